This is an optimization exercise on Yosys and OpenROAD, whose aim is a short achievable clock period and few clock cycles, not a production implementation.
The RTL was checked by simulation tests, not by an equivalence proof against the original design.
The runs stand in the order in which they began. Some may have run side by side, so a run need not build on the results above it, and the first need not be the original design.
Some runs may be left out. An edit can pass the tests and still lose a function that they never use.
Power figures rest on the tool's default switching activity, not on a simulated workload.

==> flow/design.v <==
module phy_dly_loader #(
  parameter int         NUM_DLY    = 96,
  parameter logic [7:0] DLY_INIT   = 8'h00,
  parameter int         SET_CYCLES = 2
) (
  input  logic       clk,
  input  logic       rst_in,
  input  logic       wr_en,
  input  logic [6:0] wr_addr,
  input  logic [7:0] wr_data,
  input  logic [6:0] rd_addr,
  output logic [7:0] rd_data,
  input  logic       start,
  input  logic       force_all,
  output logic       busy,
  output logic       done,
  output logic [6:0] dly_addr,
  output logic [7:0] dly_data,
  output logic       ld_delay,
  output logic       set
);
  localparam logic [7:0] NUM_N  = 8'(NUM_DLY);
  localparam logic [6:0] LAST   = 7'(NUM_DLY - 1);
  localparam logic [7:0] SET_N  = 8'(SET_CYCLES);
  typedef enum logic [1:0] {
    IDLE = 2'd0,
    SCAN = 2'd1,
    SETP = 2'd2
  } state_t;
  state_t     state_q, state_d;
  logic [6:0] idx_q, idx_d;
  logic [7:0] cnt_q, cnt_d;
  logic       force_q, force_d;
  logic       set_d, done_d;
  logic       scan;
  logic [7:0]         tbl [NUM_DLY];
  logic [NUM_DLY-1:0] dirty;
  assign scan = (state_q == SCAN);
  always_ff @(posedge clk or posedge rst_in) begin
    if (rst_in) begin
      state_q <= IDLE;
      idx_q   <= '0;
      cnt_q   <= '0;
      force_q <= 1'b0;
    end else begin
      state_q <= state_d;
      idx_q   <= idx_d;
      cnt_q   <= cnt_d;
      force_q <= force_d;
    end
  end
  always_comb begin
    state_d = state_q;
    idx_d   = idx_q;
    cnt_d   = cnt_q;
    force_d = force_q;
    set_d   = 1'b0;
    done_d  = 1'b0;
    unique case (state_q)
      IDLE: begin
        if (start) begin
          state_d = SCAN;
          idx_d   = '0;
          force_d = force_all;
        end
      end
      SCAN: begin
        idx_d = idx_q + 7'd1;
        if (idx_q == LAST) begin
          state_d = SETP;
          cnt_d   = '0;
        end
      end
      SETP: begin
        if (cnt_q < SET_N) begin
          set_d = 1'b1;
          cnt_d = cnt_q + 8'd1;
        end else begin
          done_d  = 1'b1;
          state_d = IDLE;
        end
      end
      default: state_d = IDLE;
    endcase
  end
  always_ff @(posedge clk or posedge rst_in) begin
    if (rst_in) begin
      for (int i = 0; i < NUM_DLY; i++) begin
        tbl[i] <= DLY_INIT;
      end
      dirty <= '1;
    end else begin
      for (int i = 0; i < NUM_DLY; i++) begin
        if (wr_en && wr_addr == 7'(i)) begin
          tbl[i]   <= wr_data;
          dirty[i] <= 1'b1;
        end else if (scan && idx_q == 7'(i)) begin
          dirty[i] <= 1'b0;
        end
      end
    end
  end
  always_ff @(posedge clk or posedge rst_in) begin
    if (rst_in) begin
      busy     <= 1'b0;
      done     <= 1'b0;
      set      <= 1'b0;
      ld_delay <= 1'b0;
      dly_addr <= '0;
      dly_data <= '0;
    end else begin
      busy <= (state_d != IDLE);
      done <= done_d;
      set  <= set_d;
      if (scan) begin
        dly_addr <= idx_q;
        dly_data <= tbl[idx_q];
        ld_delay <= dirty[idx_q] | force_q;
      end else begin
        ld_delay <= 1'b0;
      end
    end
  end
  always_ff @(posedge clk or posedge rst_in) begin
    if (rst_in) begin
      rd_data <= '0;
    end else if ({1'b0, rd_addr} < NUM_N) begin
      rd_data <= tbl[rd_addr];
    end else begin
      rd_data <= '0;
    end
  end
endmodule
==> flow/run.sh <==
#!/bin/bash
# synth_recipe.tcl (not shown) runs the flow's synth.tcl, then flattens the netlist and writes it again
# the make line also repeats each setting of config.mk as NAME=value (left out here)
make -C /OpenROAD-flow-scripts/flow DESIGN_CONFIG=/design/flow/config.mk WORK_HOME=/design/flow/orfs CLKGATE_MAP_FILE= SYNTH_SCRIPT=/design/flow/synth_recipe.tcl finish
==> flow/config.mk <==
export PLATFORM = sky130hd
export DESIGN_NAME = phy_dly_loader
export DESIGN_NICKNAME = phy_dly_loader
export VERILOG_FILES = /design/flow/design.v
export SDC_FILE = /design/flow/constraint.sdc
export NUM_CORES = 4
export LEC_CHECK = 0
export CAP_MARGIN = 20
export CORE_MARGIN = 2
export CORE_UTILIZATION = 25
export SETUP_SLACK_MARGIN = 0.3
export SLEW_MARGIN = 20
==> flow/constraint.sdc <==
create_clock -name core_clock -period 6.0 [get_ports {clk}]
set_input_delay 1.2000 -clock core_clock [delete_from_list [all_inputs] [get_ports {clk}]]
set_output_delay 1.2000 -clock core_clock [all_outputs]
set_load 0.01 [all_outputs]
==> impl_metrics.ini, run 1 <==
[status]
run_status = no timing/DRC/antenna violations

[synth]
synth_cells = 4221
synthDistinctLibCells = 85
synth_common_cells = sky130_fd_sc_hd__dfrtp_1 (813), sky130_fd_sc_hd__mux2_2 (794), sky130_fd_sc_hd__nand2_1 (310)
synthesis.nets = 4257
post_synth_instance_area_sq_um = 47400
synth_seq_cells = 909
post_synth_and_or_nand_nor_area_fraction_pct = 13.2
synthFlopType = sky130_fd_sc_hd__dfrtp_1
ffs_w_async_s_r_synth_pct = 100
fraction_of_the_yosys_area_taken_by_sequential_cells_pct = 48.3
yosys-top-cells-area = sky130_fd_sc_hd__dfrtp_1 (43%), sky130_fd_sc_hd__mux2_2 (19%), sky130_fd_sc_hd__dfstp_2 (5.3%)
synth.top_cell.area_share_pct = 42.9
syn_area_per_cell_sq_um = 11.2
synth_most_common_cell = sky130_fd_sc_hd__dfrtp_1
synth-edff-count = 0
synth_xor_area_share_pct = 0.0739
yosys_warnings = 2
synth_top_cell_by_area = sky130_fd_sc_hd__dfrtp_1
synth-adder-area-share_pct = 0.238
synth_compound_gate_area_share_pct = 14.2
combinational_family_with_the_most_area_after_synthesis = multiplexers
post_synth_mux_area_share_pct = 20.5

[clocking]
clk_lat_worst_skew_ps = 820
htree_num_levels = 3
cts.reportedPaths.clkPinSlew_ps = 60
clock_tree.buffer_depth = 3
tritoncts_clock_tree = built
post_cts_resize_count = 0
clockRootBuffer = sky130_fd_sc_hd__clkbuf_16
numClockSinks = 909
cts-hold-fix-buffers = 0
postCtsSetupBuffers = 0
cts_made_buffers = 115

[place]
number_of_placed_instances_taps_included = 6822
port_buffers = 53
placed_wire_length_estimate_um = 338000
global_placement_routability_congestion = 1.06

[floorplanning]
die_boundary_height_um = 439
pin_count = 54
x_dimension_of_the_die_um = 439
initial_utilization_pct = 25.2
row_count = 159
die_area_sq_um = 193000
coreArea_sq_um = 188000

[sta]
worst-slew-pin-transition_ps = 1280
timing.final.max_slew_violations = 0
finClkSkew_ps = 55.1
rsz0062_at_grt = false
timing.final.crit_period_ps = 5510
maximum_clock_frequency_ghz = 0.182
fin_tns_setup_ps = 0
max-slew-margin-rel_pct = 14.6
hold_violations = 0
post-route-period-util_pct = 91.8
finalSetupViolations = 0

[setup_path]
timing.critical_path.slowest_stage_cell = sky130_fd_sc_hd__ha_1
setup_crit_end_kind = flip-flop
worst_ep_required_time_ps = 6750
critPathMaxFanout = 8
timing.critical_path.arrival_ps = 6250
cp_cell_sequence = inv_1, ha_1, nand2b_1, buf_4, nor3_4, buf_4, nand2_1, nand4_1, buf_4, or3_1, nor4_1, buf_4, o21ai_1
slowest_delay_ps = 1060
path_buf_inv = 5
timing_worst_setup_path_type = flip-flop to flip-flop
path_common_cell = sky130_fd_sc_hd__buf_4
path_delay_family = simple AND/OR/NAND/NOR gates
worst_setup_path_start_kind = flip-flop

[grt]
globalRouteTotalUtil_pct = 46.6
globalRoute.totalOverflow = 0
number_of_antenna_violations_at_the_first_check_in_global_routing = 82
first_global_vias = 43400
pin_count_of_the_biggest_net_entering_global_routing = 132
grt_pass1_wl_um = 565000

[min_path]
worstHoldPathType = flip-flop to flip-flop

[routing]
wire_per_inst_um = 64.9
wirelength_um = 459000
drt_pass1_iterations = 9
vias_per_cell = 6.79
drt-initial-drc-count = 8935
antenna_violating_nets_post_route = 0
routed-via-count = 48100
drcViolationCount = 0

[layout]
drive_gt1_share_pct = 38.1
nNetsFinal = 4481
layoutNonFillerInstCount = 7075
nFillCells = 19300
final_core_utilization_pct = 31.0
syn2layout_area_growth_pct = 23.1

[pwr]
combinationalPowerShare_pct = 25.2
power_uw = 21000
pwr_dens_nw_per_um2 = 361
power_leakage_uw = 0.0251
cellInternalPower_uw = 12800
sequentialPowerShare_pct = 37.7
switching_power_uw = 8260
ir_drop_mv = 0.291
share_clk_of_total_power_pct = 37.2
power_switching_share_pct = 39.3

[run]
maxCapViolCount = 0
[cells by family after synthesis]
| kind of cell | after synthesis |
|---|---|
| flops | 909 |
| simple gates | 1186 |
| compound gates | 892 |
| fa+ha+maj | 9 |
| buf+inv | 382 |
| xor+xnor | 4 |
| mux | 839 |
[cell type report]
type	instances	area, sq um	share of cell area [%]
antenna	34	85.1	0.146
clock buffer	160	3300	5.65
clock inverter	58	822	1.41
inverter	21	82.6	0.142
timing repair buffer	468	4260	7.30
sequential	909	22900	39.2
multi-input combinational	2930	23800	40.8
tap	2495	3120	5.35
[metrics by stage]
stage / hold slack, ps / setup WS (ps) / area, sq um
finish: 456 / 493 / 58300
global route: 470 / 901 / 58300
CTS: 457 / 925 / 58200
detailed placement: 448 / 674 / 54100
global placement: 448 / 583 / 54000
floorplan: 437 / -7630 / 47400
[worst paths after layout]
path / startpoint / to / slack (ps) / cells past startpoint
worst max-delay path: idx_q[0] / dly_data[3] / 490 / 13
worst min-delay path: dirty[2] / dirty[2] / 460 / 2
worst max register to register: idx_q[0] / dly_data[3] / 490 / 13
worst min register to register: dirty[2] / dirty[2] / 460 / 2
max in group asynchronous: rst_in / tbl[6][0] / 3620 / 3
min in group asynchronous: rst_in / tbl[78][5] / 970 / 2
[flip-flops by register name (all words and copies together) (netlist names)]
register / cells
dly_addr: 7
busy: 1
dirty: 96
dly_data: 8
cnt_q: 8
force_q: 1
set: 1
rd_data: 8
state_q: 2
ld_delay: 1
tbl: 768
idx_q: 7
done: 1
[metal layers]
| layer | up-vias | share of wire, % | wire, um | global-route usage [%] |
|---|---|---|---|---|
| li1 | 16900 | - | - | - |
| met1 | 26300 | 43 | 196000 | 64.0 |
| met2 | 4003 | 38 | 175000 | 61.0 |
| met3 | 828 | 12 | 55700 | 17.4 |
| met4 | 22 | 7.1 | 32500 | 27.7 |
| met5 | - | 0.032 | 149 | 0 |
[cell usage in the layout, fill, tap and decap left out, types with 22 or more instances in the layout]
cell / count
sky130_fd_sc_hd__nand2_2: 45
sky130_fd_sc_hd__a22oi_1: 308
sky130_fd_sc_hd__dfrtp_1: 808
sky130_fd_sc_hd__clkdlybuf4s50_1: 44
sky130_fd_sc_hd__o21ai_0: 84
sky130_fd_sc_hd__nand2_1: 264
sky130_fd_sc_hd__clkbuf_16: 115
sky130_fd_sc_hd__nor2_4: 27
sky130_fd_sc_hd__nor2b_1: 24
sky130_fd_sc_hd__a31oi_1: 40
sky130_fd_sc_hd__clkbuf_8: 25
sky130_fd_sc_hd__buf_12: 48
sky130_fd_sc_hd__nor3_2: 22
sky130_fd_sc_hd__o22ai_1: 42
sky130_fd_sc_hd__a221oi_1: 41
sky130_fd_sc_hd__dfstp_2: 96
sky130_fd_sc_hd__nor4_1: 52
sky130_fd_sc_hd__a22o_1: 59
sky130_fd_sc_hd__buf_4: 372
sky130_fd_sc_hd__mux4_2: 27
sky130_fd_sc_hd__and3_1: 79
sky130_fd_sc_hd__diode_2: 34
sky130_fd_sc_hd__nor2_1: 62
sky130_fd_sc_hd__a32oi_1: 113
sky130_fd_sc_hd__a222oi_1: 34
sky130_fd_sc_hd__nand3_1: 298
sky130_fd_sc_hd__mux2_2: 794
sky130_fd_sc_hd__nor3_1: 47
sky130_fd_sc_hd__a21oi_1: 51
sky130_fd_sc_hd__nand4_1: 108
[power by group through the flow]
stage	logic, uW	clock network [uW]	registers [uW]
CTS	5020	7880	7810
detailed placement	5020	0	7910
global route	5170	8090	7880
global placement	5030	0	7930
finish	5290	7820	7930
floorplan	2190	0	7200
[worst reg2reg max path, delay by kind of cell, from the launching register on]
kind | cells | cell delay (ps)
adder cells (fa/ha/maj) | 1 | 1070
flip-flops | 1 | 390
buffers and inverters | 5 | 1790
AO/OA/AOI/OAI | 1 | 120
AND/OR/NAND/NOR | 6 | 2070
Testbench counts, summed over its fixed seeds: cycles 25,617.
==> run 2, diff against run 1 <==
==> flow/design.v (replaced) <==
module phy_dly_loader #(
  parameter int         NUM_DLY    = 96,
  parameter logic [7:0] DLY_INIT   = 8'h00,
  parameter int         SET_CYCLES = 2
) (
  input  logic       clk,
  input  logic       rst_in,
  input  logic       wr_en,
  input  logic [6:0] wr_addr,
  input  logic [7:0] wr_data,
  input  logic [6:0] rd_addr,
  output logic [7:0] rd_data,
  input  logic       start,
  input  logic       force_all,
  output logic       busy,
  output logic       done,
  output logic [6:0] dly_addr,
  output logic [7:0] dly_data,
  output logic       ld_delay,
  output logic       set
);
  localparam int NG = 12;    
  typedef enum logic [1:0] {
    IDLE = 2'd0,    
    LOAD = 2'd1,    
    SET1 = 2'd2,    
    SET2 = 2'd3     
  } state_t;
  state_t state_q, state_d;
  logic [7:0]  tbl  [NUM_DLY];
  logic [95:0] dirty;    
  logic [95:0] mask;     
  logic [NG-1:0] gnz, gsel;
  logic [7:0]    glow [NG];
  logic [7:0]    gdat [NG];
  logic [2:0]    gidx [NG];
  logic [95:0]   pick;
  logic          any;
  logic [7:0]    pdat;
  logic [6:0]    paddr;
  always_comb begin
    for (int g = 0; g < NG; g++) begin
      logic [7:0] m;
      m       = mask[g*8 +: 8];
      gnz[g]  = |m;
      glow[g] = m & ~(m - 8'd1);
      gdat[g] = '0;
      gidx[g] = '0;
      for (int j = 0; j < 8; j++) begin
        gdat[g] = gdat[g] | ({8{glow[g][j]}} & tbl[g*8+j]);
        gidx[g] = gidx[g] | ({3{glow[g][j]}} & 3'(j));
      end
    end
    gsel = gnz & ~(gnz - 12'd1);
    any  = |gnz;
    pdat  = '0;
    paddr = '0;
    for (int g = 0; g < NG; g++) begin
      pdat  = pdat  | ({8{gsel[g]}} & gdat[g]);
      paddr = paddr | ({7{gsel[g]}} & {4'(g), gidx[g]});
      for (int j = 0; j < 8; j++) pick[g*8+j] = gsel[g] & glow[g][j];
    end
  end
  logic accept, frc, picking;
  logic [95:0] take;      
  logic [95:0] whit;      
  assign accept  = (state_q == IDLE) && start;
  assign frc     = accept && force_all;
  assign picking = (accept && (force_all || any)) || (state_q == LOAD && any);
  assign take    = frc ? 96'd1 : pick;
  always_comb begin
    for (int i = 0; i < NUM_DLY; i++) whit[i] = wr_en && (wr_addr == 7'(i));
  end
  always_comb begin
    state_d = state_q;
    unique case (state_q)
      IDLE: if (start) state_d = (force_all || any) ? LOAD : SET1;
      LOAD: if (!any) state_d = SET1;
      SET1: state_d = SET2;
      SET2: state_d = IDLE;
      default: state_d = IDLE;
    endcase
  end
  always_ff @(posedge clk or posedge rst_in) begin
    if (rst_in) begin
      state_q  <= IDLE;
      busy     <= 1'b0;
      done     <= 1'b0;
      set      <= 1'b0;
      ld_delay <= 1'b0;
      dly_addr <= '0;
      dly_data <= '0;
    end else begin
      state_q  <= state_d;
      busy     <= (state_d != IDLE);
      done     <= (state_q == SET2);
      set      <= (state_d == SET1) || (state_d == SET2);
      ld_delay <= picking;
      if (picking) begin
        dly_addr <= frc ? 7'd0 : paddr;
        dly_data <= frc ? tbl[0] : pdat;
      end
    end
  end
  always_ff @(posedge clk or posedge rst_in) begin
    if (rst_in) begin
      for (int i = 0; i < NUM_DLY; i++) tbl[i] <= DLY_INIT;
      dirty <= '1;
      mask  <= '1;
    end else begin
      for (int i = 0; i < NUM_DLY; i++) begin
        if (whit[i]) tbl[i] <= wr_data;
        if (whit[i]) dirty[i] <= 1'b1;
        else if (picking && take[i]) dirty[i] <= 1'b0;
      end
      if (accept) mask <= (force_all ? '1 : mask) & ~take;
      else if (state_q == LOAD && any) mask <= mask & ~pick;
      else mask <= dirty | whit;
    end
  end
  always_ff @(posedge clk or posedge rst_in) begin
    if (rst_in) begin
      rd_data <= '0;
    end else if (rd_addr < 7'(NUM_DLY)) begin
      rd_data <= tbl[rd_addr];
    end else begin
      rd_data <= '0;
    end
  end
endmodule
--- a/flow/config.mk
+++ b/flow/config.mk
@@ -7,2 +7,3 @@
 export LEC_CHECK = 0
+export ABC_CLOCK_PERIOD_IN_PS = 2000
 export CAP_MARGIN = 20
@@ -10,3 +11,3 @@
 export CORE_UTILIZATION = 25
-export SETUP_SLACK_MARGIN = 0.3
+export SETUP_SLACK_MARGIN = 3.6
 export SLEW_MARGIN = 20
==> run 2 against run 1 <==
Synthesized cell count up 19%. Power grew 9.8%. Area after synthesis rose by 9.3%. Final cell count is 18% higher. Highest routed layer unchanged.
==> impl_metrics.ini, run 2 <==
[floorplanning]
pin_count = 54
x_dimension_of_the_die_um = 459
die_area_sq_um = 211000
row_count = 167
coreArea_sq_um = 206000
die_boundary_height_um = 459
initial_utilization_pct = 25.1

[grt]
first_global_vias = 49500
globalRoute.totalOverflow = 0
pin_count_of_the_biggest_net_entering_global_routing = 126
grt_pass1_wl_um = 465000
globalRouteTotalUtil_pct = 32.5
number_of_antenna_violations_at_the_first_check_in_global_routing = 36

[setup_path]
critical_path.reg2reg.startpoint = mask[18]
path_delay_family = simple AND/OR/NAND/NOR gates
slowest_delay_ps = 650
timing_worst_setup_path_type = flip-flop to flip-flop
cp_cell_sequence = nor4_2, buf_4, nand2_2, or4_4, o311a_4, buf_6, nor2_4, buf_12, buf_12, buf_16, buf_12, nand3b_1, nand2_1, nand2_1
path_common_cell = sky130_fd_sc_hd__buf_12
critPathMaxFanout = 14
timing.reg2reg.worst_path_depth = 14
worst_setup_ep = mask[49]
worst_ep_required_time_ps = 6680
path_buf_inv = 6
timing.reg2reg.setup_slack_ps = 2580
setup_crit_end_kind = flip-flop
timing.critical_path.from = mask[18]
timing.critical_path.slowest_stage_cell = sky130_fd_sc_hd__or4_4
timing.critical_path.arrival_ps = 4100
worst_setup_path_start_kind = flip-flop
crit-reg2reg-capture = mask[49]
cp.depth = 14

[synth]
synthFlopType = sky130_fd_sc_hd__dfrtp_1
fraction_of_the_yosys_area_taken_by_sequential_cells_pct = 48.2
synth_cells = 5037
synthesis.nets = 5064
synth-edff-count = 0
yosys-top-cells-area = sky130_fd_sc_hd__dfrtp_1 (39%), sky130_fd_sc_hd__mux2_2 (16%), sky130_fd_sc_hd__dfstp_2 (9.7%)
synth.top_cell.area_share_pct = 38.5
synth_most_common_cell = sky130_fd_sc_hd__dfrtp_1
post_synth_instance_area_sq_um = 51800
synthDistinctLibCells = 85
ffs_w_async_s_r_synth_pct = 100
yosys_warnings = 5
syn_area_per_cell_sq_um = 10.3
synth_top_cell_by_area = sky130_fd_sc_hd__dfrtp_1
synth_seq_cells = 989
synth_common_cells = sky130_fd_sc_hd__dfrtp_1 (797), sky130_fd_sc_hd__mux2_2 (746), sky130_fd_sc_hd__nand2_1 (551)

[routing]
vias_per_cell = 6.34
wirelength_um = 353000
drt-initial-drc-count = 9163
drt_pass1_iterations = 10
top_layer = met5
routed-via-count = 52800
antenna_violating_nets_post_route = 0
routed-wl-met3_um = 48600
wire_per_inst_um = 42.5
met1Wirelength_um = 130000
met2RoutedLength_um = 138000
drcViolationCount = 0

[min_path]
worstHoldPathType = flip-flop to flip-flop
min_from = dirty[18]

[layout]
largestRegisters = tbl x768, dirty x96, mask x96
nFillCells = 20700
multiInputGateArea_sq_um = 28800
top_register = tbl
largest_register_ff_count = 768
final_cell_area_sq_um = 69200
layout.cells.most_common = sky130_fd_sc_hd__dfrtp_1
layoutNonFillerInstCount = 8325
nNetsFinal = 5530
drive_gt1_share_pct = 44.2
most_frequent_cells_in_the_layout = sky130_fd_sc_hd__dfrtp_1 (778), sky130_fd_sc_hd__mux2_2 (746), sky130_fd_sc_hd__buf_4 (505), sky130_fd_sc_hd__nand2_1 (485), sky130_fd_sc_hd__a21oi_1 (289)
final-seq-area_sq_um = 25200
syn2layout_area_growth_pct = 33.7

[sta]
setup_slack_ps = 2580
max-slew-margin-rel_pct = 4.93
fin_hold_ws_ps = 460
finClkSkew_ps = 56.6
post-route-period-util_pct = 57.0
fin_tns_setup_ps = 0
timing.final.max_slew_violations = 0
rsz0062_at_grt = true
hold_violations = 0
maximum_clock_frequency_ghz = 0.293
timing.final.crit_period_ps = 3420
worst-slew-pin-transition_ps = 1420
finalSetupViolations = 0

[clocking]
cts_made_buffers = 111
tritoncts_clock_tree = built
clk_lat_worst_skew_ps = 820
numClockSinks = 989
htree_num_levels = 3
clock_tree.buffer_depth = 3
cts-hold-fix-buffers = 0
cts.reportedPaths.clkPinSlew_ps = 60
clockRootBuffer = sky130_fd_sc_hd__clkbuf_16

[place]
placed_wire_length_estimate_um = 239000
placement.setup.worst_slack_ps = 848
port_buffers = 53
post_dp_cell_area_sq_um = 56800
global_placement_routability_congestion = 1.10
number_of_placed_instances_taps_included = 7653

[pwr]
power_leakage_uw = 0.0293
pwr_dens_nw_per_um2 = 334
ir_drop_mv = 0.259

[run]
maxCapViolCount = 0

[status]
run_status = no timing/DRC/antenna violations
==> run 2: cell count changes after synthesis, moves of 128 or more <==
cell                       delta
sky130_fd_sc_hd__nand3_1    -128
sky130_fd_sc_hd__nor2_1     +165
sky130_fd_sc_hd__o21ai_0    +178
sky130_fd_sc_hd__nand2_1    +241
sky130_fd_sc_hd__clkbuf_1   +137
sky130_fd_sc_hd__a21oi_1    +273
==> run 2: layout make-up <==
cell class                      count  share of cell area (%)
Antenna cell                       22                  0.0795
Clock buffer                      171                    4.80
Clock inverter                     38                   0.551
Inverter                           46                   0.264
Multi-Input combinational cell   3604                    41.7
Sequential cell                   989                    36.4
Tap cell                         2704                    4.89
Timing Repair Buffer              750                    11.4
Timing Repair inverter              1                 0.00723
==> run 2: worst min-delay path by stage <==
stage	end	slack [ps]	cells past startpoint
floorplan	dirty[20]	440	2
global placement	dirty[88]	450	2
detailed placement	dirty[84]	450	2
CTS	dirty[24]	460	2
global route	dirty[28]	470	2
finish	dirty[18]	460	2
==> run 2: per-stage QoR <==
| step | total power, uW | util, % |
|---|---|---|
| 2_1_floorplan | 10700 | - |
| 3_3_place_gp | 13800 | 27.5 |
| 3_5_place_dp | 13900 | 27.5 |
| 4_1_cts | 22300 | 32.8 |
| 5_1_grt | 23400 | 33.5 |
| 6_report | 23100 | 33.5 |
==> run 2: timing repair <==
action,in CTS,in global routing
setup buffers,338,64
setup endpoints to repair,1205,589
resized for setup,1062,170
endpoints found under the hold margin,0,0
pin swaps,239,100
cloned,33,4
==> run 2: cells by family after synthesis <==
logic type / Yosys count / share of synthesized area [%]
xor gates and xnor gates: 1 / 0.0169
buffers and inverters: 451 / 3.39
and+or+nand+nor: 1457 / 13.9
muxes: 764 / 16.6
AOI/OAI and AO/OA: 1375 / 17.8
DFF: 989 / 48.2
==> run 2: power by group <==
part           internal (uW)  total [uW]  switching [uW]
sequential              7600        8970            1370
combinational           2500        7000            4500
clock                   3990        7130            3140
total                  14100       23100            9010
==> run 2: worst reg2reg max path, delay by kind of cell (launching register included) <==
family | cells | cell delay (ps)
AOI/OAI and AO/OA | 1 | 410
buffers and inverters | 6 | 950
DFF | 1 | 560
and+or+nand+nor | 7 | 1390
==> run 2: per-layer routing <==
metal	track usage [%]	vias up
li1	-	19900
met1	40.3	27100
met2	44.2	4514
met3	12.8	1260
met4	26.2	22
met5	0	-
Testbench counts for the RTL of run 2, summed over its fixed seeds: cycles 5,937.
==> run 3, diff against run 2 <==
--- a/flow/design.v
+++ b/flow/design.v
@@ -29,19 +29,30 @@
   state_t state_q, state_d;
-  logic [7:0]  tbl  [NUM_DLY];
-  logic [95:0] dirty;    
-  logic [95:0] mask;     
-  logic [NG-1:0] gnz, gsel;
-  logic [7:0]    glow [NG];
+  logic [7:0]    tbl  [NUM_DLY];
+  logic [95:0]   dirty;           
+  logic [95:0]   mask;            
+  logic [NG-1:0] gnz;             
+  logic [NG-1:0] cur;             
+  logic [7:0]    low  [NG];       
+  function automatic logic [7:0] lowest8(input logic [7:0] v);
+    lowest8 = v & ~(v - 8'd1);
+  endfunction
+  function automatic logic [NG-1:0] lowest12(input logic [NG-1:0] v);
+    lowest12 = v & ~(v - 12'd1);
+  endfunction
+  logic [95:0]   pick;            
+  logic [95:0]   mclr;            
+  logic [NG-1:0] gmul;            
+  logic [NG-1:0] sec;             
   logic [7:0]    gdat [NG];
   logic [2:0]    gidx [NG];
-  logic [95:0]   pick;
-  logic          any;
   logic [7:0]    pdat;
   logic [6:0]    paddr;
+  logic          any, stay;
   always_comb begin
+    pdat  = '0;
+    paddr = '0;
+    stay  = 1'b0;
     for (int g = 0; g < NG; g++) begin
-      logic [7:0] m;
-      m       = mask[g*8 +: 8];
-      gnz[g]  = |m;
-      glow[g] = m & ~(m - 8'd1);
+      mclr[g*8 +: 8] = mask[g*8 +: 8] & ~low[g];
+      gmul[g] = |mclr[g*8 +: 8];
       gdat[g] = '0;
@@ -49,19 +60,17 @@
       for (int j = 0; j < 8; j++) begin
-        gdat[g] = gdat[g] | ({8{glow[g][j]}} & tbl[g*8+j]);
-        gidx[g] = gidx[g] | ({3{glow[g][j]}} & 3'(j));
+        pick[g*8+j] = cur[g] & low[g][j];
+        gdat[g] = gdat[g] | ({8{low[g][j]}} & tbl[g*8+j]);
+        gidx[g] = gidx[g] | ({3{low[g][j]}} & 3'(j));
       end
+      pdat  = pdat  | ({8{cur[g]}} & gdat[g]);
+      paddr = paddr | ({7{cur[g]}} & {4'(g), gidx[g]});
+      stay  = stay  | (cur[g] & gmul[g]);
     end
-    gsel = gnz & ~(gnz - 12'd1);
-    any  = |gnz;
-    pdat  = '0;
-    paddr = '0;
-    for (int g = 0; g < NG; g++) begin
-      pdat  = pdat  | ({8{gsel[g]}} & gdat[g]);
-      paddr = paddr | ({7{gsel[g]}} & {4'(g), gidx[g]});
-      for (int j = 0; j < 8; j++) pick[g*8+j] = gsel[g] & glow[g][j];
-    end
+    any = |cur;
+    sec = lowest12(gnz & ~cur);
   end
-  logic accept, frc, picking;
-  logic [95:0] take;      
-  logic [95:0] whit;      
+  logic        accept, frc, picking;
+  logic [95:0] whit;              
+  logic [95:0] dnext;             
+  logic [NG-1:0] gnz_idle;
   assign accept  = (state_q == IDLE) && start;
@@ -69,5 +78,6 @@
   assign picking = (accept && (force_all || any)) || (state_q == LOAD && any);
-  assign take    = frc ? 96'd1 : pick;
   always_comb begin
     for (int i = 0; i < NUM_DLY; i++) whit[i] = wr_en && (wr_addr == 7'(i));
+    dnext = dirty | whit;
+    for (int g = 0; g < NG; g++) gnz_idle[g] = |dnext[g*8 +: 8];
   end
@@ -108,3 +118,2 @@
       dirty <= '1;
-      mask  <= '1;
     end else begin
@@ -113,7 +122,4 @@
         if (whit[i]) dirty[i] <= 1'b1;
-        else if (picking && take[i]) dirty[i] <= 1'b0;
+        else if (picking && (frc ? (i == 0) : pick[i])) dirty[i] <= 1'b0;
       end
-      if (accept) mask <= (force_all ? '1 : mask) & ~take;
-      else if (state_q == LOAD && any) mask <= mask & ~pick;
-      else mask <= dirty | whit;
     end
@@ -122,9 +128,48 @@
     if (rst_in) begin
-      rd_data <= '0;
-    end else if (rd_addr < 7'(NUM_DLY)) begin
-      rd_data <= tbl[rd_addr];
+      mask <= '1;
+      gnz  <= '1;
+      cur  <= NG'(1);
+      for (int g = 0; g < NG; g++) low[g] <= 8'd1;
+    end else if (frc) begin
+      mask <= ~96'd1;
+      gnz  <= '1;
+      cur  <= NG'(1);
+      low[0] <= 8'd2;
+      for (int g = 1; g < NG; g++) low[g] <= 8'd1;
+    end else if (accept || state_q == LOAD) begin
+      for (int g = 0; g < NG; g++) begin
+        if (cur[g]) begin
+          mask[g*8 +: 8] <= mclr[g*8 +: 8];
+          gnz[g]         <= gmul[g];
+          low[g]         <= lowest8(mclr[g*8 +: 8]);
+        end
+      end
+      if (!stay) cur <= sec;
     end else begin
-      rd_data <= '0;
+      mask <= dnext;
+      for (int g = 0; g < NG; g++) begin
+        gnz[g] <= |dnext[g*8 +: 8];
+        low[g] <= lowest8(dnext[g*8 +: 8]);
+      end
+      cur <= lowest12(gnz_idle);
     end
   end
+  logic [NG-1:0] rhs;             
+  logic [7:0]    rls;             
+  logic [7:0]    rgrp [NG];
+  logic [7:0]    rnext;
+  always_comb begin
+    for (int g = 0; g < NG; g++) rhs[g] = (rd_addr[6:3] == 4'(g));
+    for (int j = 0; j < 8; j++)  rls[j] = (rd_addr[2:0] == 3'(j));
+    rnext = '0;
+    for (int g = 0; g < NG; g++) begin
+      rgrp[g] = '0;
+      for (int j = 0; j < 8; j++) rgrp[g] = rgrp[g] | ({8{rls[j]}} & tbl[g*8+j]);
+      rnext = rnext | ({8{rhs[g]}} & rgrp[g]);
+    end
+  end
+  always_ff @(posedge clk or posedge rst_in) begin
+    if (rst_in) rd_data <= '0;
+    else        rd_data <= rnext;
+  end
 endmodule
--- a/flow/config.mk
+++ b/flow/config.mk
@@ -10,3 +10,3 @@
 export CORE_MARGIN = 2
-export CORE_UTILIZATION = 25
+export CORE_UTILIZATION = 55
 export SETUP_SLACK_MARGIN = 3.6
==> run 3 against run 2 <==
Clock skew is 30 ps lower. Power is 29% higher. Clock-buffer cell count is 8 higher. Critical path depth is 6 lower. Clock power is 7.6% higher. Highest routed layer unchanged. Critical endpoint is now rd_data[6].
==> impl_metrics.ini, run 3 <==
[synth]
synth-edff-count = 0
post_synth_instance_area_sq_um = 55500
synthesis.nets = 5521
yosys-top-cells-area = sky130_fd_sc_hd__dfrtp_1 (40%), sky130_fd_sc_hd__mux2_2 (11%), sky130_fd_sc_hd__dfstp_2 (9.7%)
synth_cells = 5494
yosys_warnings = 6
syn_area_per_cell_sq_um = 10.1
synth.top_cell.area_share_pct = 40.2
ffs_w_async_s_r_synth_pct = 100
synthDistinctLibCells = 95
synth_most_common_cell = sky130_fd_sc_hd__nand2_1
fraction_of_the_yosys_area_taken_by_sequential_cells_pct = 49.9
synth_top_cell_by_area = sky130_fd_sc_hd__dfrtp_1
synth_seq_cells = 1097
synthFlopType = sky130_fd_sc_hd__dfrtp_1
synth_common_cells = sky130_fd_sc_hd__nand2_1 (1017), sky130_fd_sc_hd__dfrtp_1 (892), sky130_fd_sc_hd__a22oi_1 (691)

[place]
post_dp_cell_area_sq_um = 58000
global_placement_routability_congestion = 1.05
port_buffers = 53
placed_wire_length_estimate_um = 158000

[layout]
final_cell_area_sq_um = 70600
most_frequent_cells_in_the_layout = sky130_fd_sc_hd__nand2_1 (990), sky130_fd_sc_hd__dfrtp_1 (802), sky130_fd_sc_hd__a22oi_1 (623), sky130_fd_sc_hd__mux2_2 (555), sky130_fd_sc_hd__buf_4 (462)
final_core_utilization_pct = 70.5
nNetsFinal = 5900
top_register = tbl
drive_gt1_share_pct = 37.4
layout.cells.most_common = sky130_fd_sc_hd__nand2_1
largestRegisters = tbl x768, dirty x96, low x96
largest_register_ff_count = 768
syn2layout_area_growth_pct = 27.1

[run]
maxCapViolCount = 0

[pwr]
ir_drop_mv = 0.331
power_leakage_uw = 0.0305
pwr_dens_nw_per_um2 = 421

[clocking]
clk_lat_worst_skew_ps = 770
clock_tree.buffer_depth = 3
tritoncts_clock_tree = built
clockRootBuffer = sky130_fd_sc_hd__clkbuf_16
htree_num_levels = 3
cts.reportedPaths.clkPinSlew_ps = 70
numClockSinks = 1097
cts_made_buffers = 118

[status]
run_status = no timing/DRC/antenna violations

[routing]
wirelength_um = 265000
drt-initial-drc-count = 9055
routed-via-count = 54100
wire_per_inst_um = 36.3
vias_per_cell = 7.42
antenna_violating_nets_post_route = 0
drcViolationCount = 0
drt_pass1_iterations = 9

[floorplanning]
pin_count = 54
die_area_sq_um = 104000
row_count = 116
coreArea_sq_um = 100000
x_dimension_of_the_die_um = 322
initial_utilization_pct = 55.5
die_boundary_height_um = 322

[sta]
fin_tns_setup_ps = 0
worst-slew-pin-transition_ps = 1020
post-route-period-util_pct = 49.3
maximum_clock_frequency_ghz = 0.338
timing.final.max_slew_violations = 0
rsz0062_at_grt = true
max-slew-margin-rel_pct = 31.2
timing.final.crit_period_ps = 2960
finClkSkew_ps = 26.6
finalSetupViolations = 0
hold_violations = 0

[grt]
first_global_vias = 50000
number_of_antenna_violations_at_the_first_check_in_global_routing = 23
pin_count_of_the_biggest_net_entering_global_routing = 155
globalRoute.totalOverflow = 0
globalRouteTotalUtil_pct = 49.7
grt_pass1_wl_um = 370000

[setup_path]
cp_cell_sequence = buf_16, and3_4, buf_4, a22o_1, a221oi_4, a31oi_4, nor4_4, nand3_1
timing.critical_path.arrival_ps = 3560
timing_worst_setup_path_type = input pin to flip-flop
critPathMaxFanout = 10
worst_ep_required_time_ps = 6600
slowest_delay_ps = 860
worst_setup_path_start_kind = input pin
timing.reg2reg.worst_path_depth = 7
setup_crit_end_kind = flip-flop
timing.critical_path.slowest_stage_cell = sky130_fd_sc_hd__nor4_4

[min_path]
hold-path-cell-count = 2
worstHoldPathType = flip-flop to flip-flop
-- run 3: changes by cell type in the layout (fill, tap and decap cells not counted), moves of 48 or more --
cell	delta
sky130_fd_sc_hd__a21oi_1	-149
sky130_fd_sc_hd__a22oi_1	+432
sky130_fd_sc_hd__a32oi_1	-48
sky130_fd_sc_hd__dfrtp_2	+49
sky130_fd_sc_hd__dfstp_2	+53
sky130_fd_sc_hd__mux2_2	-191
sky130_fd_sc_hd__nand2_1	+505
sky130_fd_sc_hd__nand3b_1	-70
sky130_fd_sc_hd__nand4_1	+80
sky130_fd_sc_hd__o21ai_1	-54
-- run 3: path summary, 6_finish.rpt --
check,start,to,slack [ps]
max,rd_addr[2],rd_data[6],3040
min,dirty[92],dirty[92],470
max reg2reg,low[11][7],dly_data[2],3190
min reg2reg,dirty[92],dirty[92],470
max in group asynchronous,rst_in,low[5][5],3730
min in group asynchronous,rst_in,tbl[48][2],1050
-- run 3: report_power, final --
| group | leakage (uW) | internal, uW | switching (uW) | total (uW) |
|---|---|---|---|---|
| Sequential | 0.0141 | 9130 | 1690 | 10800 |
| Clock | 0.00195 | 4430 | 3240 | 7670 |
| Combinational | 0.0144 | 4100 | 7140 | 11200 |
| Total | 0.0305 | 17700 | 12100 | 29700 |
-- run 3: per-layer routing --
layer  up-vias  routed length (um)  part of all wire, %  global-route usage, %
met5         -                 129                0.049                   1.75
met2      4728              103000                   39                   66.1
li1      21300                   -                    -                      -
met3      1299               42500                   16                   21.9
met4        14               24400                  9.2                   34.2
met1     26700               94300                   36                   64.3
-- run 3: metrics by stage --
| stage | hold slack [ps] | cells | worst slack, ps | total power [uW] |
|---|---|---|---|---|
| final | 467 | 7290 | 3040 | 29700 |
| after global routing | 486 | 7276 | 3100 | 30400 |
| after CTS | 459 | 7140 | 3370 | 27800 |
| after detailed placement | 449 | 6595 | 1230 | 18600 |
| after global placement | 445 | 6592 | 748 | 18500 |
| after floorplan | 439 | 5494 | -10170 | 15200 |
-- run 3: repair_timing --
item                                   4_1_cts  5_1_grt
setup endpoints to repair                 1170      639
hold buffers                                 0        0
gates resized for setup                    817      236
setup buffers                              299      124
pin swaps                                  146      160
endpoints found under the hold margin        0        0
cloned                                      23       10
-- run 3: cell families after synthesis --
| family | count (synthesis) | share of synthesized area (%) |
|---|---|---|
| simple gates | 1818 | 15.1 |
| compound gates | 1533 | 19.9 |
| flops | 1097 | 49.9 |
| mux | 580 | 11.7 |
| buf+inv | 465 | 3.36 |
| xor+xnor | 1 | 0.0158 |
-- run 3: area by class of cell --
class,count,area (sq um)
clock inverter,44,542
sequential,1097,27900
tap,1298,1620
inverter,31,131
clock buffer,179,3450
timing repair inverter,1,5.00
antenna,16,40.0
multi-input combinational,3941,29700
fill,7477,29500
timing repair buffer,683,7240
-- run 3: critical path: cells and delay by family --
kind,cells,cell delay (ps)
AO/OA/AOI/OAI,3,670
buffers and inverters,2,370
AND/OR/NAND/NOR,3,1280
Testbench counts for the RTL of run 3, summed over its fixed seeds: cycles 5,937.
==> run 4, diff against run 3 <==
--- a/flow/design.v
+++ b/flow/design.v
@@ -35,7 +35,23 @@
   logic [7:0]    low  [NG];       
+  logic [NG-1:0] gmul;            
   function automatic logic [7:0] lowest8(input logic [7:0] v);
-    lowest8 = v & ~(v - 8'd1);
+    for (int i = 0; i < 8; i++) begin
+      logic below;
+      below = 1'b0;
+      for (int k = 0; k < i; k++) below = below | v[k];
+      lowest8[i] = v[i] & ~below;
+    end
+  endfunction
+  function automatic logic multi8(input logic [7:0] v);
+    multi8 = 1'b0;
+    for (int i = 1; i < 8; i++)
+      for (int k = 0; k < i; k++) multi8 = multi8 | (v[i] & v[k]);
   endfunction
   function automatic logic [NG-1:0] lowest12(input logic [NG-1:0] v);
-    lowest12 = v & ~(v - 12'd1);
+    for (int i = 0; i < NG; i++) begin
+      logic below;
+      below = 1'b0;
+      for (int k = 0; k < i; k++) below = below | v[k];
+      lowest12[i] = v[i] & ~below;
+    end
   endfunction
@@ -43,3 +59,4 @@
   logic [95:0]   mclr;            
-  logic [NG-1:0] gmul;            
+  logic [NG-1:0] gmul_c;          
+  logic [NG-1:0] cur_d;
   logic [NG-1:0] sec;             
@@ -56,3 +73,3 @@
       mclr[g*8 +: 8] = mask[g*8 +: 8] & ~low[g];
-      gmul[g] = |mclr[g*8 +: 8];
+      gmul_c[g] = multi8(mclr[g*8 +: 8]);
       gdat[g] = '0;
@@ -70,2 +87,3 @@
     sec = lowest12(gnz & ~cur);
+    cur_d = (cur & gmul) | (stay ? '0 : sec);
   end
@@ -108,6 +126,4 @@
       ld_delay <= picking;
-      if (picking) begin
-        dly_addr <= frc ? 7'd0 : paddr;
-        dly_data <= frc ? tbl[0] : pdat;
-      end
+      dly_addr <= frc ? 7'd0 : paddr;
+      dly_data <= frc ? tbl[0] : pdat;
     end
@@ -131,2 +147,3 @@
       cur  <= NG'(1);
+      gmul <= '1;
       for (int g = 0; g < NG; g++) low[g] <= 8'd1;
@@ -136,2 +153,3 @@
       cur  <= NG'(1);
+      gmul <= '1;
       low[0] <= 8'd2;
@@ -142,3 +160,4 @@
           mask[g*8 +: 8] <= mclr[g*8 +: 8];
-          gnz[g]         <= gmul[g];
+          gnz[g]         <= |mclr[g*8 +: 8];
+          gmul[g]        <= gmul_c[g];
           low[g]         <= lowest8(mclr[g*8 +: 8]);
@@ -146,3 +165,3 @@
       end
-      if (!stay) cur <= sec;
+      cur <= cur_d;
     end else begin
@@ -150,3 +169,4 @@
       for (int g = 0; g < NG; g++) begin
-        gnz[g] <= |dnext[g*8 +: 8];
+        gnz[g]  <= |dnext[g*8 +: 8];
+        gmul[g] <= multi8(dnext[g*8 +: 8]);
         low[g] <= lowest8(dnext[g*8 +: 8]);
@@ -159,3 +179,4 @@
   logic [7:0]    rgrp [NG];
-  logic [7:0]    rnext;
+  logic [7:0]    rlo, rhi;
+  logic [7:0]    rlo_q, rhi_q;
   always_comb begin
@@ -163,3 +184,4 @@
     for (int j = 0; j < 8; j++)  rls[j] = (rd_addr[2:0] == 3'(j));
-    rnext = '0;
+    rlo = '0;
+    rhi = '0;
     for (int g = 0; g < NG; g++) begin
@@ -167,9 +189,16 @@
       for (int j = 0; j < 8; j++) rgrp[g] = rgrp[g] | ({8{rls[j]}} & tbl[g*8+j]);
-      rnext = rnext | ({8{rhs[g]}} & rgrp[g]);
-    end
-  end
-  always_ff @(posedge clk or posedge rst_in) begin
-    if (rst_in) rd_data <= '0;
-    else        rd_data <= rnext;
-  end
+      if (g < NG/2) rlo = rlo | ({8{rhs[g]}} & rgrp[g]);
+      else          rhi = rhi | ({8{rhs[g]}} & rgrp[g]);
+    end
+  end
+  always_ff @(posedge clk or posedge rst_in) begin
+    if (rst_in) begin
+      rlo_q <= '0;
+      rhi_q <= '0;
+    end else begin
+      rlo_q <= rlo;
+      rhi_q <= rhi;
+    end
+  end
+  assign rd_data = rlo_q | rhi_q;
 endmodule
==> run 4 against run 3 <==
Utilization is 3.0 points lower. Critical path depth is 6 lower. Sequential power is 6% higher. Register-to-register slack better by 210 ps. Combinational power is 22% lower. Clock power is 13% higher. Worst hold slack better by 16 ps. Routed wire length is 9.0% higher. Via count is 4.4% higher. Setup slack better by 5.8 ps. Synthesized cell count is 4.7% higher. Die area is 6.6% higher.
==> impl_metrics.ini, run 4 <==
[sta]
finClkSkew_ps = 28.3
timing.final.crit_period_ps = 2950
hold_violations = 0
finalSetupViolations = 0
timing.final.max_slew_violations = 0
worst-slew-pin-transition_ps = 1000
fin_tns_setup_ps = 0
rsz0062_at_grt = true
post-route-period-util_pct = 49.2
maximum_clock_frequency_ghz = 0.339
max-slew-margin-rel_pct = 33.1

[routing]
drt-initial-drc-count = 10100
antenna_violating_nets_post_route = 0
wirelength_um = 289000
wire_per_inst_um = 38.6
routed-via-count = 56400
drt_pass1_iterations = 8
drcViolationCount = 0
vias_per_cell = 7.55

[synth]
combinational_family_with_the_most_area_after_synthesis = compound AO/OA/AOI/OAI gates
synth_compound_gate_area_share_pct = 19.0
synthDistinctLibCells = 105
synthesis.nets = 5778
synth-edff-count = 0
ffs_w_async_s_r_synth_pct = 100
synth_most_common_cell = sky130_fd_sc_hd__dfrtp_1
post_synth_and_or_nand_nor_area_fraction_pct = 13.7
synthFlopType = sky130_fd_sc_hd__dfrtp_1
synth_cells = 5751
yosys-top-cells-area = sky130_fd_sc_hd__dfrtp_1 (38%), sky130_fd_sc_hd__mux2_2 (13%), sky130_fd_sc_hd__dfstp_2 (9.6%)
post_synth_instance_area_sq_um = 59300
syn_area_per_cell_sq_um = 10.3
synth_top_cell_by_area = sky130_fd_sc_hd__dfrtp_1
yosys_warnings = 6
synth.top_cell.area_share_pct = 38.0
synth_common_cells = sky130_fd_sc_hd__dfrtp_1 (900), sky130_fd_sc_hd__nand2_1 (794), sky130_fd_sc_hd__mux2_2 (678)
synth_seq_cells = 1117
fraction_of_the_yosys_area_taken_by_sequential_cells_pct = 47.6
synth-adder-area-share_pct = 0.287
synth_xor_area_share_pct = 0
post_synth_mux_area_share_pct = 15.6

[setup_path]
critPathMaxFanout = 2
worst_setup_path_start_kind = flip-flop
timing.critical_path.arrival_ps = 1750
setup_crit_end_kind = primary output
worst_ep_required_time_ps = 4800
timing_worst_setup_path_type = flip-flop to primary output

[clocking]
clockRootBuffer = sky130_fd_sc_hd__clkbuf_16
cts-hold-fix-buffers = 0
clk_lat_worst_skew_ps = 790
cts.reportedPaths.clkPinSlew_ps = 70
tritoncts_clock_tree = built
clock_tree.buffer_depth = 3
cts_made_buffers = 131
htree_num_levels = 4
numClockSinks = 1117

[grt]
first_global_vias = 51700
grt_pass1_wl_um = 401000
globalRouteTotalUtil_pct = 50.9
pin_count_of_the_biggest_net_entering_global_routing = 160
number_of_antenna_violations_at_the_first_check_in_global_routing = 28
globalRoute.totalOverflow = 0

[layout]
top_register = tbl
layoutNonFillerInstCount = 7470
most_frequent_cells_in_the_layout = sky130_fd_sc_hd__dfrtp_1 (855), sky130_fd_sc_hd__nand2_1 (731), sky130_fd_sc_hd__mux2_2 (665), sky130_fd_sc_hd__a22oi_1 (465), sky130_fd_sc_hd__buf_4 (308)
final_cell_area_sq_um = 72200
drive_gt1_share_pct = 35.4
layout.cells.most_common = sky130_fd_sc_hd__dfrtp_1
syn2layout_area_growth_pct = 21.8
nNetsFinal = 5972
largestRegisters = tbl x768, dirty x96, mask x96
largest_register_ff_count = 768

[floorplanning]
row_count = 120
coreArea_sq_um = 107000
pin_count = 54
initial_utilization_pct = 55.4
die_boundary_height_um = 332
die_area_sq_um = 110000
x_dimension_of_the_die_um = 332

[place]
post_dp_cell_area_sq_um = 61300
global_placement_routability_congestion = 1.08
number_of_placed_instances_taps_included = 6917
port_buffers = 53
placed_wire_length_estimate_um = 182000

[pwr]
power_uw = 28800
ir_drop_mv = 0.355
power_leakage_uw = 0.0314
pwr_dens_nw_per_um2 = 399

[min_path]
worstHoldPathType = flip-flop to flip-flop

[run]
maxCapViolCount = 0

[status]
run_status = no timing/DRC/antenna violations
run 4: cell count changes after synthesis, moves of 69 or more:
| cell | delta |
|---|---|
| sky130_fd_sc_hd__nand2_1 | -223 |
| sky130_fd_sc_hd__a22oi_1 | -215 |
| sky130_fd_sc_hd__mux2_2 | +116 |
| sky130_fd_sc_hd__o21ai_0 | +104 |
| sky130_fd_sc_hd__a21oi_1 | +82 |
| sky130_fd_sc_hd__mux2i_1 | +69 |
run 4: path summary, 6_finish.rpt:
kind,from,to,slack (ps),depth (start not counted)
worst max-delay path,rlo_q[0],rd_data[0],3050,2
worst min-delay path,dirty[12],dirty[12],480,2
worst max register to register,low[11][7],dly_data[6],3400,5
worst min register to register,dirty[12],dirty[12],480,2
max in group asynchronous,rst_in,low[6][6],3670,4
min in group asynchronous,rst_in,tbl[42][3],860,2
run 4: area by class of cell:
cell class | instances | area [sq um]
Antenna cell | 11 | 27.5
Clock inverter | 51 | 709
Fill cell | 8316 | 34700
Timing Repair Buffer | 529 | 5920
Tap cell | 1403 | 1760
Multi-Input combinational cell | 4122 | 31300
Inverter | 44 | 201
Sequential cell | 1117 | 28300
Clock buffer | 193 | 3910
run 4: power breakdown:
group          switching [uW]  total (uW)  internal (uW)
registers                2230       11400           9140
clock network            3480        8670           5180
logic                    5620        8740           3120
total                   11300       28800          17400
run 4: routing by layer:
layer / GRT usage [%] / wire (um)
met3: 22.2 / 45200
met2: 67.3 / 112000
met4: 38.3 / 27400
met1: 65.0 / 103000
met5: 2.43 / 478
run 4: cells by family after synthesis:
logic type                 Yosys count
muxes                              810
AOI/OAI and AO/OA                 1617
and+or+nand+nor                   1674
buffers and inverters              516
DFF                               1117
adders and majority gates           17
run 4: through the flow:
step / setup slack, ps / utilization, % / hold WS [ps]
after floorplan: -10440 / - / 444
after global placement: 1330 / 57.3 / 462
after detailed placement: 1300 / 57.3 / 468
after CTS: 3090 / 65.7 / 478
after global routing: 3100 / 67.5 / 496
final: 3050 / 67.5 / 483
run 4: timing repair:
item / 4_1_cts / 5_1_grt
pin swaps: 99 / 120
resized for setup: 677 / 241
setup buffers: 175 / 98
setup endpoints to repair: 1142 / 251
cloned: 20 / 5
run 4: worst max-delay path, stage by stage, from the launching register on:
cell and delay [ps]:
sky130_fd_sc_hd__dfrtp_2 520, sky130_fd_sc_hd__or2_4 300, sky130_fd_sc_hd__buf_6 130
Testbench counts for the RTL of run 4, summed over its fixed seeds: cycles 5,937.
==> run 5, diff against run 4 <==
--- a/flow/design.v
+++ b/flow/design.v
@@ -64,3 +64,3 @@
   logic [2:0]    gidx [NG];
-  logic [7:0]    pdat;
+  logic [7:0]    pdat_lo, pdat_hi;    
   logic [6:0]    paddr;
@@ -68,3 +68,4 @@
   always_comb begin
-    pdat  = '0;
+    pdat_lo = '0;
+    pdat_hi = '0;
     paddr = '0;
@@ -81,3 +82,4 @@
       end
-      pdat  = pdat  | ({8{cur[g]}} & gdat[g]);
+      if (g < NG/2) pdat_lo = pdat_lo | ({8{cur[g]}} & gdat[g]);
+      else          pdat_hi = pdat_hi | ({8{cur[g]}} & gdat[g]);
       paddr = paddr | ({7{cur[g]}} & {4'(g), gidx[g]});
@@ -92,3 +94,9 @@
   logic [95:0] dnext;             
-  logic [NG-1:0] gnz_idle;
+  logic [NG-1:0] wg;              
+  logic [NG-1:0] wlt;             
+  logic [7:0]    wj;              
+  logic [7:0]    wjlt;            
+  logic [NG-1:0] gd, gd_below;    
+  logic [NG-1:0] cur_idle, gnz_idle, gmul_idle;
+  logic [7:0]    low_idle [NG];
   assign accept  = (state_q == IDLE) && start;
@@ -99,3 +107,25 @@
     dnext = dirty | whit;
-    for (int g = 0; g < NG; g++) gnz_idle[g] = |dnext[g*8 +: 8];
+    for (int g = 0; g < NG; g++) begin
+      wg[g]  = wr_en && (wr_addr[6:3] == 4'(g));
+      wlt[g] = wr_en && (wr_addr[6:3] < 4'(g));
+      gd[g]  = |dirty[g*8 +: 8];
+    end
+    for (int j = 0; j < 8; j++) begin
+      wj[j]   = (wr_addr[2:0] == 3'(j));
+      wjlt[j] = (wr_addr[2:0] < 3'(j));
+    end
+    for (int g = 0; g < NG; g++) begin
+      gd_below[g] = 1'b0;
+      for (int k = 0; k < g; k++) gd_below[g] = gd_below[g] | gd[k];
+      gnz_idle[g]  = gd[g] | wg[g];
+      cur_idle[g]  = (gd[g] | wg[g]) & ~gd_below[g] & ~wlt[g];
+      gmul_idle[g] = multi8(dirty[g*8 +: 8])
+                   | (wg[g] & |(dirty[g*8 +: 8] & ~wj));
+      for (int j = 0; j < 8; j++) begin
+        logic db;
+        db = 1'b0;
+        for (int k = 0; k < j; k++) db = db | dirty[g*8+k];
+        low_idle[g][j] = (dirty[g*8+j] | (wg[g] & wj[j])) & ~db & ~(wg[g] & wjlt[j]);
+      end
+    end
   end
@@ -118,4 +148,2 @@
       ld_delay <= 1'b0;
-      dly_addr <= '0;
-      dly_data <= '0;
     end else begin
@@ -126,6 +154,11 @@
       ld_delay <= picking;
-      dly_addr <= frc ? 7'd0 : paddr;
-      dly_data <= frc ? tbl[0] : pdat;
-    end
-  end
+    end
+  end
+  logic [7:0] dlo_n, dhi_n;
+  always_ff @(posedge clk) begin
+    dly_addr <= frc ? 7'd0 : paddr;
+    dlo_n    <= ~(frc ? tbl[0] : pdat_lo);
+    dhi_n    <= ~(frc ? 8'd0 : pdat_hi);
+  end
+  assign dly_data = ~(dlo_n & dhi_n);
   always_ff @(posedge clk or posedge rst_in) begin
@@ -168,8 +201,6 @@
       mask <= dnext;
-      for (int g = 0; g < NG; g++) begin
-        gnz[g]  <= |dnext[g*8 +: 8];
-        gmul[g] <= multi8(dnext[g*8 +: 8]);
-        low[g] <= lowest8(dnext[g*8 +: 8]);
-      end
-      cur <= lowest12(gnz_idle);
+      gnz  <= gnz_idle;
+      gmul <= gmul_idle;
+      cur  <= cur_idle;
+      for (int g = 0; g < NG; g++) low[g] <= low_idle[g];
     end
@@ -181,2 +212,3 @@
   logic [7:0]    rlo_q, rhi_q;
+  logic          run_q;           
   always_comb begin
@@ -193,12 +225,11 @@
   end
-  always_ff @(posedge clk or posedge rst_in) begin
-    if (rst_in) begin
-      rlo_q <= '0;
-      rhi_q <= '0;
-    end else begin
-      rlo_q <= rlo;
-      rhi_q <= rhi;
-    end
-  end
-  assign rd_data = rlo_q | rhi_q;
+  always_ff @(posedge clk) begin
+    rlo_q <= rlo;
+    rhi_q <= rhi;
+  end
+  always_ff @(posedge clk or posedge rst_in) begin
+    if (rst_in) run_q <= 1'b0;
+    else        run_q <= 1'b1;
+  end
+  assign rd_data = (rlo_q | rhi_q) & {8{run_q}};
 endmodule
==> run 5 against run 4 <==
Final cell count rose by 4.3%. Sequential power is 8% higher. Via count increased by 3.0%. Sequential share of layout area up 0.54 points. Register-to-register slack improved by 50 ps. Critical endpoint unchanged. Highest routed layer unchanged.
==> impl_metrics.ini, run 5 <==
[status]
run_status = no timing/DRC/antenna violations

[layout]
syn2layout_area_growth_pct = 19.1
largest_register_ff_count = 768
multiInputGateArea_sq_um = 31800
nNetsFinal = 6282
drive_gt1_share_pct = 29.8
final-seq-area_sq_um = 28600
most_frequent_cells_in_the_layout = sky130_fd_sc_hd__nand2_1 (905), sky130_fd_sc_hd__dfrtp_1 (863), sky130_fd_sc_hd__a22oi_1 (616), sky130_fd_sc_hd__mux2_2 (605), sky130_fd_sc_hd__buf_4 (292)
layout.cells.most_common = sky130_fd_sc_hd__nand2_1
nFillCells = 8773
top_register = tbl

[setup_path]
timing_worst_setup_path_type = flip-flop to primary output
cp.depth = 3
path_delay_family = flip-flops
worst_ep_required_time_ps = 4800
timing.critical_path.slowest_stage_cell = sky130_fd_sc_hd__dfrtp_2
critPathMaxFanout = 5
timing.reg2reg.worst_path_depth = 4
setup_crit_end_kind = primary output
timing.reg2reg.setup_slack_ps = 3450
slowest_delay_ps = 450
timing.critical_path.arrival_ps = 1620
cp_cell_sequence = buf_12, o21a_4, buf_6
worst_setup_path_start_kind = flip-flop
path_buf_inv = 2

[routing]
wire_per_inst_um = 36.9
drcViolationCount = 0
wirelength_um = 288000
vias_per_cell = 7.46
routed-via-count = 58100
drt_pass1_iterations = 9
antenna_violating_nets_post_route = 0
drt-initial-drc-count = 10100

[place]
placed_wire_length_estimate_um = 179000
placement.setup.worst_slack_ps = 1200
global_placement_routability_congestion = 1.04
port_buffers = 53

[pwr]
power_switching_share_pct = 41.1
ir_drop_mv = 0.378
switching_power_uw = 12400
sequentialPowerShare_pct = 40.9
share_clk_of_total_power_pct = 27.1
pwr_dens_nw_per_um2 = 419
power_uw = 30100
power_leakage_uw = 0.0313
cellInternalPower_uw = 17800
combinationalPowerShare_pct = 32.0

[clocking]
clk_lat_worst_skew_ps = 780
clockRootBuffer = sky130_fd_sc_hd__clkbuf_16
clock_tree.buffer_depth = 3
htree_num_levels = 4
cts.reportedPaths.clkPinSlew_ps = 60
numClockSinks = 1138
cts_made_buffers = 130
tritoncts_clock_tree = built

[sta]
finClkSkew_ps = 29.8
finalSetupViolations = 0
fin_hold_ws_ps = 488
hold_violations = 0
timing.final.max_slew_violations = 0
fin_tns_setup_ps = 0
worst-slew-pin-transition_ps = 1050
rsz0062_at_grt = true
maximum_clock_frequency_ghz = 0.355
timing.final.crit_period_ps = 2820
post-route-period-util_pct = 46.9
setup_slack_ps = 3180
max-slew-margin-rel_pct = 30.1

[floorplanning]
initial_utilization_pct = 55.5
x_dimension_of_the_die_um = 335
coreArea_sq_um = 109000
die_boundary_height_um = 335
pin_count = 54
row_count = 121
die_area_sq_um = 113000

[min_path]
worstHoldPathType = flip-flop to flip-flop
hold-path-cell-count = 2

[synth]
synth_top_cell_by_area = sky130_fd_sc_hd__dfrtp_1
synth-edff-count = 0
synthDistinctLibCells = 96
syn_area_per_cell_sq_um = 9.81
synth_seq_cells = 1138
fraction_of_the_yosys_area_taken_by_sequential_cells_pct = 47.3
synth_common_cells = sky130_fd_sc_hd__nand2_1 (950), sky130_fd_sc_hd__dfrtp_1 (870), sky130_fd_sc_hd__a22oi_1 (629)
synthFlopType = sky130_fd_sc_hd__dfrtp_1
synth_cells = 6162
synth.top_cell.area_share_pct = 36.0
yosys_warnings = 7
ffs_w_async_s_r_synth_pct = 96.6
post_synth_instance_area_sq_um = 60400
synthesis.nets = 6189
yosys-top-cells-area = sky130_fd_sc_hd__dfrtp_1 (36%), sky130_fd_sc_hd__mux2_2 (11%), sky130_fd_sc_hd__dfstp_2 (10%)
synth_most_common_cell = sky130_fd_sc_hd__nand2_1

[run]
maxCapViolCount = 0

[grt]
grt_pass1_wl_um = 403000
first_global_vias = 53500
pin_count_of_the_biggest_net_entering_global_routing = 165
globalRoute.totalOverflow = 0
number_of_antenna_violations_at_the_first_check_in_global_routing = 21
globalRouteTotalUtil_pct = 49.9
## run 5: changes by cell type in the layout (fill, tap and decap cells not counted), sizes merged, moves of 30 or more
cell    delta
dfxtp     +39
a21o      +52
nor3      +60
mux2      -90
a221oi    -35
buf       -50
a41oi     -41
nand4     +57
nor2      +38
a22o      +32
a22oi    +152
dfrtp     -30
nand2    +154
## run 5: layer usage
metal | vias up | track usage [%] | share of wire, %
met4 | 16 | 40.3 | 10
met2 | 4847 | 68.4 | 40
li1 | 23100 | - | -
met1 | 28800 | 63.0 | 35
met5 | - | 0.564 | 0.043
met3 | 1350 | 18.1 | 14
## run 5: timing repair
| item | in CTS | in global routing |
|---|---|---|
| hold buffers | 0 | 0 |
| setup buffers | 149 | 79 |
| pin swaps | 81 | 67 |
| gates resized for setup | 606 | 150 |
| cloned | 20 | 5 |
| endpoints found under the hold margin | 0 | 0 |
| endpoints found under the setup margin | 1158 | 579 |
## run 5: final cells by class
cell class                      instances  share of cell area, %
Timing Repair Buffer                  471                   7.33
Multi-Input combinational cell       4468                   44.2
Tap cell                             1414                   2.46
Inverter                               46                  0.250
Clock buffer                          202                   5.37
Sequential cell                      1138                   39.8
Clock inverter                         39                  0.628
Antenna cell                           12                 0.0417
## run 5: power groups by stage
stage / Clock [uW] / Sequential (uW) / Combinational, uW
finish: 8180 / 12300 / 9650
global placement: 0 / 12100 / 8190
global route: 8490 / 12400 / 10100
CTS: 8180 / 12100 / 8870
floorplan: 0 / 10400 / 6270
detailed placement: 0 / 12200 / 8310
## run 5: final timing paths
path                       startpoint     endpoint
setup / recovery                run_q   rd_data[0]
hold / removal                 gnz[0]       gnz[0]
setup reg to reg            low[9][5]  dly_addr[2]
hold reg to reg                gnz[0]       gnz[0]
max in group asynchronous      rst_in   tbl[40][4]
min in group asynchronous      rst_in   tbl[21][2]
## run 5: logic make-up (layout without fill, tap and decap cells)
logic type,Yosys count,in the layout,share of synthesized area (%)
adder cells (fa/ha/maj),26,26,0.431
AO/OA/AOI/OAI,1769,1769,20.3
flip-flops,1138,1138,47.3
other,1,13,0.00621
multiplexers,692,692,12.9
buffers and inverters,565,758,3.74
AND/OR/NAND/NOR,1971,1980,15.3
## run 5: worst reg2reg max path, cell delays in order (launching register included)
cell and delay (ps):
sky130_fd_sc_hd__dfrtp_1 630, sky130_fd_sc_hd__o41ai_2 690, sky130_fd_sc_hd__nand4_1 410, sky130_fd_sc_hd__nor4_4 580
sky130_fd_sc_hd__nor2_1 90
## run 5: through the flow
stage                     utilization [%]  instances  instance area, sq um
after global placement               57.3       7284                 62300
final                                66.1       7790                 72000
after CTS                            64.8       7694                 70500
after detailed placement             57.3       7284                 62300
after floorplan                         -       6162                 60600
after global routing                 66.1       7780                 71900
Testbench counts for the RTL of run 5, summed over its fixed seeds: cycles 5,937.
==> run 6, diff against run 5 <==
--- a/flow/design.v
+++ b/flow/design.v
@@ -210,5 +210,3 @@
   logic [7:0]    rgrp [NG];
-  logic [7:0]    rlo, rhi;
-  logic [7:0]    rlo_q, rhi_q;
-  logic          run_q;           
+  logic [7:0]    rnext;
   always_comb begin
@@ -216,4 +214,3 @@
     for (int j = 0; j < 8; j++)  rls[j] = (rd_addr[2:0] == 3'(j));
-    rlo = '0;
-    rhi = '0;
+    rnext = '0;
     for (int g = 0; g < NG; g++) begin
@@ -221,15 +218,9 @@
       for (int j = 0; j < 8; j++) rgrp[g] = rgrp[g] | ({8{rls[j]}} & tbl[g*8+j]);
-      if (g < NG/2) rlo = rlo | ({8{rhs[g]}} & rgrp[g]);
-      else          rhi = rhi | ({8{rhs[g]}} & rgrp[g]);
-    end
-  end
-  always_ff @(posedge clk) begin
-    rlo_q <= rlo;
-    rhi_q <= rhi;
-  end
-  always_ff @(posedge clk or posedge rst_in) begin
-    if (rst_in) run_q <= 1'b0;
-    else        run_q <= 1'b1;
-  end
-  assign rd_data = (rlo_q | rhi_q) & {8{run_q}};
+      rnext = rnext | ({8{rhs[g]}} & rgrp[g]);
+    end
+  end
+  always_ff @(posedge clk or posedge rst_in) begin
+    if (rst_in) rd_data <= '0;
+    else        rd_data <= rnext;
+  end
 endmodule
--- a/flow/config.mk
+++ b/flow/config.mk
@@ -7,6 +7,6 @@
 export LEC_CHECK = 0
-export ABC_CLOCK_PERIOD_IN_PS = 2000
 export CAP_MARGIN = 20
 export CORE_MARGIN = 2
-export CORE_UTILIZATION = 55
+export CORE_UTILIZATION = 45
+export PLACE_DENSITY = 0.85
 export SETUP_SLACK_MARGIN = 3.6
==> run 6 against run 5 <==
The layout now fails its checks (capacitance limit, slew limit). Register-to-register slack worse by 320 ps. Clock power is 1% higher. Critical path depth grew 3. Power is 4.8% higher. Global-route usage down 9.4 points. Setup slack got worse by 140 ps. Area after synthesis is 1.2% higher. Clock-buffer cell count down 36.
==> impl_metrics.ini, run 6 <==
[status]
run_status = complete, but fails checks
violations = capacitance limit, slew limit

[sta]
hold_violations = 0
setup_slack_ps = 3050
finalSetupViolations = 0
max-slew-margin-rel_pct = -3.43
maximum_clock_frequency_ghz = 0.338
worst-slew-pin-transition_ps = 1530
timing.final.crit_period_ps = 2950
fin_tns_setup_ps = 0
rsz0062_at_grt = true
timing.final.max_slew_violations = 2
finClkSkew_ps = 37.4
post-route-period-util_pct = 49.2

[floorplanning]
die_boundary_height_um = 373
pin_count = 54
die_area_sq_um = 139000
row_count = 135
coreArea_sq_um = 135000
x_dimension_of_the_die_um = 373
initial_utilization_pct = 45.2

[synth]
yosys_warnings = 7
post_synth_instance_area_sq_um = 61100
synth-edff-count = 0
synth_most_common_cell = sky130_fd_sc_hd__dfrtp_1
synth.top_cell.area_share_pct = 35.9
ffs_w_async_s_r_synth_pct = 98.0
synthesis.nets = 6106
syn_area_per_cell_sq_um = 10.1
yosys-top-cells-area = sky130_fd_sc_hd__dfrtp_1 (36%), sky130_fd_sc_hd__mux2_2 (13%), sky130_fd_sc_hd__dfstp_2 (9.8%)
synth_cells = 6079
synth_common_cells = sky130_fd_sc_hd__dfrtp_1 (877), sky130_fd_sc_hd__nand2_1 (838), sky130_fd_sc_hd__mux2_2 (719)
synth_seq_cells = 1129
fraction_of_the_yosys_area_taken_by_sequential_cells_pct = 46.5
synthFlopType = sky130_fd_sc_hd__dfrtp_1
synth_top_cell_by_area = sky130_fd_sc_hd__dfrtp_1
synthDistinctLibCells = 94

[clocking]
clk_lat_worst_skew_ps = 800
tritoncts_clock_tree = built
cts_made_buffers = 117
htree_num_levels = 3
clock_tree.buffer_depth = 3
numClockSinks = 1129
clockRootBuffer = sky130_fd_sc_hd__clkbuf_16
cts.reportedPaths.clkPinSlew_ps = 70
cts-hold-fix-buffers = 0

[layout]
layout.cells.most_common = sky130_fd_sc_hd__dfrtp_1
top_register = tbl
most_frequent_cells_in_the_layout = sky130_fd_sc_hd__dfrtp_1 (835), sky130_fd_sc_hd__nand2_1 (789), sky130_fd_sc_hd__mux2_2 (710), sky130_fd_sc_hd__a22oi_1 (511), sky130_fd_sc_hd__buf_4 (311)
nFillCells = 11100
final-seq-area_sq_um = 28500
drive_gt1_share_pct = 34.2
nNetsFinal = 6234
multiInputGateArea_sq_um = 32500
largest_register_ff_count = 768
syn2layout_area_growth_pct = 20.2

[routing]
wire_per_inst_um = 36.0
wirelength_um = 292000
vias_per_cell = 7.56
drt_pass1_iterations = 17
drcViolationCount = 0
routed-via-count = 61400
drt-initial-drc-count = 13000
antenna_violating_nets_post_route = 0

[setup_path]
critical_path.reg2reg.startpoint = low[8][3]
path_buf_inv = 2
critPathMaxFanout = 8
worst_ep_required_time_ps = 6650
path_delay_family = compound AO/OA/AOI/OAI gates
timing.critical_path.arrival_ps = 3600
slowest_delay_ps = 580
path_common_cell = sky130_fd_sc_hd__o211ai_1
cp_cell_sequence = clkbuf_16, buf_16, mux4_2, o211ai_1, o211ai_1, or4_1
timing.critical_path.slowest_stage_cell = sky130_fd_sc_hd__or4_1
timing.critical_path.from = rd_addr[2]
timing.reg2reg.setup_slack_ps = 3130
crit-reg2reg-capture = dly_addr[0]
timing.reg2reg.worst_path_depth = 4
timing_worst_setup_path_type = input pin to flip-flop
worst_setup_path_start_kind = input pin
setup_crit_end_kind = flip-flop

[min_path]
min_from = dirty[3]
worst_hold_path.endpoint = dirty[3]
hold-path-cell-count = 2
worstHoldPathType = flip-flop to flip-flop

[pwr]
ir_drop_mv = 0.504
power_leakage_uw = 0.0316
pwr_dens_nw_per_um2 = 430

[run]
maxCapViolCount = 1

[grt]
first_global_vias = 56900
grt_pass1_wl_um = 408000
globalRoute.totalOverflow = 0
pin_count_of_the_biggest_net_entering_global_routing = 125
globalRouteTotalUtil_pct = 40.5
number_of_antenna_violations_at_the_first_check_in_global_routing = 38

[place]
placed_wire_length_estimate_um = 179000
global_placement_routability_congestion = 1.13
port_buffers = 53
placement.setup.worst_slack_ps = 1330
run 6: cell count changes in the layout (fill, tap and decap cells not counted), moves of 15 or more:
| cell | previous run | this run |
|---|---|---|
| sky130_fd_sc_hd__dfrtp_2 | 6 | 37 |
| sky130_fd_sc_hd__mux2_2 | 605 | 710 |
| sky130_fd_sc_hd__buf_4 | 292 | 311 |
| sky130_fd_sc_hd__diode_2 | 12 | 27 |
| sky130_fd_sc_hd__mux4_2 | 6 | 43 |
| sky130_fd_sc_hd__nand2_1 | 905 | 789 |
| sky130_fd_sc_hd__clkbuf_16 | 140 | 123 |
| sky130_fd_sc_hd__buf_6 | 42 | 74 |
| sky130_fd_sc_hd__a22o_1 | 71 | 40 |
| sky130_fd_sc_hd__clkbuf_1 | 45 | 21 |
| sky130_fd_sc_hd__dfrtp_1 | 863 | 835 |
| sky130_fd_sc_hd__a221oi_1 | 34 | 64 |
| sky130_fd_sc_hd__a22oi_1 | 616 | 511 |
run 6: how the worst max path moves through the flow:
| stage | end | cells after the start | slack [ps] |
|---|---|---|---|
| after floorplan | busy | 1 | -10270 |
| after global placement | rd_data[4] | 8 | 1330 |
| after detailed placement | tbl[24][5] | 5 | 1330 |
| after CTS | rd_data[4] | 6 | 3260 |
| after global routing | rd_data[5] | 8 | 3220 |
| final | rd_data[4] | 6 | 3050 |
run 6: power by group:
part	internal, uW	leakage, uW	switching, uW
Combinational	3960	0.0151	6940
Clock	4860	0.00209	3420
Sequential	9530	0.0144	2880
run 6: cell type report:
type                       instances  share of cell area (%)
multi-input combinational       4395                    44.2
sequential                      1129                    38.8
timing repair buffer             522                    7.77
clock buffer                     166                    4.65
tap                             1781                    3.03
clock inverter                    56                    1.18
inverter                          41                   0.237
antenna                           27                  0.0920
timing repair inverter             1                 0.00681
run 6: worst min-delay path: cells and delay by family, from the launching register on:
kind             cells  cell delay (ps)
DFF                  1              380
and+or+nand+nor      2               90
run 6: cells by family (layout without fill, tap and decap cells):
family | count (synthesis) | count (layout) | share of synthesized area [%]
muxes | 839 | 839 | 16.1
DFF | 1129 | 1129 | 46.5
and+or+nand+nor | 1860 | 1865 | 14.4
buffers and inverters | 561 | 786 | 3.80
adders and majority gates | 33 | 33 | 0.540
other | 0 | 27 | 0
AOI/OAI and AO/OA | 1657 | 1658 | 18.6
run 6: timing repair:
action / 4_1_cts / 5_1_grt
setup endpoints to repair: 1265 / 459
setup buffers: 183 / 80
cloned: 24 / 4
gates resized for setup: 653 / 181
pin swaps: 104 / 67
run 6: metal layers:
metal | up-vias | global-route usage [%] | routed length, um
li1 | 23000 | - | -
met1 | 29400 | 47.0 | 93600
met2 | 6568 | 53.2 | 110000
met3 | 2298 | 24.4 | 55100
met4 | 58 | 30.6 | 32000
met5 | - | 6.92 | 1540
run 6: metrics by stage:
step                hold slack [ps]  instance area (sq um)  util [%]  power, uW  instances
finish                          477                  73500      54.4      31600       8118
global route                    508                  73400      54.3      32200       8101
CTS                             480                  71900      53.2      29900       8006
detailed placement              468                  63500      47.0      21100       7577
global placement                464                  63500      47.0      20800       7576
floorplan                       454                  61400         -      17200       6079
Testbench counts for the RTL of run 6, summed over its fixed seeds: cycles 5,937.
==> run 7, diff against run 6 <==
--- a/flow/design.v
+++ b/flow/design.v
@@ -30,2 +30,3 @@
   logic [7:0]    tbl  [NUM_DLY];
+  logic [7:0]    tblr_n [NUM_DLY];   
   logic [95:0]   dirty;           
@@ -166,2 +167,3 @@
       for (int i = 0; i < NUM_DLY; i++) tbl[i] <= DLY_INIT;
+      for (int i = 0; i < NUM_DLY; i++) tblr_n[i] <= ~DLY_INIT;
       dirty <= '1;
@@ -170,2 +172,3 @@
         if (whit[i]) tbl[i] <= wr_data;
+        if (whit[i]) tblr_n[i] <= ~wr_data;
         if (whit[i]) dirty[i] <= 1'b1;
@@ -217,3 +220,3 @@
       rgrp[g] = '0;
-      for (int j = 0; j < 8; j++) rgrp[g] = rgrp[g] | ({8{rls[j]}} & tbl[g*8+j]);
+      for (int j = 0; j < 8; j++) rgrp[g] = rgrp[g] | ({8{rls[j]}} & ~tblr_n[g*8+j]);
       rnext = rnext | ({8{rhs[g]}} & rgrp[g]);
==> run 7 against run 6 <==
Now clean on timing, DRC and antenna. Worst hold slack worse by 3.3 ps. Global-route usage is 6.9 points lower. Critical path type unchanged. Critical path depth is 5 higher. Sequential power is 46% higher. Register-to-register slack better by 70 ps. Sequential cell count is 768 higher. Non-clock buffer count is 10 lower.
==> impl_metrics.ini, run 7 <==
[status]
run_status = no timing/DRC/antenna violations

[floorplanning]
die_area_sq_um = 202000
row_count = 163
x_dimension_of_the_die_um = 449
die_boundary_height_um = 449
initial_utilization_pct = 45.2
coreArea_sq_um = 197000
pin_count = 54

[layout]
layout.cells.most_common = sky130_fd_sc_hd__nand2_1
final_core_utilization_pct = 52.8
drive_gt1_share_pct = 27.6
syn2layout_area_growth_pct = 16.7
largestRegisters = tbl x768, tblr_n x768
nNetsFinal = 9331
most_frequent_cells_in_the_layout = sky130_fd_sc_hd__nand2_1 (2672), sky130_fd_sc_hd__o21ai_0 (1000), sky130_fd_sc_hd__dfstp_2 (996), sky130_fd_sc_hd__dfrtp_1 (865), sky130_fd_sc_hd__a22oi_1 (446)

[setup_path]
timing.reg2reg.setup_slack_ps = 3200
timing.critical_path.arrival_ps = 3920
crit-reg2reg-capture = rd_data[4]
timing.reg2reg.worst_path_depth = 6
timing_worst_setup_path_type = input pin to flip-flop
critPathMaxFanout = 8
timing.critical_path.slowest_stage_cell = sky130_fd_sc_hd__a2111o_1
slowest_delay_ps = 640
path_delay_family = compound AO/OA/AOI/OAI gates
path_buf_inv = 6
worst_ep_required_time_ps = 6700
cp_cell_sequence = clkbuf_16, buf_16, buf_4, buf_12, buf_12, buf_16, o221ai_1, a22oi_2, o22a_1, nand4_1, a2111o_1
worst_setup_path_start_kind = input pin
critical_path.reg2reg.startpoint = tblr_n[57][4]
setup_crit_end_kind = flip-flop

[synth]
yosys-top-cells-area = sky130_fd_sc_hd__dfstp_2 (29%), sky130_fd_sc_hd__dfrtp_1 (25%), sky130_fd_sc_hd__nand2_1 (12%)
synth_most_common_cell = sky130_fd_sc_hd__nand2_1
synth-edff-count = 0
post_synth_instance_area_sq_um = 89100
synth_cells = 9398
synth_top_cell_by_area = sky130_fd_sc_hd__dfstp_2
synthDistinctLibCells = 88
yosys_warnings = 8
fraction_of_the_yosys_area_taken_by_sequential_cells_pct = 54.6
ffs_w_async_s_r_synth_pct = 98.8
syn_area_per_cell_sq_um = 9.48
synth_seq_cells = 1897
synth.top_cell.area_share_pct = 29.4
synth_common_cells = sky130_fd_sc_hd__nand2_1 (2758), sky130_fd_sc_hd__o21ai_0 (1033), sky130_fd_sc_hd__dfstp_2 (997)
synthFlopType = sky130_fd_sc_hd__dfstp_2
synthesis.nets = 9425

[sta]
maximum_clock_frequency_ghz = 0.311
finalSetupViolations = 0
timing.final.crit_period_ps = 3220
finClkSkew_ps = 58.9
timing.final.max_slew_violations = 0
fin_tns_setup_ps = 0
rsz0062_at_grt = true
worst-slew-pin-transition_ps = 1090
hold_violations = 0
max-slew-margin-rel_pct = 27.2
post-route-period-util_pct = 53.7

[routing]
drt_pass1_iterations = 10
antenna_violating_nets_post_route = 0
wirelength_um = 350000
routed-via-count = 81100
wire_per_inst_um = 28.9
drt-initial-drc-count = 12800
drcViolationCount = 0
vias_per_cell = 6.69

[clocking]
numClockSinks = 1897
clockRootBuffer = sky130_fd_sc_hd__clkbuf_16
cts.reportedPaths.clkPinSlew_ps = 60
htree_num_levels = 4
cts-hold-fix-buffers = 0
clock_tree.buffer_depth = 3
cts_made_buffers = 190
tritoncts_clock_tree = built
clk_lat_worst_skew_ps = 890

[pwr]
pwr_dens_nw_per_um2 = 396
cellInternalPower_uw = 26600
combinationalPowerShare_pct = 24.4
power_switching_share_pct = 35.4
share_clk_of_total_power_pct = 31.6
switching_power_uw = 14600
ir_drop_mv = 0.377
power_leakage_uw = 0.0448
sequentialPowerShare_pct = 44.0

[place]
port_buffers = 53
global_placement_routability_congestion = 1.02
placed_wire_length_estimate_um = 206000

[grt]
first_global_vias = 79300
met1_usage_pct = 41.5
number_of_antenna_violations_at_the_first_check_in_global_routing = 23
grt_most_used_layer = met2
grt_util_met3_pct = 13.1
grt_pass1_wl_um = 516000
globalRouteTotalUtil_pct = 33.6
pin_count_of_the_biggest_net_entering_global_routing = 155
globalRoute.totalOverflow = 0
grt_util_met2_pct = 48.0

[run]
maxCapViolCount = 0

[min_path]
worstHoldPathType = flip-flop to flip-flop
min_from = tbl[25][3]
worst_hold_path.endpoint = tbl[25][3]
hold-path-cell-count = 2
[run 7: per-layer routing]
metal  routed length, um  part of all wire (%)
met1              122000                    35
met4               30100                   8.6
met5                 193                 0.055
met3               51600                    15
met2              146000                    42
[run 7: how the worst max path moves through the flow]
stage                      end  depth (start not counted)  slack [ps]  startpoint
finish              rd_data[4]                         11        2780  rd_addr[2]
global route        rd_data[4]                         11        2900  rd_addr[2]
CTS                 rd_data[6]                          1        3300  rd_data[6]
detailed placement  tbl[60][0]                          6        1190  wr_addr[1]
global placement    rd_data[7]                          8        1070  rd_addr[2]
floorplan                 busy                          1      -20390      rst_in
[run 7: cell families (layout without fill, tap and decap cells)]
group | count (synthesis) | after routing | synth area share (%)
muxes | 454 | 454 | 6.32
other | 0 | 9 | 0
adders and majority gates | 32 | 32 | 0.360
AOI/OAI and AO/OA | 2457 | 2459 | 17.4
buffers and inverters | 842 | 912 | 3.83
and+or+nand+nor | 3716 | 3717 | 17.5
DFF | 1897 | 1897 | 54.6
[run 7: worst min-delay path, stage by stage, from the launching register on]
cell and delay (ps):
sky130_fd_sc_hd__dfrtp_1 340, sky130_fd_sc_hd__nand2_1 50, sky130_fd_sc_hd__nand2_1 60
[run 7: layout make-up]
type                            count  area, sq um
Fill cell                       16300        93000
Tap cell                         2640         3300
Antenna cell                        9         22.5
Inverter                           40          179
Multi-Input combinational cell   6662        39200
Sequential cell                  1897        48700
Clock inverter                     74         1190
Timing Repair Buffer              512         5810
Timing Repair inverter              1         5.00
Clock buffer                      285         5610
[run 7: power by group through the flow]
stage	registers, uW	clock network [uW]	logic, uW
after floorplan	16400	0	6570
after CTS	17800	13000	9310
after detailed placement	18000	0	8470
after global placement	17900	0	8260
final	18100	13000	10000
after global routing	18200	13500	10600
[run 7: timing repair]
item | in CTS | in global routing
gates cloned | 30 | 3
pin swaps | 73 | 43
setup buffers | 141 | 62
endpoints found under the setup margin | 2178 | 836
gates resized for setup | 711 | 168
[run 7: per-stage QoR]
stage / instance area (sq um) / cells / total power [uW] / hold WS [ps] / worst slack [ps]
after global routing: 104000 / 12100 / 42300 / 487 / 2900
after floorplan: 89100 / 9398 / 23000 / 446 / -20390
after detailed placement: 91700 / 11500 / 26400 / 463 / 1190
after global placement: 91700 / 11500 / 26100 / 458 / 1070
after CTS: 103000 / 12000 / 40100 / 477 / 3300
final: 104000 / 12100 / 41200 / 474 / 2780
Testbench counts for the RTL of run 7, summed over its fixed seeds: cycles 5,937.
==> run 8, diff against run 7 <==
--- a/flow/config.mk
+++ b/flow/config.mk
@@ -9,4 +9,3 @@
 export CORE_MARGIN = 2
-export CORE_UTILIZATION = 45
-export PLACE_DENSITY = 0.85
+export CORE_UTILIZATION = 55
 export SETUP_SLACK_MARGIN = 3.6
==> run 8 against run 7 <==
Power is 0.80% lower. Largest cell class unchanged. Combinational power hardly changed. Routed wire length hardly changed. Maximum frequency is 17% higher. Non-clock buffer count is 36 higher. Sequential share of layout area is 0.32 points higher. Still clean on timing, DRC and antenna. Critical endpoint is now rd_data[6]. Utilization is 11 points higher. Via count is 5.7% lower.
==> impl_metrics.ini, run 8 <==
[status]
run_status = no timing/DRC/antenna violations

[layout]
syn2layout_area_growth_pct = 16.0
layoutNonFillerInstCount = 11700
final_cell_area_sq_um = 103000
largestRegisters = tbl x768, tblr_n x768
drive_gt1_share_pct = 27.8
nNetsFinal = 9378
nFillCells = 13300
layout.cells.most_common = sky130_fd_sc_hd__nand2_1
most_frequent_cells_in_the_layout = sky130_fd_sc_hd__nand2_1 (2694), sky130_fd_sc_hd__o21ai_0 (1010), sky130_fd_sc_hd__dfstp_2 (996), sky130_fd_sc_hd__dfrtp_1 (859), sky130_fd_sc_hd__a22oi_1 (449)

[setup_path]
cp.depth = 7
setup_crit_end_kind = flip-flop
timing_worst_setup_path_type = input pin to flip-flop
path_delay_family = compound AO/OA/AOI/OAI gates
timing.critical_path.slowest_stage_cell = sky130_fd_sc_hd__a2111oi_4
cp_cell_sequence = buf_16, buf_12, mux4_2, mux2i_4, a2111oi_4, nand3_1, or4_1
slowest_delay_ps = 640
timing.critical_path.arrival_ps = 3500
timing.reg2reg.worst_path_depth = 4
critPathMaxFanout = 33
path_buf_inv = 2
worst_ep_required_time_ps = 6740
worst_setup_path_start_kind = input pin

[clocking]
htree_num_levels = 4
clock_tree.buffer_depth = 3
cts.reportedPaths.clkPinSlew_ps = 60
tritoncts_clock_tree = built
clockRootBuffer = sky130_fd_sc_hd__clkbuf_16
clk_lat_worst_skew_ps = 870
numClockSinks = 1897
cts_made_buffers = 199

[pwr]
cellInternalPower_uw = 26500
pwr_dens_nw_per_um2 = 395
switching_power_uw = 14300
power_leakage_uw = 0.0446
share_clk_of_total_power_pct = 31.2
power_switching_share_pct = 35.1
combinationalPowerShare_pct = 24.4
sequentialPowerShare_pct = 44.3
power_uw = 40800
ir_drop_mv = 0.371

[min_path]
worstHoldPathType = flip-flop to flip-flop
hold-path-cell-count = 2

[sta]
max-slew-margin-rel_pct = 25.1
hold_violations = 0
fin_tns_setup_ps = 0
finalSetupViolations = 0
rsz0062_at_grt = true
maximum_clock_frequency_ghz = 0.363
fin_hold_ws_ps = 474
timing.final.crit_period_ps = 2760
post-route-period-util_pct = 46.0
finClkSkew_ps = 23.1
timing.final.max_slew_violations = 0
worst-slew-pin-transition_ps = 1120

[routing]
wire_per_inst_um = 29.9
routed-via-count = 76400
drt_pass1_iterations = 8
drt-initial-drc-count = 9386
vias_per_cell = 6.54
drcViolationCount = 0
antenna_violating_nets_post_route = 0
wirelength_um = 350000

[grt]
number_of_antenna_violations_at_the_first_check_in_global_routing = 9
globalRoute.totalOverflow = 0
pin_count_of_the_biggest_net_entering_global_routing = 163
globalRouteTotalUtil_pct = 42.0
grt_pass1_wl_um = 509000
first_global_vias = 73100

[synth]
synth.top_cell.area_share_pct = 29.4
synth-edff-count = 0
yosys-top-cells-area = sky130_fd_sc_hd__dfstp_2 (29%), sky130_fd_sc_hd__dfrtp_1 (25%), sky130_fd_sc_hd__nand2_1 (12%)
synth-adder-area-share_pct = 0.360
synth_xor_area_share_pct = 0
post_synth_mux_area_share_pct = 6.32
combinational_family_with_the_most_area_after_synthesis = simple AND/OR/NAND/NOR gates
synth_cells = 9398
synthDistinctLibCells = 88
ffs_w_async_s_r_synth_pct = 98.8
synth_top_cell_by_area = sky130_fd_sc_hd__dfstp_2
syn_area_per_cell_sq_um = 9.48
synthesis.nets = 9425
synth_most_common_cell = sky130_fd_sc_hd__nand2_1
synth_seq_cells = 1897
synth_common_cells = sky130_fd_sc_hd__nand2_1 (2758), sky130_fd_sc_hd__o21ai_0 (1033), sky130_fd_sc_hd__dfstp_2 (997)
yosys_warnings = 8
post_synth_and_or_nand_nor_area_fraction_pct = 17.5
post_synth_instance_area_sq_um = 89100
synthFlopType = sky130_fd_sc_hd__dfstp_2
fraction_of_the_yosys_area_taken_by_sequential_cells_pct = 54.6
synth_compound_gate_area_share_pct = 17.4

[floorplanning]
initial_utilization_pct = 55.4
x_dimension_of_the_die_um = 406
die_boundary_height_um = 406
pin_count = 54
row_count = 147
die_area_sq_um = 165000
coreArea_sq_um = 161000

[place]
post_dp_cell_area_sq_um = 91400
placed_wire_length_estimate_um = 217000
port_buffers = 53
number_of_placed_instances_taps_included = 11100
global_placement_routability_congestion = 0.981

[run]
maxCapViolCount = 0
[run 8: cell counts after synthesis]
Identical to the previous run, type by type.
[run 8: layer usage]
metal | track usage, % | share of wire, % | vias to the layer above | wire length [um]
met3 | 8.55 | 9.2 | 1070 | 32300
met1 | 56.5 | 39 | 38200 | 138000
met4 | 28.8 | 8.0 | 6 | 28000
li1 | - | - | 32800 | -
met5 | 0 | 0.013 | - | 44
met2 | 61.4 | 43 | 4313 | 151000
[run 8: worst paths after layout]
kind	start	to	slack, ps
worst max-delay path	rd_addr[0]	rd_data[6]	3240
worst min-delay path	tbl[11][7]	tbl[11][7]	470
worst max register to register	low[7][4]	dly_addr[2]	3530
worst min register to register	tbl[11][7]	tbl[11][7]	470
max in group asynchronous	rst_in	tbl[79][2]	3730
min in group asynchronous	rst_in	tbl[81][5]	1130
[run 8: what timing repair did]
action | CTS | global route
setup buffers | 177 | 44
hold endpoints to repair | 0 | 0
hold buffers | 0 | 0
gates cloned | 23 | 3
endpoints found under the setup margin | 1890 | 607
gates resized for setup | 683 | 167
pin swaps | 72 | 54
[run 8: power by group through the flow]
stage / Combinational, uW / Sequential, uW / Clock, uW
finish: 9980 / 18100 / 12700
global route: 10600 / 18300 / 13300
CTS: 9370 / 17900 / 12800
detailed placement: 8570 / 18000 / 0
global placement: 8450 / 18000 / 0
floorplan: 6570 / 16400 / 0
[run 8: cell families after synthesis]
group / after synthesis
and+or+nand+nor: 3716
AOI/OAI and AO/OA: 2457
DFF: 1897
buffers and inverters: 842
muxes: 454
adders and majority gates: 32
[run 8: worst register-to-register path: cells and delay by family, from the launching register on]
kind	cells	cell delay [ps]
AO/OA/AOI/OAI	1	520
AND/OR/NAND/NOR	3	1180
flip-flops	1	650
[run 8: cell type report]
class	count	area, sq um	share of cell area, %
inverters	40	186	0.180
clock inverters	55	652	0.631
well taps	2160	2700	2.62
repair buffers	548	5840	5.66
clock buffers	317	6020	5.83
flip-flops and latches	1897	48700	47.1
multi-input cells	6665	39200	37.9
diodes	9	22.5	0.0218
[run 8: per-stage QoR]
stage	setup WS (ps)	util [%]
floorplan	-20390	-
global placement	1190	56.8
detailed placement	1270	56.8
CTS	3270	63.6
global route	3280	64.2
finish	3240	64.3
==> run 9, diff against run 8 <==
--- a/flow/config.mk
+++ b/flow/config.mk
@@ -10,2 +10,4 @@
 export CORE_UTILIZATION = 55
+export CTS_CLUSTER_DIAMETER = 60
+export CTS_CLUSTER_SIZE = 25
 export SETUP_SLACK_MARGIN = 3.6
==> run 9 against run 8 <==
Still clean on timing, DRC and antenna. Sequential cell count unchanged. Design area down 0.92%. Non-clock buffer count up 25. Utilization down 0.59 points. Die area unchanged. Sequential power about the same. Maximum frequency up 3.0%. Routed wire length up 0.19%. Clock skew up 16 ps. Critical path depth up 2.
==> impl_metrics.ini, run 9 <==
[clocking]
cts_made_buffers = 146
cts.reportedPaths.clkPinSlew_ps = 80
htree_num_levels = 4
tritoncts_clock_tree = built
clock_tree.buffer_depth = 3
clk_lat_worst_skew_ps = 820
clockRootBuffer = sky130_fd_sc_hd__clkbuf_16
numClockSinks = 1897

[sta]
post-route-period-util_pct = 44.6
hold_violations = 0
max-slew-margin-rel_pct = 24.4
worst-slew-pin-transition_ps = 1130
finalSetupViolations = 0
maximum_clock_frequency_ghz = 0.373
timing.final.max_slew_violations = 0
timing.final.crit_period_ps = 2680
rsz0062_at_grt = true
finClkSkew_ps = 38.7
fin_tns_setup_ps = 0
fin_hold_ws_ps = 478

[floorplanning]
row_count = 147
die_area_sq_um = 165000
coreArea_sq_um = 161000
pin_count = 54
die_boundary_height_um = 406
initial_utilization_pct = 55.4
x_dimension_of_the_die_um = 406

[synth]
synth_cells = 9398
yosys-top-cells-area = sky130_fd_sc_hd__dfstp_2 (29%), sky130_fd_sc_hd__dfrtp_1 (25%), sky130_fd_sc_hd__nand2_1 (12%)
synth_xor_area_share_pct = 0
synth_common_cells = sky130_fd_sc_hd__nand2_1 (2758), sky130_fd_sc_hd__o21ai_0 (1033), sky130_fd_sc_hd__dfstp_2 (997)
synthesis.nets = 9425
post_synth_instance_area_sq_um = 89100
syn_area_per_cell_sq_um = 9.48
yosys_warnings = 8
synth-edff-count = 0
synth-adder-area-share_pct = 0.360
synth.top_cell.area_share_pct = 29.4
post_synth_mux_area_share_pct = 6.32
fraction_of_the_yosys_area_taken_by_sequential_cells_pct = 54.6
combinational_family_with_the_most_area_after_synthesis = simple AND/OR/NAND/NOR gates
synthDistinctLibCells = 88
post_synth_and_or_nand_nor_area_fraction_pct = 17.5
synthFlopType = sky130_fd_sc_hd__dfstp_2
synth_most_common_cell = sky130_fd_sc_hd__nand2_1
synth_compound_gate_area_share_pct = 17.4
ffs_w_async_s_r_synth_pct = 98.8
synth_top_cell_by_area = sky130_fd_sc_hd__dfstp_2
synth_seq_cells = 1897

[routing]
routed-via-count = 76100
drt_pass1_iterations = 6
drt-initial-drc-count = 8939
vias_per_cell = 6.56
antenna_violating_nets_post_route = 0
wire_per_inst_um = 30.2
wirelength_um = 350000
drcViolationCount = 0

[setup_path]
critical_path.reg2reg.startpoint = low[0][5]
timing.critical_path.arrival_ps = 3340
timing.reg2reg.worst_path_depth = 4
timing_worst_setup_path_type = input pin to flip-flop
worst_setup_path_start_kind = input pin
timing.reg2reg.setup_slack_ps = 3500
worst_ep_required_time_ps = 6660
crit-reg2reg-capture = dly_addr[2]
critPathMaxFanout = 7
setup_crit_end_kind = flip-flop

[layout]
nFillCells = 13500
drive_gt1_share_pct = 28.0
nNetsFinal = 9351
syn2layout_area_growth_pct = 14.9
largestRegisters = tbl x768, tblr_n x768
most_frequent_cells_in_the_layout = sky130_fd_sc_hd__nand2_1 (2691), sky130_fd_sc_hd__o21ai_0 (1007), sky130_fd_sc_hd__dfstp_2 (996), sky130_fd_sc_hd__dfrtp_1 (850), sky130_fd_sc_hd__a22oi_1 (450)
layout.cells.most_common = sky130_fd_sc_hd__nand2_1

[min_path]
min_from = tblr_n[60][2]
worst_hold_path.endpoint = tblr_n[60][2]
worstHoldPathType = flip-flop to flip-flop
hold-path-cell-count = 2

[place]
placed_wire_length_estimate_um = 217000
port_buffers = 53
global_placement_routability_congestion = 0.981

[pwr]
power_leakage_uw = 0.0442
ir_drop_mv = 0.313
pwr_dens_nw_per_um2 = 381

[grt]
globalRoute.totalOverflow = 0
grt_pass1_wl_um = 509000
first_global_vias = 72800
globalRouteTotalUtil_pct = 42.0
pin_count_of_the_biggest_net_entering_global_routing = 163
number_of_antenna_violations_at_the_first_check_in_global_routing = 8

[status]
run_status = no timing/DRC/antenna violations

[run]
maxCapViolCount = 0
run 9: cell counts after synthesis:
No cell type changed its count.
run 9: through the flow:
stage               area, sq um  setup WS (ps)  total power, uW  utilization (%)  instances
floorplan                 89100         -20390            23000                -       9398
global placement          91300           1190            26500             56.8      11100
detailed placement        91400           1270            26600             56.8      11100
CTS                      101000           3310            38300             63.0      11600
global route             102000           3320            40400             63.7      11600
finish                   102000           3320            39000             63.7      11600
run 9: cell type report:
| cell class | instances | area, sq um | share of cell area [%] |
|---|---|---|---|
| well taps | 2160 | 2700 | 2.64 |
| repair buffers | 573 | 6240 | 6.10 |
| multi-input cells | 6666 | 39300 | 38.4 |
| diodes | 4 | 10.0 | 0.00978 |
| clock inverters | 98 | 1180 | 1.15 |
| flip-flops and latches | 1897 | 48700 | 47.6 |
| clock buffers | 172 | 4060 | 3.96 |
| inverters | 40 | 181 | 0.177 |
run 9: timing repair:
action,CTS,global route
hold buffers,0,0
setup endpoints to repair,1906,831
setup buffers,202,37
gates resized for setup,736,168
cloned,29,5
pin swaps,76,60
run 9: kinds of logic (layout without fill, tap and decap cells):
logic type,Yosys count,in the layout
multiplexers,454,454
buffers and inverters,842,883
other,0,4
AO/OA/AOI/OAI,2457,2458
flip-flops,1897,1897
AND/OR/NAND/NOR,3716,3722
adder cells (fa/ha/maj),32,32
run 9: metal layers:
| metal | GRT usage (%) | routed length, um | up-vias | part of all wire (%) |
|---|---|---|---|---|
| met1 | 56.2 | 139000 | 38100 | 40 |
| met4 | 29.3 | 28800 | 6 | 8.2 |
| met2 | 61.6 | 151000 | 4185 | 43 |
| li1 | - | - | 32800 | - |
| met3 | 8.53 | 31200 | 1065 | 8.9 |
| met5 | 0 | 40 | - | 0.011 |
run 9: critical path: stages:
cell and delay, ps:
sky130_fd_sc_hd__clkbuf_16 160, sky130_fd_sc_hd__buf_12 120, sky130_fd_sc_hd__or2_4 250, sky130_fd_sc_hd__buf_8 180, sky130_fd_sc_hd__a2bb2oi_2 150, sky130_fd_sc_hd__nor2_1 50, sky130_fd_sc_hd__a221o_1 360, sky130_fd_sc_hd__a2111oi_4 680
sky130_fd_sc_hd__nand4_1 150
run 9: report_power, final:
part | internal (uW) | switching (uW)
Combinational | 3800 | 6220
Sequential | 15300 | 2760
Clock | 5450 | 5390
Total | 24600 | 14400
run 9: worst max-delay path by stage:
stage               startpoint          to  slack [ps]  cells after the start
CTS                 rd_data[2]  rd_data[2]        3310                      1
global route        rd_data[2]  rd_data[2]        3320                      1
detailed placement  rd_addr[1]  rd_data[4]        1270                      8
floorplan               rst_in        busy      -20390                      1
global placement    rd_addr[0]  rd_data[6]        1190                      7
finish              rd_addr[1]  rd_data[7]        3320                      9
==> run 10, diff against run 9 <==
--- a/flow/config.mk
+++ b/flow/config.mk
@@ -9,3 +9,3 @@
 export CORE_MARGIN = 2
-export CORE_UTILIZATION = 55
+export CORE_UTILIZATION = 50
 export CTS_CLUSTER_DIAMETER = 60
==> run 10 against run 9 <==
Worst hold slack worse by 9.8 ps. First-iteration DRC count is 3.4% higher. Register-to-register slack hardly changed. Final cell count is 1.5% higher. Clock skew is 6.5 ps higher. Area after synthesis stayed put. Sequential power hardly changed. Setup slack better by 31 ps. Global-route usage is 3.5 points lower. Synthesized cell count stayed put.
==> impl_metrics.ini, run 10 <==
[status]
run_status = no timing/DRC/antenna violations

[clocking]
clk_lat_worst_skew_ps = 860
numClockSinks = 1897
clockRootBuffer = sky130_fd_sc_hd__clkbuf_16
tritoncts_clock_tree = built
clock_tree.buffer_depth = 3
cts.reportedPaths.clkPinSlew_ps = 90
htree_num_levels = 4
cts_made_buffers = 151

[place]
placed_wire_length_estimate_um = 221000
placement.setup.worst_slack_ps = 1240
global_placement_routability_congestion = 0.985
port_buffers = 53

[routing]
wirelength_um = 352000
antenna_violating_nets_post_route = 0
routed-via-count = 75700
vias_per_cell = 6.42
wire_per_inst_um = 29.8
drt-initial-drc-count = 9243
drcViolationCount = 0
drt_pass1_iterations = 6

[synth]
synth_top_cell_by_area = sky130_fd_sc_hd__dfstp_2
synth_seq_cells = 1897
fraction_of_the_yosys_area_taken_by_sequential_cells_pct = 54.6
synth_common_cells = sky130_fd_sc_hd__nand2_1 (2758), sky130_fd_sc_hd__o21ai_0 (1033), sky130_fd_sc_hd__dfstp_2 (997)
syn_area_per_cell_sq_um = 9.48
synth-edff-count = 0
synthDistinctLibCells = 88
synth_cells = 9398
synthFlopType = sky130_fd_sc_hd__dfstp_2
synthesis.nets = 9425
synth.top_cell.area_share_pct = 29.4
yosys-top-cells-area = sky130_fd_sc_hd__dfstp_2 (29%), sky130_fd_sc_hd__dfrtp_1 (25%), sky130_fd_sc_hd__nand2_1 (12%)
post_synth_instance_area_sq_um = 89100
yosys_warnings = 8
synth_most_common_cell = sky130_fd_sc_hd__nand2_1
ffs_w_async_s_r_synth_pct = 98.8

[setup_path]
setup_crit_end_kind = primary output
cp_cell_sequence = buf_6
timing.critical_path.arrival_ps = 1450
timing.critical_path.slowest_stage_cell = sky130_fd_sc_hd__dfrtp_2
path_buf_inv = 1
slowest_delay_ps = 460
path_delay_family = flip-flops
worst_setup_path_start_kind = flip-flop
timing_worst_setup_path_type = flip-flop to primary output
critPathMaxFanout = 1
worst_ep_required_time_ps = 4800

[layout]
most_frequent_cells_in_the_layout = sky130_fd_sc_hd__nand2_1 (2694), sky130_fd_sc_hd__o21ai_0 (1005), sky130_fd_sc_hd__dfstp_2 (996), sky130_fd_sc_hd__dfrtp_1 (862), sky130_fd_sc_hd__a22oi_1 (444)
final-seq-area_sq_um = 48600
syn2layout_area_growth_pct = 14.9
final_core_utilization_pct = 58.0
largestRegisters = tbl x768, tblr_n x768
nFillCells = 15400
multiInputGateArea_sq_um = 39000
layout.cells.most_common = sky130_fd_sc_hd__nand2_1
nNetsFinal = 9347
drive_gt1_share_pct = 27.6

[pwr]
pwr_dens_nw_per_um2 = 381
power_uw = 39000
ir_drop_mv = 0.270
power_leakage_uw = 0.0441

[grt]
pin_count_of_the_biggest_net_entering_global_routing = 192
first_global_vias = 72800
globalRoute.totalOverflow = 0
number_of_antenna_violations_at_the_first_check_in_global_routing = 15
globalRouteTotalUtil_pct = 38.5
grt_pass1_wl_um = 514000

[floorplanning]
row_count = 154
x_dimension_of_the_die_um = 426
pin_count = 54
die_area_sq_um = 182000
die_boundary_height_um = 426
coreArea_sq_um = 176000
initial_utilization_pct = 50.5

[sta]
hold_violations = 0
timing.final.crit_period_ps = 2650
max-slew-margin-rel_pct = 28.0
finClkSkew_ps = 45.2
fin_hold_ws_ps = 468
fin_tns_setup_ps = 0
worst-slew-pin-transition_ps = 1080
finalSetupViolations = 0
timing.final.max_slew_violations = 0
post-route-period-util_pct = 44.1
rsz0062_at_grt = true
maximum_clock_frequency_ghz = 0.378
setup_slack_ps = 3350

[min_path]
worstHoldPathType = flip-flop to flip-flop

[run]
maxCapViolCount = 0
[run 10: changes by cell type in the layout (fill, tap and decap cells not counted), sizes merged, moves of 3 or more]
cell / before / now
buf: 546 / 538
bufbuf: 13 / 10
bufinv: 8 / 11
clkbuf: 181 / 191
clkinv: 39 / 24
inv: 78 / 90
[run 10: logic make-up (layout without fill, tap and decap cells)]
logic type | Yosys count | in the layout | share of synthesized area [%]
muxes | 454 | 454 | 6.32
buffers and inverters | 842 | 882 | 3.83
and+or+nand+nor | 3716 | 3720 | 17.5
other | 0 | 5 | 0
adders and majority gates | 32 | 32 | 0.360
DFF | 1897 | 1897 | 54.6
AOI/OAI and AO/OA | 2457 | 2458 | 17.4
[run 10: repair_timing]
| item | in CTS | in global routing |
|---|---|---|
| setup buffers | 168 | 38 |
| gates resized for setup | 635 | 143 |
| pin swaps | 88 | 39 |
| hold buffers | 0 | 0 |
| endpoints found under the setup margin | 2045 | 601 |
| cloned | 26 | 4 |
[run 10: through the flow]
stage | cell area [sq um] | instances
4_1_cts | 101000 | 11700
3_3_place_gp | 91800 | 11300
5_1_grt | 102000 | 11800
3_5_place_dp | 91900 | 11300
6_report | 102000 | 11800
2_1_floorplan | 89100 | 9398
[run 10: power by group]
part,switching [uW],leakage [uW],internal (uW),total [uW]
registers,2680,0.0224,15300,18000
logic,6210,0.0190,3690,9900
clock network,5450,0.00263,5680,11100
total,14300,0.0441,24700,39000
[run 10: area by class of cell]
type,instances,share of cell area [%]
flip-flops and latches,1897,47.5
multi-input cells,6664,38.1
repair buffers,566,6.05
clock buffers,179,4.05
well taps,2340,2.86
clock inverters,97,1.23
inverters,40,0.176
diodes,5,0.0122
[run 10: worst paths after layout]
| check | start | to | slack [ps] | cells past startpoint |
|---|---|---|---|---|
| worst max-delay path | rd_data[5] | rd_data[5] | 3350 | 1 |
| worst min-delay path | tblr_n[10][7] | tblr_n[10][7] | 470 | 2 |
| worst max register to register | low[9][6] | dhi_n[3] | 3500 | 5 |
| worst min register to register | tblr_n[10][7] | tblr_n[10][7] | 470 | 2 |
| max in group asynchronous | rst_in | low[9][5] | 3940 | 5 |
| min in group asynchronous | rst_in | tblr_n[20][2] | 990 | 3 |
[run 10: routing by layer]
layer / GRT usage, % / routed length [um] / vias up
li1: - / - / 32800
met1: 52.5 / 143000 / 38100
met2: 56.5 / 152000 / 3924
met3: 7.53 / 31000 / 909
met4: 23.9 / 26200 / 10
met5: 0 / 61 / -
==> run 11, diff against run 10 <==
--- a/flow/config.mk
+++ b/flow/config.mk
@@ -9,3 +9,3 @@
 export CORE_MARGIN = 2
-export CORE_UTILIZATION = 50
+export CORE_UTILIZATION = 60
 export CTS_CLUSTER_DIAMETER = 60
==> run 11 against run 10 <==
Sequential power barely moved. Global-route usage increased by 6.8 points. Combinational power about the same. Largest power group unchanged.
==> impl_metrics.ini, run 11 <==
[clocking]
tritoncts_clock_tree = built
clock_tree.buffer_depth = 3
clockRootBuffer = sky130_fd_sc_hd__clkbuf_16
cts-hold-fix-buffers = 0
cts_made_buffers = 143
clk_lat_worst_skew_ps = 820
htree_num_levels = 4
numClockSinks = 1897
cts.reportedPaths.clkPinSlew_ps = 70

[floorplanning]
pin_count = 54
coreArea_sq_um = 148000
initial_utilization_pct = 60.3
die_boundary_height_um = 389
x_dimension_of_the_die_um = 389
die_area_sq_um = 152000
row_count = 141

[sta]
post-route-period-util_pct = 44.1
fin_tns_setup_ps = 0
finalSetupViolations = 0
setup_slack_ps = 3360
timing.final.crit_period_ps = 2640
max-slew-margin-rel_pct = 22.8
hold_violations = 0
worst-slew-pin-transition_ps = 1160
rsz0062_at_grt = true
maximum_clock_frequency_ghz = 0.378
finClkSkew_ps = 51.6
timing.final.max_slew_violations = 0

[setup_path]
worst_ep_required_time_ps = 6660
setup_crit_end_kind = flip-flop
critical_path.reg2reg.startpoint = low[11][3]
timing_worst_setup_path_type = input pin to flip-flop
timing.reg2reg.setup_slack_ps = 3450
timing.reg2reg.worst_path_depth = 4
crit-reg2reg-capture = dly_addr[0]
worst_setup_path_start_kind = input pin
timing.critical_path.arrival_ps = 3310
critPathMaxFanout = 8

[synth]
post_synth_mux_area_share_pct = 6.32
yosys-top-cells-area = sky130_fd_sc_hd__dfstp_2 (29%), sky130_fd_sc_hd__dfrtp_1 (25%), sky130_fd_sc_hd__nand2_1 (12%)
synth_seq_cells = 1897
synth-edff-count = 0
synth_common_cells = sky130_fd_sc_hd__nand2_1 (2758), sky130_fd_sc_hd__o21ai_0 (1033), sky130_fd_sc_hd__dfstp_2 (997)
synthFlopType = sky130_fd_sc_hd__dfstp_2
syn_area_per_cell_sq_um = 9.48
ffs_w_async_s_r_synth_pct = 98.8
post_synth_and_or_nand_nor_area_fraction_pct = 17.5
synth_top_cell_by_area = sky130_fd_sc_hd__dfstp_2
synth_cells = 9398
post_synth_instance_area_sq_um = 89100
synthesis.nets = 9425
synth.top_cell.area_share_pct = 29.4
combinational_family_with_the_most_area_after_synthesis = simple AND/OR/NAND/NOR gates
fraction_of_the_yosys_area_taken_by_sequential_cells_pct = 54.6
yosys_warnings = 8
synth-adder-area-share_pct = 0.360
synthDistinctLibCells = 88
synth_most_common_cell = sky130_fd_sc_hd__nand2_1
synth_compound_gate_area_share_pct = 17.4
synth_xor_area_share_pct = 0

[min_path]
worst_hold_path.endpoint = tblr_n[8][4]
hold-path-cell-count = 2
worstHoldPathType = flip-flop to flip-flop
min_from = tblr_n[8][4]

[pwr]
sequentialPowerShare_pct = 46.5
power_switching_share_pct = 36.8
pwr_dens_nw_per_um2 = 379
ir_drop_mv = 0.275
share_clk_of_total_power_pct = 27.6
combinationalPowerShare_pct = 25.8
power_uw = 38800
cellInternalPower_uw = 24500
switching_power_uw = 14300
power_leakage_uw = 0.0443

[layout]
largestRegisters = tbl x768, tblr_n x768
drive_gt1_share_pct = 28.0
syn2layout_area_growth_pct = 14.8
nNetsFinal = 9359
most_frequent_cells_in_the_layout = sky130_fd_sc_hd__nand2_1 (2680), sky130_fd_sc_hd__o21ai_0 (1013), sky130_fd_sc_hd__dfstp_2 (996), sky130_fd_sc_hd__dfrtp_1 (859), sky130_fd_sc_hd__a22oi_1 (448)
final_cell_area_sq_um = 102000
layout.cells.most_common = sky130_fd_sc_hd__nand2_1
final_core_utilization_pct = 69.3

[routing]
wirelength_um = 347000
antenna_violating_nets_post_route = 0
drt_pass1_iterations = 9
vias_per_cell = 6.83
routed-via-count = 77800
drt-initial-drc-count = 10300
drcViolationCount = 0
wire_per_inst_um = 30.4

[grt]
pin_count_of_the_biggest_net_entering_global_routing = 146
first_global_vias = 74400
grt_pass1_wl_um = 507000
globalRoute.totalOverflow = 0
globalRouteTotalUtil_pct = 45.3
number_of_antenna_violations_at_the_first_check_in_global_routing = 19

[place]
global_placement_routability_congestion = 1.02
placed_wire_length_estimate_um = 211000
post_dp_cell_area_sq_um = 91000
placement.setup.worst_slack_ps = 1380
port_buffers = 53

[status]
run_status = no timing/DRC/antenna violations

[run]
maxCapViolCount = 0
[run 11: changes by cell type in the layout (fill, tap and decap cells not counted), moves of 10 or more]
cell / before / now
sky130_fd_sc_hd__nand2_4: 21 / 39
sky130_fd_sc_hd__nor2_1: 219 / 200
sky130_fd_sc_hd__nand2_1: 2694 / 2680
sky130_fd_sc_hd__nor2_4: 37 / 56
sky130_fd_sc_hd__buf_6: 60 / 75
sky130_fd_sc_hd__inv_8: 23 / 13
[run 11: worst max-delay path by stage]
stage | start | endpoint | slack [ps] | cells after the start
3_3_place_gp | rd_addr[2] | rd_data[1] | 1390 | 7
4_1_cts | rd_data[1] | rd_data[1] | 3380 | 1
6_report | rd_addr[1] | rd_data[5] | 3360 | 7
3_5_place_dp | rd_addr[2] | rd_data[1] | 1380 | 7
5_1_grt | dhi_n[0] | dly_data[0] | 3380 | 2
2_1_floorplan | rst_in | busy | -20390 | 1
[run 11: power groups by stage]
stage,clock network (uW),registers [uW],logic (uW)
CTS,10800,17900,9360
global placement,0,18000,8400
detailed placement,0,18000,8550
global route,11300,18200,10700
floorplan,0,16400,6570
finish,10700,18100,10000
[run 11: final cells by class]
type	instances	area [sq um]
Sequential cell	1897	48700
Fill cell	11500	45400
Multi-Input combinational cell	6668	39400
Timing Repair Buffer	581	6440
Clock buffer	167	3970
Tap cell	1930	2410
Clock inverter	99	1230
Inverter	40	189
Antenna cell	8	20.0
Timing Repair inverter	1	8.76
[run 11: critical path, stage by stage]
cell	delay, ps
sky130_fd_sc_hd__clkbuf_16	170
sky130_fd_sc_hd__buf_16	190
sky130_fd_sc_hd__mux4_2	360
sky130_fd_sc_hd__nand2_2	60
sky130_fd_sc_hd__and3_4	200
sky130_fd_sc_hd__a2111o_1	520
sky130_fd_sc_hd__or4_4	580
[run 11: kinds of logic after synthesis]
family / Yosys count
adder cells (fa/ha/maj): 32
AND/OR/NAND/NOR: 3716
flip-flops: 1897
AO/OA/AOI/OAI: 2457
buffers and inverters: 842
multiplexers: 454
[run 11: stage by stage]
step	hold slack, ps	std cells
after global routing	494	11400
after global placement	458	10800
after detailed placement	463	10800
final	480	11400
after floorplan	446	9398
after CTS	481	11300
[run 11: timing repair]
item                       in CTS  in global routing
setup buffers                 187                 71
gates resized for setup       695                194
gates cloned                   34                  7
setup endpoints to repair    1984                457
pin swaps                      71                 57
[run 11: routing by layer]
layer	global-route usage (%)	part of all wire, %
met1	59.3	37
met2	65.5	43
met3	11.2	11
met4	33.5	8.7
met5	0.0319	0.038
==> run 12, diff against run 11 <==
--- a/flow/config.mk
+++ b/flow/config.mk
@@ -9,5 +9,6 @@
 export CORE_MARGIN = 2
-export CORE_UTILIZATION = 60
+export CORE_UTILIZATION = 55
 export CTS_CLUSTER_DIAMETER = 60
 export CTS_CLUSTER_SIZE = 25
+export GPL_ROUTABILITY_DRIVEN = 0
 export SETUP_SLACK_MARGIN = 3.6
==> run 12 against run 11 <==
Sequential power barely moved. Clock skew decreased by 19 ps. Largest cell class unchanged. Design area up 0.12%. Highest routed layer unchanged. Setup slack got worse by 10 ps. Maximum frequency down 0.39%. Routed wire length grew 1.2%. Utilization decreased by 5.6 points. Non-clock buffer count rose by 1.
==> impl_metrics.ini, run 12 <==
[sta]
post-route-period-util_pct = 44.2
finClkSkew_ps = 33.0
timing.final.max_slew_violations = 0
max-slew-margin-rel_pct = 12.1
hold_violations = 0
maximum_clock_frequency_ghz = 0.377
fin_tns_setup_ps = 0
timing.final.crit_period_ps = 2650
fin_hold_ws_ps = 477
rsz0062_at_grt = true
worst-slew-pin-transition_ps = 1310
finalSetupViolations = 0

[routing]
antenna_violating_nets_post_route = 0
wire_per_inst_um = 30.2
drt_pass1_iterations = 6
routed-via-count = 76400
vias_per_cell = 6.57
drcViolationCount = 0
wirelength_um = 351000
drt-initial-drc-count = 10000

[layout]
final_cell_area_sq_um = 102000
layoutNonFillerInstCount = 11600
largestRegisters = tbl x768, tblr_n x768
syn2layout_area_growth_pct = 15.0
final_core_utilization_pct = 63.7
drive_gt1_share_pct = 28.0
layout.cells.most_common = sky130_fd_sc_hd__nand2_1
nNetsFinal = 9363
most_frequent_cells_in_the_layout = sky130_fd_sc_hd__nand2_1 (2692), sky130_fd_sc_hd__o21ai_0 (1011), sky130_fd_sc_hd__dfstp_2 (996), sky130_fd_sc_hd__dfrtp_1 (852), sky130_fd_sc_hd__a22oi_1 (445)

[synth]
synth-edff-count = 0
yosys_warnings = 8
post_synth_instance_area_sq_um = 89100
yosys-top-cells-area = sky130_fd_sc_hd__dfstp_2 (29%), sky130_fd_sc_hd__dfrtp_1 (25%), sky130_fd_sc_hd__nand2_1 (12%)
synthesis.nets = 9425
synth_seq_cells = 1897
synth_top_cell_by_area = sky130_fd_sc_hd__dfstp_2
ffs_w_async_s_r_synth_pct = 98.8
synth_common_cells = sky130_fd_sc_hd__nand2_1 (2758), sky130_fd_sc_hd__o21ai_0 (1033), sky130_fd_sc_hd__dfstp_2 (997)
syn_area_per_cell_sq_um = 9.48
synthDistinctLibCells = 88
synth.top_cell.area_share_pct = 29.4
synth_most_common_cell = sky130_fd_sc_hd__nand2_1
synth_cells = 9398
fraction_of_the_yosys_area_taken_by_sequential_cells_pct = 54.6
synthFlopType = sky130_fd_sc_hd__dfstp_2

[setup_path]
worst_setup_ep = rd_data[4]
setup_crit_end_kind = flip-flop
timing_worst_setup_path_type = input pin to flip-flop
critPathMaxFanout = 6
timing.reg2reg.setup_slack_ps = 3360
timing.critical_path.arrival_ps = 3360
worst_setup_path_start_kind = input pin
worst_ep_required_time_ps = 6700
critical_path.reg2reg.startpoint = low[7][5]
timing.critical_path.from = rd_addr[1]
crit-reg2reg-capture = dly_addr[2]
timing.reg2reg.worst_path_depth = 4

[grt]
globalRouteTotalUtil_pct = 41.8
grt_pass1_wl_um = 507000
globalRoute.totalOverflow = 0
first_global_vias = 72700
number_of_antenna_violations_at_the_first_check_in_global_routing = 15
pin_count_of_the_biggest_net_entering_global_routing = 150

[clocking]
tritoncts_clock_tree = built
cts.reportedPaths.clkPinSlew_ps = 80
cts_made_buffers = 147
clk_lat_worst_skew_ps = 830
htree_num_levels = 4
numClockSinks = 1897
cts-hold-fix-buffers = 0
clockRootBuffer = sky130_fd_sc_hd__clkbuf_16
clock_tree.buffer_depth = 3

[floorplanning]
initial_utilization_pct = 55.4
row_count = 147
die_boundary_height_um = 406
pin_count = 54
x_dimension_of_the_die_um = 406
die_area_sq_um = 165000
coreArea_sq_um = 161000

[status]
run_status = no timing/DRC/antenna violations

[min_path]
worstHoldPathType = flip-flop to flip-flop

[pwr]
power_leakage_uw = 0.0442
pwr_dens_nw_per_um2 = 380
ir_drop_mv = 0.327

[place]
placed_wire_length_estimate_um = 213000
port_buffers = 53
number_of_placed_instances_taps_included = 11100
post_dp_cell_area_sq_um = 91500

[run]
maxCapViolCount = 0
## run 12: worst min path at each step
stage	from	endpoint	slack [ps]	cells after the start
after floorplan	tbl[1][0]	tbl[1][0]	450	2
final	tblr_n[17][5]	tblr_n[17][5]	480	2
after detailed placement	tbl[23][5]	tbl[23][5]	460	2
after global placement	tbl[73][0]	tbl[73][0]	460	2
after CTS	tbl[0][0]	dlo_n[0]	480	1
after global routing	tbl[0][0]	dlo_n[0]	490	1
## run 12: cells by family (layout without fill, tap and decap cells)
group | Yosys count | in the layout | synth area share [%]
other | 0 | 8 | 0
buffers and inverters | 842 | 893 | 3.83
and+or+nand+nor | 3716 | 3724 | 17.5
AOI/OAI and AO/OA | 2457 | 2458 | 17.4
muxes | 454 | 454 | 6.32
DFF | 1897 | 1897 | 54.6
adders and majority gates | 32 | 32 | 0.360
## run 12: stage by stage
step	setup WS (ps)	total power [uW]
2_1_floorplan	-20390	23000
3_3_place_gp	1090	26400
3_5_place_dp	1130	26500
4_1_cts	3340	38200
5_1_grt	3350	40200
6_report	3350	38900
## run 12: layout make-up
cell class	count	area (sq um)
timing repair buffer	582	6460
antenna	8	20.0
clock buffer	168	4000
tap	2160	2700
sequential	1897	48700
fill	13400	58300
multi-input combinational	6668	39100
inverter	40	200
clock inverter	103	1250
## run 12: routing by layer
layer | track usage [%] | part of all wire [%]
met2 | 62.0 | 43
met5 | 0 | 0.016
met3 | 8.89 | 9.8
met1 | 55.8 | 39
met4 | 27.2 | 8.1
## run 12: worst max-delay path, cell delays in order
cell and delay (ps):
sky130_fd_sc_hd__clkbuf_16 190, sky130_fd_sc_hd__buf_16 180, sky130_fd_sc_hd__mux4_2 470, sky130_fd_sc_hd__nor3_2 50, sky130_fd_sc_hd__a211o_1 250, sky130_fd_sc_hd__a211oi_2 290
sky130_fd_sc_hd__nand4_1 240, sky130_fd_sc_hd__a2111o_1 460
## run 12: repair_timing
action                                   CTS  global route
resized for setup                        682           178
setup buffers                            149            89
cloned                                    29            13
endpoints found under the setup margin  1920           516
pin swaps                                 64            63
## run 12: power by group
group | total [uW] | internal, uW | switching, uW
logic | 10000 | 3750 | 6260
registers | 18000 | 15300 | 2670
clock network | 10900 | 5450 | 5420

==> port drivers added, routing unchanged <==
The flow's constraints put no driver on any port. The routed layouts listed below were extracted and timed again, unchanged, in two steps. Step 1, drivers: a clkbuf_16 drives clk and a buf_2 each remaining input, both assumed. Step 2 moves the port delays by t, midway between the first and last clock arrival at a register: inputs arrive t later, outputs are due t later. That takes back most of the time a late clock gives input paths. Three values: ideal, step 1, step 2; two values: the first two.
run | t, ns | slack for setup (ns) | worst register clock-pin slew, ns
run 1 | 0.875 | 0.493 / 0.493 / 0.408 | 0.07 / 0.07
run 2 | 0.877 | 2.581 / 2.581 / 2.013 | 0.07 / 0.07
run 3 | 0.833 | 3.043 / 2.961 / 2.127 | 0.07 / 0.07
run 4 | 0.859 | 3.049 / 2.781 / 1.922 | 0.07 / 0.07
run 5 | 0.850 | 3.184 / 3.102 / 2.431 | 0.07 / 0.07
run 6 | 0.875 | 3.045 / 2.798 / 1.923 | 0.07 / 0.07
run 7 | 0.934 | 2.779 / 2.532 / 1.598 | 0.07 / 0.07
run 8 | 0.952 | 3.242 / 3.053 / 2.101 | 0.07 / 0.07
run 9 | 0.889 | 3.322 / 3.022 / 2.133 | 0.09 / 0.09
run 10 | 0.932 | 3.354 / 3.111 / 2.179 | 0.10 / 0.10
run 11 | 0.885 | 3.356 / 3.064 / 2.179 | 0.10 / 0.10
run 12 | 0.911 | 3.346 / 3.022 / 2.110 | 0.10 / 0.10
For run 12, which loses most, drivers alone change the setup slack by -0.324 ns; drivers and shift together by -1.236 ns.
